This design comes from an exercise in tuning for small area, a short achievable clock period and few clock cycles on the open sky130 flow, not from production work.
Only simulation tests tie the RTL to the original design; equivalence was not proved.
The runs stand in the order in which they began. Some may have run side by side, so a run need not build on the results above it, and the first need not be the original design.
The series may have gaps, and a smaller design here may also do less where the tests do not look.
Power and IR drop assume default switching activity.

[flow/config.mk]
export PLATFORM = sky130hd
export DESIGN_NAME = saturn_alu_core
export DESIGN_NICKNAME = saturn_alu_core
export VERILOG_FILES = /design/flow/design.v
export SDC_FILE = /design/flow/constraint.sdc
export NUM_CORES = 4
export LEC_CHECK = 0
export CAP_MARGIN = 20
export CORE_MARGIN = 2
export CORE_UTILIZATION = 40
export SLEW_MARGIN = 20
[flow/constraint.sdc]
create_clock -name core_clock -period 10.0 [get_ports {i_clk}]
set_input_delay 2.0000 -clock core_clock [delete_from_list [all_inputs] [get_ports {i_clk}]]
set_output_delay 2.0000 -clock core_clock [all_outputs]
set_load 0.01 [all_outputs]
[flow/design.v]
package saturn_alu_pkg;
  localparam int NIBBLES = 16;
  typedef logic [3:0] nibble_t;
  typedef logic [$clog2(NIBBLES)-1:0] field_idx_t;
  typedef logic [4*NIBBLES-1:0] word_t;
  typedef enum logic [2:0] {
    REG_A    = 3'd0,
    REG_B    = 3'd1,
    REG_C    = 3'd2,
    REG_D    = 3'd3,
    REG_R0   = 3'd4,
    REG_R1   = 3'd5,
    REG_IMM  = 3'd6,
    REG_ZERO = 3'd7
  } reg_id_e;
  typedef enum logic [2:0] {
    OP_ZERO     = 3'd0,
    OP_COPY     = 3'd1,
    OP_EXCH     = 3'd2,
    OP_ADD      = 3'd3,
    OP_DEC      = 3'd4,
    OP_2CMPL    = 3'd5,
    OP_CLR_MASK = 3'd6,
    OP_TEST_NEQ = 3'd7
  } alu_op_e;
  typedef struct packed {
    alu_op_e    op;
    reg_id_e    dest;
    reg_id_e    src1;
    reg_id_e    src2;
    field_idx_t field_first;
    field_idx_t field_last;
    nibble_t    imm;
  } alu_cmd_t;
  typedef struct packed {
    logic       prep;
    logic       calc;
    logic       save;
    logic       first;
    logic       last;
    logic       clear;
    field_idx_t idx;
  } alu_step_t;
  typedef struct packed {
    logic       we1;
    reg_id_e    reg1;
    nibble_t    data1;
    logic       we2;
    reg_id_e    reg2;
    nibble_t    data2;
    field_idx_t idx;
  } nib_write_t;
endpackage
`timescale 1ns/1ps
module saturn_alu_core (
  input  logic        i_clk,
  input  logic        i_reset,
  input  logic        i_cmd_valid,
  input  logic [2:0]  i_cmd_op,
  input  logic [2:0]  i_cmd_dest,
  input  logic [2:0]  i_cmd_src1,
  input  logic [2:0]  i_cmd_src2,
  input  logic [3:0]  i_cmd_first,
  input  logic [3:0]  i_cmd_last,
  input  logic [3:0]  i_cmd_imm,
  output logic        o_busy,
  output logic        o_done,
  output logic        o_carry,
  input  logic [2:0]  i_peek_reg,
  output logic [63:0] o_peek_word
);
  localparam int NUM_REGS = 6;
  logic [63:0] regs [NUM_REGS];
  logic        carry_q;
  logic        done_q;
  assign o_busy  = 1'b0;
  assign o_done  = done_q;
  assign o_carry = carry_q;
  logic accept;
  assign accept = i_cmd_valid && !i_reset;
  always_comb begin
    o_peek_word = '0;
    for (int r = 0; r < NUM_REGS; r++)
      if (i_peek_reg == 3'(r)) o_peek_word = regs[r];
  end
  logic [63:0] a, b;
  always_comb begin
    a = '0;
    b = '0;
    for (int r = 0; r < NUM_REGS; r++) begin
      if (i_cmd_src1 == 3'(r)) a = regs[r];
      if (i_cmd_src2 == 3'(r)) b = regs[r];
    end
    if (i_cmd_src1 == 3'd6) a = {16{i_cmd_imm}};
    if (i_cmd_src2 == 3'd6) b = {16{i_cmd_imm}};
  end
  logic [15:0] in_f;      
  logic [15:0] kill;      
  logic [15:0] is_last;
  always_comb begin
    for (int i = 0; i < 16; i++) begin
      logic ge_f, le_l;
      ge_f = (4'(i) >= i_cmd_first);
      le_l = (4'(i) <= i_cmd_last);
      in_f[i]    = (i_cmd_first > i_cmd_last) ? (ge_f | le_l) : (ge_f & le_l);
      kill[i]    = (4'(i + 1) == i_cmd_first);
      is_last[i] = (4'(i) == i_cmd_last);
    end
  end
  logic is_add;
  assign is_add = (i_cmd_op == 3'd3);
  logic [63:0] y;
  assign y = is_add ? b : 64'hFFFF_FFFF_FFFF_FFFF;
  logic [15:0] g, p;          
  logic [3:0]  s0 [16];       
  logic [3:0]  s1 [16];       
  always_comb begin
    for (int i = 0; i < 16; i++) begin
      logic [4:0] t0;
      logic [3:0] an, yn;
      an = a[4*i +: 4];
      yn = y[4*i +: 4];
      t0 = 5'(an) + 5'(yn);
      g[i]  = t0[4];
      p[i]  = &(an ^ yn);
      s0[i] = t0[3:0];
      s1[i] = an + yn + 4'd1;
    end
  end
  logic [15:0] gk [5];
  logic [15:0] pk [5];
  always_comb begin
    gk[0] = g & ~kill;
    pk[0] = p & ~kill;
    for (int l = 0; l < 4; l++) begin
      for (int i = 0; i < 16; i++) begin
        int j;
        j = (i - (1 << l)) & 15;
        gk[l+1][i] = gk[l][i] | (pk[l][i] & gk[l][j]);
        pk[l+1][i] = pk[l][i] & pk[l][j];
      end
    end
  end
  logic [15:0] cin;           
  logic [63:0] sum;
  logic        cout;          
  always_comb begin
    cout = 1'b0;
    for (int i = 0; i < 16; i++) begin
      cin[i] = gk[4][(i + 15) & 15];
      sum[4*i +: 4] = cin[i] ? s1[i] : s0[i];
      if (is_last[i]) cout = g[i] | (p[i] & cin[i]);
    end
  end
  logic [63:0] res;
  always_comb begin
    case (i_cmd_op)
      3'd0:    res = '0;
      3'd1:    res = a;
      3'd2:    res = b;
      3'd3,
      3'd4:    res = sum;
      3'd5:    res = ~sum;
      3'd6:    res = a & ~b;
      default: res = sum;
    endcase
  end
  logic neq;
  always_comb begin
    neq = 1'b0;
    for (int i = 0; i < 16; i++)
      if (in_f[i] && (a[4*i +: 4] != b[4*i +: 4])) neq = 1'b1;
  end
  logic is_exch, wr1;
  logic [2:0] tgt1;
  assign is_exch = (i_cmd_op == 3'd2);
  assign wr1     = (i_cmd_op != 3'd7);
  assign tgt1    = is_exch ? i_cmd_src1 : i_cmd_dest;
  logic [NUM_REGS-1:0] we, use_a;
  always_comb begin
    for (int r = 0; r < NUM_REGS; r++) begin
      use_a[r] = accept && is_exch && (i_cmd_src2 == 3'(r));
      we[r]    = use_a[r] || (accept && wr1 && (tgt1 == 3'(r)));
    end
  end
  logic [63:0] wres;
  assign wres = i_reset ? 64'd0 : res;
  always_ff @(posedge i_clk) begin
    for (int r = 0; r < NUM_REGS; r++)
      for (int i = 0; i < 16; i++)
        if (i_reset || (we[r] && in_f[i]))
          regs[r][4*i +: 4] <= use_a[r] ? a[4*i +: 4] : wres[4*i +: 4];
  end
  always_ff @(posedge i_clk) begin
    if (i_reset) begin
      carry_q <= 1'b0;
      done_q  <= 1'b0;
    end else begin
      done_q <= accept;
      if (accept) begin
        case (i_cmd_op)
          3'd3, 3'd4, 3'd5: carry_q <= cout;
          3'd7:             carry_q <= neq;
          default:          carry_q <= carry_q;
        endcase
      end
    end
  end
endmodule
[flow/run.sh]
#!/bin/bash
# synth_recipe.tcl (not shown) runs the flow's synth.tcl, then flattens the netlist and writes it again
# the make line also repeats each setting of config.mk as NAME=value (left out here)
make -C /OpenROAD-flow-scripts/flow DESIGN_CONFIG=/design/flow/config.mk WORK_HOME=/design/flow/orfs CLKGATE_MAP_FILE= SYNTH_SCRIPT=/design/flow/synth_recipe.tcl finish
==> flow_summary.ini, run 1 <==
[outcome]
status = complete, no violations

[yosys]
yosysUniqueCellTypes = 114
async_flop_share_pct = 0
synth_edf_count = 384
postSynthCellCount = 4296
ys_ff_latch = 386
avgSynthCellArea_um2 = 8.466
synth-main-ff-cell = edfxtp_1
ys_seq_area_share_pct = 31.82
syn_nets = 4506
syn-cell-area_um2 = 36370
ys_warn_count = 6

[place]
place.gp.congestion = 1.106
portBuffers = 95
hpwlAfterDp_mm = 124.5
post-place-ws_ns = 1.110

[timing]
finalHoldViolCount = 0
setup_viol = 0
worst_pin_slew_ns = 1.236
max_slew_margin_pct = 17.44
slew_viol_final = 0
fmax_ghz = 0.1195
post-route-min-period_ns = 8.366
post-route-period-util_pct = 83.66
setup-tns-final_ns = 0
rsz0062_at_grt = false
skew_ns = 0.03103
worst_slack_ns = 1.634

[pwr]
ir_drop_mv = 0.1135
p_leak_nw = 15.14
powerDensity_nw_per_um2 = 158.6

[grt]
grt_pass1_vias = 36260
overflow = 0
grt_use_met2_pct = 56.39
top_usage_layer = met2
antenna_found_initial = 12
grt_use_met1_pct = 49.40
grt_pass1_wl_mm = 262.4
track_usage_pct = 38.63
grt_use_met3_pct = 11.81
grt_max_degree = 79

[floorplanning]
rows = 110
die_area_um2 = 93350
initial_utilization_pct = 40.41
core-area_um2 = 90010
die_w_um = 305.5
io_pins = 97
die_h_um = 305.5

[critical_path]
crit_path_end_kind = register
arrival_ns = 8.67
critPathKind = input pin to register
crit_path_max_fanout = 11
required_ns = 10.30
start_kind = input pin

[clock_network]
holdBufCountCts = 0
clk_latency_ns = 0.63
cts-root-buf = clkbuf_16
cts_tree = built
cts_buffers = 45
post_cts_resized = 0
cts_buffer_depth = 3
cts_setup_buffers = 0
clkSinkCount = 386
path_clk_slew_ns = 0.07
h-tree-depth = 2

[final_layout]
multi_input_area_um2 = 22970
drive_gt1_share_pct = 10.80
nNetsFinal = 4444
layout.area.seq_um2 = 11570
areaGrowthSynthToFinish_pct = 11.22
fillCellCount = 8766

[route]
wl_per_cell_um = 34.28
ant_nets = 0
routed_via_density = 7.151
first_pass_iters = 8
drtIter0Drc = 6871
drc = 0
routed_wl_mm = 186.8
vias = 38980

[min_path]
min_path_type = register to register

[run]
cap_viol_max_count = 0
## flip-flops by register name (all words and copies together) (netlist names)
name,count
carry_q,1
done_q,1
regs,384
## power by group
group / switching [mW] / internal (mW)
clock network: 0.748 / 0.936
logic: 1.63 / 0.901
registers: 0.157 / 2.04
total: 2.54 / 3.88
## cell families (layout without fill, tap and decap cells)
group	Yosys count	in the layout	synth area share, %
xor gates and xnor gates	37	37	0.9908
muxes	296	296	8.759
DFF	386	386	31.82
other	1	6	0.01031
and+or+nand+nor	1262	1262	16.28
buffers and inverters	517	490	5.604
AOI/OAI and AO/OA	1614	1614	29.61
adders and majority gates	183	183	6.935
## worst paths after layout
kind	from	endpoint	slack, ns	cells past startpoint
hold / removal	carry_q	carry_q	0.75	2
setup reg to reg	regs[4][38]	regs[3][50]	3.68	18
setup / recovery	i_cmd_src2[0]	regs[2][38]	1.63	19
hold reg to reg	carry_q	carry_q	0.75	2
## metrics by stage
| step | utilization [%] | area [um^2] | cells | hold slack, ns | power (mW) |
|---|---|---|---|---|---|
| after CTS | 44.88 | 40400 | 5443 | 0.7290 | 6.296 |
| after floorplan | - | 36370 | 4296 | 0.5922 | 3.758 |
| after global routing | 44.93 | 40440 | 5446 | 0.7712 | 6.630 |
| final | 44.94 | 40450 | 5450 | 0.7493 | 6.416 |
| after global placement | 43.29 | 38960 | 5360 | 0.7184 | 4.623 |
| after detailed placement | 43.32 | 38990 | 5361 | 0.7037 | 4.642 |
## layout make-up
cell class	instances	share of cell area (%)
Timing Repair Buffer	271	6.177
Antenna cell	5	0.03093
Tap cell	1176	3.638
Clock inverter	21	0.4423
Multi-Input combinational cell	3393	56.79
Sequential cell	386	28.61
Clock buffer	61	3.038
Inverter	137	1.278
## critical path, stage by stage
cell,delay (ns)
clkdlybuf4s50_1,0.46
and3b_1,0.71
buf_12,0.18
and2_1,0.86
a221oi_1,0.09
and3_1,0.29
nand2_1,0.08
ha_1,0.26
nand4_1,0.48
or3_1,0.59
nor3_2,0.40
nand2_1,0.24
nor3_1,0.19
a221o_1,0.47
mux2i_1,0.28
xor2_1,0.24
xnor2_1,0.15
a2bb2oi_1,0.43
o221ai_1,0.21
## routing by layer
layer	up-vias	routed length, um
li1	16280	-
met1	18570	67790
met2	3328	76900
met3	783	28260
met4	12	13830
met5	-	74
## synthesized netlist by cell type, drive strengths merged (10+ instances only)
cell type,count,area share [%]
nand2,662,6.8
o21ai,481,6.6
edfxtp,384,32
a21oi,366,5.1
clkbuf,289,3.0
mux2i,208,5.7
nor2,201,2.1
a22oi,187,3.9
ha,148,5.1
inv,136,1.4
o221ai,120,2.9
buf,91,1.2
a221oi,83,2.3
mux2,78,2.4
nor3b,65,1.4
a211oi,61,1.3
and3,54,0.93
nor3,46,0.65
nand4,42,0.72
o211ai,40,0.85
o22ai,36,0.71
fa,32,1.8
a21o,30,0.62
nand3,28,0.40
nand2b,27,0.46
xnor2,21,0.55
nor2b,20,0.34
and2,19,0.34
and4,19,0.46
o32ai,19,0.57
a222oi,18,0.50
a31oi,18,0.31
o21a,17,0.35
or3,17,0.29
nand3b,16,0.33
o31ai,16,0.44
a22o,15,0.36
or2,15,0.26
xor2,15,0.38
a32o,13,0.36
nor4,13,0.28
o211a,12,0.33
mux4,10,0.62
## layout by cell type (no fill, tap or decap), drive strengths merged, types with 42 or more instances in the layout
master / netlist / routed
and3: 54 / 54
nor2: 201 / 201
nand2: 662 / 662
nor3b: 65 / 65
a211oi: 61 / 61
ha: 148 / 148
o221ai: 120 / 120
o21ai: 481 / 481
a21oi: 366 / 366
nor3: 46 / 46
buf: 91 / 185
clkdlybuf4s50: 0 / 85
inv: 136 / 137
nand4: 42 / 42
a22oi: 187 / 187
mux2i: 208 / 208
clkbuf: 289 / 62
a221oi: 83 / 83
edfxtp: 384 / 384
mux2: 78 / 78
Testbench counts, summed over its fixed seeds: cycles 3,208.
==> run 2: changes to the inputs <==
--- a/flow/design.v
+++ b/flow/design.v
@@ -78,21 +78,27 @@
   assign o_carry = carry_q;
   logic accept;
   assign accept = i_cmd_valid && !i_reset;
+  logic [NUM_REGS-1:0] sel_pk, sel_s1, sel_s2;
+  always_comb begin
+    for (int r = 0; r < NUM_REGS; r++) begin
+      sel_pk[r] = (i_peek_reg == 3'(r));
+      sel_s1[r] = (i_cmd_src1 == 3'(r));
+      sel_s2[r] = (i_cmd_src2 == 3'(r));
+    end
+  end
   always_comb begin
     o_peek_word = '0;
     for (int r = 0; r < NUM_REGS; r++)
-      if (i_peek_reg == 3'(r)) o_peek_word = regs[r];
+      o_peek_word = o_peek_word | (regs[r] & {64{sel_pk[r]}});
   end
   logic [63:0] a, b;
   always_comb begin
-    a = '0;
-    b = '0;
+    a = {16{i_cmd_imm & {4{i_cmd_src1 == 3'd6}}}};
+    b = {16{i_cmd_imm & {4{i_cmd_src2 == 3'd6}}}};
     for (int r = 0; r < NUM_REGS; r++) begin
-      if (i_cmd_src1 == 3'(r)) a = regs[r];
-      if (i_cmd_src2 == 3'(r)) b = regs[r];
-    end
-    if (i_cmd_src1 == 3'd6) a = {16{i_cmd_imm}};
-    if (i_cmd_src2 == 3'd6) b = {16{i_cmd_imm}};
+      a = a | (regs[r] & {64{sel_s1[r]}});
+      b = b | (regs[r] & {64{sel_s2[r]}});
+    end
   end
   logic [15:0] in_f;      
   logic [15:0] kill;      
@@ -107,24 +113,23 @@
       is_last[i] = (4'(i) == i_cmd_last);
     end
   end
-  logic is_add;
-  assign is_add = (i_cmd_op == 3'd3);
-  logic [63:0] y;
-  assign y = is_add ? b : 64'hFFFF_FFFF_FFFF_FFFF;
+  logic use_b;
+  assign use_b = (i_cmd_op == 3'd3) || (i_cmd_op == 3'd7);
+  logic [63:0] y, bp, bg;     
+  assign y  = use_b ? b : 64'hFFFF_FFFF_FFFF_FFFF;
+  assign bp = a ^ y;
+  assign bg = a & y;
   logic [15:0] g, p;          
-  logic [3:0]  s0 [16];       
-  logic [3:0]  s1 [16];       
-  always_comb begin
+  logic        neq;
+  always_comb begin
+    neq = 1'b0;
     for (int i = 0; i < 16; i++) begin
-      logic [4:0] t0;
-      logic [3:0] an, yn;
-      an = a[4*i +: 4];
-      yn = y[4*i +: 4];
-      t0 = 5'(an) + 5'(yn);
-      g[i]  = t0[4];
-      p[i]  = &(an ^ yn);
-      s0[i] = t0[3:0];
-      s1[i] = an + yn + 4'd1;
+      logic [3:0] pn, gn;
+      pn = bp[4*i +: 4];
+      gn = bg[4*i +: 4];
+      g[i] = gn[3] | (pn[3] & gn[2]) | (pn[3] & pn[2] & gn[1]) | (pn[3] & pn[2] & pn[1] & gn[0]);
+      p[i] = &pn;
+      neq  = neq | (in_f[i] & (|pn));
     end
   end
   logic [15:0] gk [5];
@@ -147,8 +152,15 @@
   always_comb begin
     cout = 1'b0;
     for (int i = 0; i < 16; i++) begin
+      logic [3:0] pn, gn, cn;
+      pn = bp[4*i +: 4];
+      gn = bg[4*i +: 4];
       cin[i] = gk[4][(i + 15) & 15];
-      sum[4*i +: 4] = cin[i] ? s1[i] : s0[i];
+      cn[0] = cin[i];
+      cn[1] = gn[0] | (pn[0] & cin[i]);
+      cn[2] = gn[1] | (pn[1] & gn[0]) | (pn[1] & pn[0] & cin[i]);
+      cn[3] = gn[2] | (pn[2] & gn[1]) | (pn[2] & pn[1] & gn[0]) | (pn[2] & pn[1] & pn[0] & cin[i]);
+      sum[4*i +: 4] = pn ^ cn;
       if (is_last[i]) cout = g[i] | (p[i] & cin[i]);
     end
   end
@@ -165,31 +177,32 @@
       default: res = sum;
     endcase
   end
-  logic neq;
-  always_comb begin
-    neq = 1'b0;
-    for (int i = 0; i < 16; i++)
-      if (in_f[i] && (a[4*i +: 4] != b[4*i +: 4])) neq = 1'b1;
-  end
   logic is_exch, wr1;
   logic [2:0] tgt1;
   assign is_exch = (i_cmd_op == 3'd2);
   assign wr1     = (i_cmd_op != 3'd7);
   assign tgt1    = is_exch ? i_cmd_src1 : i_cmd_dest;
-  logic [NUM_REGS-1:0] we, use_a;
-  always_comb begin
-    for (int r = 0; r < NUM_REGS; r++) begin
-      use_a[r] = accept && is_exch && (i_cmd_src2 == 3'(r));
-      we[r]    = use_a[r] || (accept && wr1 && (tgt1 == 3'(r)));
-    end
-  end
   logic [63:0] wres;
   assign wres = i_reset ? 64'd0 : res;
+  logic [15:0] keep [NUM_REGS];
+  logic [15:0] tk_r [NUM_REGS];
+  logic [15:0] tk_a [NUM_REGS];
+  always_comb begin
+    for (int r = 0; r < NUM_REGS; r++) begin
+      logic use_a, we1;
+      use_a = accept && is_exch && (i_cmd_src2 == 3'(r));
+      we1   = i_reset || (accept && wr1 && (tgt1 == 3'(r)) && !use_a);
+      tk_a[r] = in_f & {16{use_a}};
+      tk_r[r] = in_f & {16{we1}} | {16{i_reset}};
+      keep[r] = ~(tk_a[r] | tk_r[r]);
+    end
+  end
   always_ff @(posedge i_clk) begin
     for (int r = 0; r < NUM_REGS; r++)
       for (int i = 0; i < 16; i++)
-        if (i_reset || (we[r] && in_f[i]))
-          regs[r][4*i +: 4] <= use_a[r] ? a[4*i +: 4] : wres[4*i +: 4];
+        regs[r][4*i +: 4] <= (regs[r][4*i +: 4] & {4{keep[r][i]}})
+                           | (wres[4*i +: 4]    & {4{tk_r[r][i]}})
+                           | (a[4*i +: 4]       & {4{tk_a[r][i]}});
   end
   always_ff @(posedge i_clk) begin
     if (i_reset) begin
--- a/flow/config.mk
+++ b/flow/config.mk
@@ -8,4 +8,5 @@
 export CAP_MARGIN = 20
 export CORE_MARGIN = 2
 export CORE_UTILIZATION = 40
+export SETUP_SLACK_MARGIN = 3.5
 export SLEW_MARGIN = 20
==> run 2 against run 1 <==
Worst setup slack better by 1.9 ns; clock power is 14% higher; total power down 25%; register-to-register slack improved by 1.5 ns; non-clock buffer count increased by 169; critical path depth shrank 13; global-route usage increased by 3.6 points.
==> flow_summary.ini, run 2 <==
[outcome]
status = complete, no violations

[floorplanning]
die_h_um = 283.7
core-area_um2 = 77470
rows = 102
die_w_um = 283.7
die_area_um2 = 80500
initial_utilization_pct = 40.40
io_pins = 97

[place]
place.gp.congestion = 1.088
hpwlAfterDp_mm = 113.4
portBuffers = 95
post-place-ws_ns = 1.123

[min_path]
holdPathStages = 2
min_path_type = register to register
hold_path_end = regs[0][33]
hp-start = regs[0][33]

[yosys]
ys_seq_area_share_pct = 24.69
ys_ff_latch = 386
syn-cell-area_um2 = 31300
yosys.area.top_type = dfxtp_1
avgSynthCellArea_um2 = 7.531
synthDominantCellAreaShare_pct = 24.69
synth_edf_count = 0
ys_top_cells_by_count = a22oi_1 (660), dfxtp_1 (386), nor2_1 (374)
synth_top_cells_by_area = dfxtp_1 (25%), a22oi_1 (16%), a221o_1 (6.9%)
synth-main-ff-cell = dfxtp_1
yosysMostFrequentCell = a22oi_1
postSynthCellCount = 4156
yosysUniqueCellTypes = 106
syn_nets = 4270
async_flop_share_pct = 0
ys_warn_count = 7

[route]
wl_per_cell_um = 34.26
routed_wl_mm = 183.8
vias = 41260
drtIter0Drc = 8561
first_pass_iters = 10
routed_via_density = 7.688
ant_nets = 0
drc = 0

[final_layout]
post-route-util_pct = 50.63
fillCellCount = 7441
areaGrowthSynthToFinish_pct = 25.32
drive_gt1_share_pct = 20.01
top_register = regs
layout.area.seq_um2 = 7727
largestRegisters = regs (384), carry_q (1), done_q (1)
multi_input_area_um2 = 23960
largest_reg_flops = 384
final_cell_mix = a22oi_1 (645), dfxtp_1 (386), nor2_1 (364)
final_common_cell = a22oi_1
nNetsFinal = 4398

[critical_path]
required_ns = 8.00
critical_path.max_stage_delay_ns = 0.67
crit_path_max_fanout = 64
crit_path_end_kind = primary output
r2r_end = regs[2][45]
cpMaxStageDelayCell = clkdlybuf4s50_1
rr_worst_depth = 22
crit_buf_inv = 3
start_kind = input pin
crit_family = buffers and inverters
path_cells = clkdlybuf4s15_2, nor3b_2, buf_12, a22oi_1, nand3_1, clkdlybuf4s50_1
reg2reg_slack_ns = 5.16
critPathKind = input pin to primary output
arrival_ns = 4.48
worstReg2RegStart = regs[1][59]

[timing]
post-route-min-period_ns = 6.479
post-route-period-util_pct = 64.79
fmax_ghz = 0.1543
max_slew_margin_pct = 15.53
setup_viol = 0
setup-tns-final_ns = 0
worst_slack_ns = 3.521
slew_viol_final = 0
rsz0062_at_grt = true
skew_ns = 0.03271
worst_pin_slew_ns = 1.257
finalHoldViolCount = 0

[grt]
overflow = 0
grt_pass1_vias = 37220
antenna_found_initial = 5
grt_max_degree = 65
track_usage_pct = 42.27
grt_pass1_wl_mm = 257.6

[clock_network]
cts_tree = built
clk_latency_ns = 0.64
cts-root-buf = clkbuf_16
clkSinkCount = 386
holdBufCountCts = 0
path_clk_slew_ns = 0.06
cts_buffers = 48
h-tree-depth = 2
cts_buffer_depth = 3

[pwr]
ir_drop_mv = 0.1124
p_leak_nw = 13.60
powerDensity_nw_per_um2 = 122.4

[run]
cap_viol_max_count = 0
run 2: how the worst max path moves through the flow:
stage | startpoint | to | slack [ns] | cells after the start
final | i_peek_reg[0] | o_peek_word[61] | 3.52 | 6
after global routing | i_cmd_src1[2] | regs[3][12] | 3.42 | 22
after CTS | i_cmd_src2[0] | regs[0][17] | 3.50 | 21
after detailed placement | i_cmd_src1[1] | regs[0][5] | 1.12 | 21
after global placement | i_cmd_src1[1] | regs[4][5] | 1.15 | 21
after floorplan | i_cmd_src2[1] | regs[0][25] | 3.48 | 24
run 2: worst min-delay path: stages (launching register included):
cell and delay, ns:
dfxtp_1 0.34, nand2_1 0.06, nand2_1 0.04
run 2: cell families (layout without fill, tap and decap cells):
kind of cell / after synthesis / after routing / synth area share, %
AO/OA/AOI/OAI: 1720 / 1720 / 41.38
XOR/XNOR: 35 / 35 / 1.067
adder cells (fa/ha/maj): 91 / 91 / 3.966
buffers and inverters: 451 / 611 / 5.725
flip-flops: 386 / 386 / 24.69
multiplexers: 19 / 19 / 0.6436
other: 1 / 5 / 0.01198
AND/OR/NAND/NOR: 1453 / 1459 / 22.51
run 2: cell type report:
class	instances	share of cell area, %
multi-input combinational	3325	61.09
sequential	386	19.70
timing repair buffer	440	10.81
clock buffer	70	3.659
tap	1040	3.318
inverter	83	0.7943
clock inverter	18	0.5997
antenna	4	0.02552
run 2: per-stage QoR:
stage / power, mW / hold slack (ns) / cell area (um^2) / instances
after floorplan: 2.275 / 0.4433 / 31840 / 4156
after global placement: 2.648 / 0.4682 / 33840 / 5059
after detailed placement: 2.651 / 0.4667 / 33840 / 5059
after CTS: 4.648 / 0.4781 / 37910 / 5286
after global routing: 4.875 / 0.5081 / 39210 / 5362
final: 4.802 / 0.4863 / 39220 / 5366
run 2: power breakdown:
group | switching, mW | internal, mW
sequential | 0.0203 | 1.55
clock | 0.783 | 1.12
combinational | 0.902 | 0.422
total | 1.71 | 3.10
run 2: layer usage:
metal	GRT usage [%]	share of wire, %	vias to the layer above
met2	59.31	39	3991
li1	-	-	16850
met3	15.55	16	1155
met4	32.20	9.7	4
met1	52.25	35	19250
met5	0	0.015	-
run 2: what timing repair did:
action                     4_1_cts  5_1_grt
cloned                          11        5
gates resized for setup        331      143
setup buffers                  128       71
setup endpoints to repair      449      292
pin swaps                      114       82
Testbench counts for the RTL of run 2, summed over its fixed seeds: cycles 3,208.
==> run 3: changes to the inputs <==
--- a/flow/design.v
+++ b/flow/design.v
@@ -113,10 +113,17 @@
       is_last[i] = (4'(i) == i_cmd_last);
     end
   end
-  logic use_b;
-  assign use_b = (i_cmd_op == 3'd3) || (i_cmd_op == 3'd7);
+  logic op_copy, op_exch, op_add, op_dec, op_neg, op_clr, op_neq, use_b;
+  assign op_copy = (i_cmd_op == 3'd1);
+  assign op_exch = (i_cmd_op == 3'd2);
+  assign op_add  = (i_cmd_op == 3'd3);
+  assign op_dec  = (i_cmd_op == 3'd4);
+  assign op_neg  = (i_cmd_op == 3'd5);
+  assign op_clr  = (i_cmd_op == 3'd6);
+  assign op_neq  = (i_cmd_op == 3'd7);
+  assign use_b   = op_add | op_neq;
   logic [63:0] y, bp, bg;     
-  assign y  = use_b ? b : 64'hFFFF_FFFF_FFFF_FFFF;
+  assign y  = b | {64{~use_b}};
   assign bp = a ^ y;
   assign bg = a & y;
   logic [15:0] g, p;          
@@ -139,10 +146,13 @@
     pk[0] = p & ~kill;
     for (int l = 0; l < 4; l++) begin
       for (int i = 0; i < 16; i++) begin
-        int j;
-        j = (i - (1 << l)) & 15;
-        gk[l+1][i] = gk[l][i] | (pk[l][i] & gk[l][j]);
-        pk[l+1][i] = pk[l][i] & pk[l][j];
+        if (((i >> l) & 1) == 1) begin
+          gk[l+1][i] = gk[l][i] | (pk[l][i] & gk[l][((i >> l) << l) - 1]);
+          pk[l+1][i] = pk[l][i] & pk[l][((i >> l) << l) - 1];
+        end else begin
+          gk[l+1][i] = gk[l][i];
+          pk[l+1][i] = pk[l][i];
+        end
       end
     end
   end
@@ -155,7 +165,8 @@
       logic [3:0] pn, gn, cn;
       pn = bp[4*i +: 4];
       gn = bg[4*i +: 4];
-      cin[i] = gk[4][(i + 15) & 15];
+      if (i == 0) cin[i] = gk[4][15];
+      else        cin[i] = gk[4][i-1] | (pk[4][i-1] & gk[4][15]);
       cn[0] = cin[i];
       cn[1] = gn[0] | (pn[0] & cin[i]);
       cn[2] = gn[1] | (pn[1] & gn[0]) | (pn[1] & pn[0] & cin[i]);
@@ -165,25 +176,13 @@
     end
   end
   logic [63:0] res;
-  always_comb begin
-    case (i_cmd_op)
-      3'd0:    res = '0;
-      3'd1:    res = a;
-      3'd2:    res = b;
-      3'd3,
-      3'd4:    res = sum;
-      3'd5:    res = ~sum;
-      3'd6:    res = a & ~b;
-      default: res = sum;
-    endcase
-  end
+  assign res = ({64{op_copy}} & a) | ({64{op_exch}} & b) | ({64{op_clr}} & a & ~b)
+             | ({64{op_add | op_dec}} & sum) | ({64{op_neg}} & ~sum);
   logic is_exch, wr1;
   logic [2:0] tgt1;
   assign is_exch = (i_cmd_op == 3'd2);
   assign wr1     = (i_cmd_op != 3'd7);
   assign tgt1    = is_exch ? i_cmd_src1 : i_cmd_dest;
-  logic [63:0] wres;
-  assign wres = i_reset ? 64'd0 : res;
   logic [15:0] keep [NUM_REGS];
   logic [15:0] tk_r [NUM_REGS];
   logic [15:0] tk_a [NUM_REGS];
@@ -191,17 +190,17 @@
     for (int r = 0; r < NUM_REGS; r++) begin
       logic use_a, we1;
       use_a = accept && is_exch && (i_cmd_src2 == 3'(r));
-      we1   = i_reset || (accept && wr1 && (tgt1 == 3'(r)) && !use_a);
+      we1   = accept && wr1 && (tgt1 == 3'(r)) && !use_a;
       tk_a[r] = in_f & {16{use_a}};
-      tk_r[r] = in_f & {16{we1}} | {16{i_reset}};
-      keep[r] = ~(tk_a[r] | tk_r[r]);
+      tk_r[r] = in_f & {16{we1}};
+      keep[r] = ~(tk_a[r] | tk_r[r] | {16{i_reset}});
     end
   end
   always_ff @(posedge i_clk) begin
     for (int r = 0; r < NUM_REGS; r++)
       for (int i = 0; i < 16; i++)
         regs[r][4*i +: 4] <= (regs[r][4*i +: 4] & {4{keep[r][i]}})
-                           | (wres[4*i +: 4]    & {4{tk_r[r][i]}})
+                           | (res[4*i +: 4]     & {4{tk_r[r][i]}})
                            | (a[4*i +: 4]       & {4{tk_a[r][i]}});
   end
   always_ff @(posedge i_clk) begin
--- a/flow/config.mk
+++ b/flow/config.mk
@@ -5,6 +5,7 @@
 export SDC_FILE = /design/flow/constraint.sdc
 export NUM_CORES = 4
 export LEC_CHECK = 0
+export ABC_AREA = 1
 export CAP_MARGIN = 20
 export CORE_MARGIN = 2
 export CORE_UTILIZATION = 40
==> run 3 against run 2 <==
Fmax is 3.1% lower; area after synthesis is 7.2% lower; largest cell class unchanged; worst setup slack worse by 0.21 ns; clock power is 3% lower; total power is 7.6% lower; still clean on timing, DRC and antenna; first-iteration DRC count is 29% lower; critical path depth is 7 higher; non-clock buffer count is 117 lower; utilization is 0.21 points higher; critical endpoint is now regs[2][8]; synthesized cell count is 14% higher; largest power group unchanged; sequential share of layout area is 1.5 points higher; sequential power hardly changed.
==> flow_summary.ini, run 3 <==
[outcome]
status = complete, no violations

[clock_network]
cts_buffer_depth = 3
clk_latency_ns = 0.64
h-tree-depth = 2
holdBufCountCts = 0
clkSinkCount = 386
cts_buffers = 49
path_clk_slew_ns = 0.06
cts-root-buf = clkbuf_16
cts_tree = built

[grt]
grt_max_degree = 65
track_usage_pct = 40.23
overflow = 0
antenna_found_initial = 7
grt_pass1_vias = 34750
grt_pass1_wl_mm = 225.8

[timing]
rsz0062_at_grt = true
fin_hold_ws_ns = 0.4703
worst_pin_slew_ns = 1.181
post-route-period-util_pct = 66.87
slew_viol_final = 0
setup-tns-final_ns = 0
fmax_ghz = 0.1495
skew_ns = 0.02407
setup_viol = 0
post-route-min-period_ns = 6.687
max_slew_margin_pct = 21.03
finalHoldViolCount = 0

[run]
cap_viol_max_count = 0

[yosys]
ys_ff_latch = 386
synth_edf_count = 0
syn_nets = 4865
synthDominantCellAreaShare_pct = 26.60
yosysMostFrequentCell = nand2_1
avgSynthCellArea_um2 = 6.115
yosysUniqueCellTypes = 57
ys_seq_area_share_pct = 26.60
postSynthCellCount = 4751
synth-main-ff-cell = dfxtp_1
async_flop_share_pct = 0
ys_top_cells_by_count = nand2_1 (1678), nand3_1 (439), inv_1 (432)
syn-cell-area_um2 = 29050
ys_warn_count = 7
synth_top_cells_by_area = dfxtp_1 (27%), nand2_1 (22%), nand3_1 (7.6%)
yosys.area.top_type = dfxtp_1

[route]
drc = 0
wl_per_cell_um = 26.82
first_pass_iters = 8
routed_via_density = 6.494
routed_wl_mm = 158.8
vias = 38450
ant_nets = 0
drtIter0Drc = 6060

[min_path]
min_path_type = register to register

[floorplanning]
die_h_um = 273.5
core-area_um2 = 71730
io_pins = 97
rows = 98
initial_utilization_pct = 40.50
die_w_um = 273.5
die_area_um2 = 74810

[critical_path]
critPathKind = input pin to register
start_kind = input pin
arrival_ns = 7.26
crit_path_end_kind = register
required_ns = 10.57
crit_path_max_fanout = 43

[pwr]
power.switching_mw = 1.527
finalPower_mw = 4.438
p_int_mw = 2.912
switching_share_pct = 34.40
p_leak_nw = 14.36
seq_power_share_pct = 35.4
pwr-share-clk_pct = 41.8
powerDensity_nw_per_um2 = 121.7
ir_drop_mv = 0.1323
combPwrFrac_pct = 22.9

[final_layout]
nNetsFinal = 5041
largestRegisters = regs (384), carry_q (1), done_q (1)
largest_reg_flops = 384
areaGrowthSynthToFinish_pct = 25.53
final_common_cell = nand2_1
top_register = regs
final_cell_mix = nand2_1 (1649), nand3_1 (433), inv_1 (387)
drive_gt1_share_pct = 13.40
finalNonFillerCells = 5921
post-route-util_pct = 50.84

[place]
placed_cells = 5689
hpwlAfterDp_mm = 96.21
portBuffers = 95
place.gp.congestion = 0.9691
run 3: cell count changes after synthesis, moves of 64 or more:
cell       delta
a221o_1     -216
a22oi_1     -637
clkbuf_1    -111
inv_1       +351
nand2_1    +1357
nand3_1     +305
nor3_1      -163
o2111ai_1    +64
o221ai_1     +74
o22ai_1     +106
run 3: worst paths after layout:
check	slack, ns	end	startpoint	depth (start not counted)
hold reg to reg	0.47	regs[5][55]	regs[5][55]	2
setup / recovery	3.31	regs[2][8]	i_cmd_op[2]	13
hold / removal	0.47	regs[5][55]	regs[5][55]	2
setup reg to reg	5.47	regs[1][33]	regs[4][38]	22
run 3: power by group through the flow:
stage / combinational (mW) / sequential (mW) / clock [mW]
after global placement: 0.810 / 1.60 / 0
after detailed placement: 0.808 / 1.60 / 0
after floorplan: 0.509 / 1.60 / 0
final: 1.01 / 1.57 / 1.85
after CTS: 0.890 / 1.57 / 1.84
after global routing: 1.05 / 1.57 / 1.91
run 3: critical path, stage by stage:
cell	delay, ns
clkdlybuf4s50_1	0.66
nor3_4	0.27
buf_4	0.64
inv_1	0.31
o21ai_0	0.77
nor2_1	0.18
and2_1	0.22
nand3_1	0.53
buf_4	0.51
nor2_1	0.22
nor3_1	0.64
nand2_1	0.14
nand3_1	0.12
run 3: area by class of cell:
| class | count | area, um^2 |
|---|---|---|
| inverter | 451 | 1819 |
| sequential | 386 | 7727 |
| fill | 7262 | 35260 |
| clock buffer | 68 | 1398 |
| clock inverter | 20 | 215.2 |
| multi-input combinational | 3715 | 20660 |
| antenna | 7 | 17.52 |
| timing repair inverter | 1 | 6.256 |
| timing repair buffer | 323 | 3441 |
| tap | 950 | 1189 |
run 3: per-layer routing:
metal  vias up  global-route usage, %  share of wire, %
li1      16690                      -                 -
met1     17580                  50.51                36
met2      3245                  57.28                39
met3       918                  13.28                15
met4        14                  29.22               8.8
met5         -                 0.2567             0.079
run 3: through the flow:
step | instance area, um^2 | setup WS [ns]
after floorplan | 29050 | 3.575
after global placement | 31280 | 1.389
after detailed placement | 31280 | 1.280
after CTS | 34780 | 3.501
after global routing | 36450 | 3.357
final | 36470 | 3.313
run 3: cells by family (layout without fill, tap and decap cells):
logic type | after synthesis | in the layout | share of synthesized area [%]
AO/OA/AOI/OAI | 909 | 909 | 21.63
other | 1 | 8 | 0.01291
AND/OR/NAND/NOR | 2673 | 2674 | 37.81
buffers and inverters | 651 | 863 | 8.493
adder cells (fa/ha/maj) | 87 | 87 | 4.134
flip-flops | 386 | 386 | 26.60
XOR/XNOR | 44 | 44 | 1.326
run 3: what timing repair did:
| item | in CTS | in global routing |
|---|---|---|
| setup buffers | 68 | 57 |
| setup endpoints to repair | 449 | 410 |
| gates resized for setup | 258 | 226 |
| cloned | 7 | 5 |
| pin swaps | 20 | 59 |
Testbench counts for the RTL of run 3, summed over its fixed seeds: cycles 3,208.
==> run 4: changes to the inputs <==
==> flow/flow/run.sh (new file) <==
#!/bin/bash
# Layout flow: the standard ORFS flow, with the port buffers made from
# sky130_fd_sc_hd__buf_2 instead of the delay cell buffer_ports picks by default.
# Every tool's output goes to standard.log in the work folder (ORFS keeps its
# own per-step logs under orfs/logs as usual).
set -euo pipefail
cat >> "$FLOW_CONFIG" <<'EOM'
export BUFFER_PORTS_ARGS = -buffer_cell sky130_fd_sc_hd__buf_2
EOM
cp standard.sh standard_sh.log
bash standard.sh > standard.log 2>&1
==> flow/standard.sh (new file) <==
#!/bin/bash
# synth_recipe.tcl (not shown) runs the flow's synth.tcl, then flattens the netlist and writes it again
# the make line also repeats each setting of config.mk as NAME=value (left out here)
make -C /OpenROAD-flow-scripts/flow DESIGN_CONFIG=/design/flow/config.mk WORK_HOME=/design/flow/orfs CLKGATE_MAP_FILE= SYNTH_SCRIPT=/design/flow/synth_recipe.tcl "${@:-finish}"
--- a/flow/config.mk
+++ b/flow/config.mk
@@ -9,5 +9,6 @@
 export CAP_MARGIN = 20
 export CORE_MARGIN = 2
 export CORE_UTILIZATION = 40
-export SETUP_SLACK_MARGIN = 3.5
+export SETUP_SLACK_MARGIN = 3.8
 export SLEW_MARGIN = 20
+export BUFFER_PORTS_ARGS = -buffer_cell sky130_fd_sc_hd__buf_2
removed: flow/run.sh
==> run 4 against run 3 <==
Global-route usage decreased by 0.69 points; cell area up 2.6%; critical endpoint is now o_peek_word[5]; sequential power barely moved; non-clock buffer count up 70; critical path type is now input pin to primary output.
==> flow_summary.ini, run 4 <==
[yosys]
ys_top_cells_by_count = nand2_1 (1678), nand3_1 (439), inv_1 (432)
synth_edf_count = 0
async_flop_share_pct = 0
syn_nets = 4865
avgSynthCellArea_um2 = 6.115
synthDominantCellAreaShare_pct = 26.60
yosys.area.top_type = dfxtp_1
synth_top_cells_by_area = dfxtp_1 (27%), nand2_1 (22%), nand3_1 (7.6%)
ys_warn_count = 7
ys_ff_latch = 386
postSynthCellCount = 4751
ys_seq_area_share_pct = 26.60
yosysMostFrequentCell = nand2_1
syn-cell-area_um2 = 29050
synth-main-ff-cell = dfxtp_1
yosysUniqueCellTypes = 57

[clock_network]
holdBufCountCts = 0
path_clk_slew_ns = 0.06
h-tree-depth = 2
clkSinkCount = 386
cts_tree = built
cts-root-buf = clkbuf_16
cts_buffer_depth = 3
clk_latency_ns = 0.64
cts_buffers = 48

[critical_path]
crit_path_max_fanout = 29
crit_path_end_kind = primary output
critPathKind = input pin to primary output
arrival_ns = 4.29
start_kind = input pin
required_ns = 8.00

[route]
vias = 39340
ant_nets = 0
wl_per_cell_um = 26.74
drtIter0Drc = 7223
routed_wl_mm = 160.5
first_pass_iters = 12
drc = 0
routed_via_density = 6.554

[pwr]
finalPower_mw = 4.410
p_leak_nw = 14.85
powerDensity_nw_per_um2 = 117.8
ir_drop_mv = 0.1174

[final_layout]
nNetsFinal = 5112
final_common_cell = nand2_1
largest_reg_flops = 384
final_cell_mix = nand2_1 (1633), nand3_1 (428), dfxtp_1 (386)
multi_input_area_um2 = 21470
areaGrowthSynthToFinish_pct = 28.79
top_register = regs
largestRegisters = regs (384), carry_q (1), done_q (1)
layout.area.seq_um2 = 7727
drive_gt1_share_pct = 18.10
fillCellCount = 7099

[outcome]
status = complete, no violations

[timing]
finalHoldViolCount = 0
worst_pin_slew_ns = 1.038
slew_viol_final = 0
max_slew_margin_pct = 30.60
fmax_ghz = 0.1591
skew_ns = 0.03802
rsz0062_at_grt = true
setup_viol = 0
setup-tns-final_ns = 0
post-route-period-util_pct = 62.85
post-route-min-period_ns = 6.285

[grt]
antenna_found_initial = 17
grt_pass1_wl_mm = 222.0
track_usage_pct = 39.53
grt_pass1_vias = 33760
grt_max_degree = 65
overflow = 0

[floorplanning]
die_w_um = 273.5
io_pins = 97
die_area_um2 = 74810
initial_utilization_pct = 40.50
core-area_um2 = 71730
die_h_um = 273.5
rows = 98

[min_path]
min_path_type = register to register

[place]
portBuffers = 95
hpwlAfterDp_mm = 96.01
place.gp.congestion = 1.006

[run]
cap_viol_max_count = 0
run 4: area by class of cell:
cell class	count	area share (%)
multi-input combinational	3715	57.38
sequential	386	20.65
timing repair buffer	393	9.399
inverter	451	5.156
clock buffer	70	3.728
tap	950	3.177
clock inverter	15	0.3076
antenna	20	0.1338
timing repair inverter	3	0.07022
run 4: routing by layer:
layer  global-route usage [%]  share of wire (%)  vias up
li1                         -                  -    16870
met1                    51.37                 36    17940
met2                    54.41                 38     3530
met3                    14.97                 17      990
met4                    25.01                8.2       10
met5                        0              0.055        -
run 4: through the flow:
| step | std cells | instance area [um^2] | utilization, % | setup slack (ns) | hold WS [ns] |
|---|---|---|---|---|---|
| final | 6003 | 37420 | 52.16 | 3.715 | 0.4667 |
| after CTS | 5855 | 34540 | 48.16 | 3.796 | 0.4686 |
| after global placement | 5672 | 30740 | 42.85 | 1.702 | 0.4551 |
| after global routing | 5991 | 37390 | 52.12 | 3.689 | 0.4909 |
| after floorplan | 4751 | 29150 | - | 3.814 | 0.4418 |
| after detailed placement | 5673 | 30770 | 42.89 | 1.591 | 0.4566 |
run 4: worst max-delay path: stages:
cell	delay (ns)
buf_2	0.11
inv_1	0.08
nor3_2	0.15
buf_4	0.52
inv_6	0.21
buf_8	0.29
o221ai_1	0.61
buf_2	0.26
run 4: repair_timing:
item                       4_1_cts  5_1_grt
resized for setup              270      344
gates cloned                     6        9
setup endpoints to repair      419      411
pin swaps                       33       89
setup buffers                   91      118
run 4: worst paths after layout:
check	slack, ns	from	endpoint	cells past startpoint
worst max-delay path	3.71	i_peek_reg[0]	o_peek_word[5]	8
worst min register to register	0.47	carry_q	carry_q	2
worst min-delay path	0.47	carry_q	carry_q	2
worst max register to register	5.58	regs[5][48]	regs[0][53]	27
run 4: cell families after synthesis:
group,after synthesis,share of synthesized area [%]
fa+ha+maj,87,4.134
simple gates,2673,37.81
xor+xnor,44,1.326
other cells,1,0.01291
buf+inv,651,8.493
compound gates,909,21.63
flops,386,26.60
run 4: where the power goes:
group	leakage, nW	switching, mW	internal, mW
Clock	0.742	0.766	0.988
Combinational	11.0	0.747	0.338
Sequential	3.11	0.0174	1.55
==> run 5: changes to the inputs <==
--- a/flow/config.mk
+++ b/flow/config.mk
@@ -9,6 +9,6 @@
 export CAP_MARGIN = 20
 export CORE_MARGIN = 2
 export CORE_UTILIZATION = 40
-export SETUP_SLACK_MARGIN = 3.8
+export SETUP_SLACK_MARGIN = 4.1
 export SLEW_MARGIN = 20
 export BUFFER_PORTS_ARGS = -buffer_cell sky130_fd_sc_hd__buf_2
==> run 5 against run 4 <==
Die area did not move; fmax rose by 3.9%; worst setup slack improved by 0.24 ns; clock power up 7%; critical path type is now input pin to register; largest cell class unchanged; highest routed layer unchanged.
==> flow_summary.ini, run 5 <==
[yosys]
yosys.area.top_type = dfxtp_1
postSynthCellCount = 4751
yosysMostFrequentCell = nand2_1
synth-main-ff-cell = dfxtp_1
syn_nets = 4865
avgSynthCellArea_um2 = 6.115
ys_seq_area_share_pct = 26.60
synth_edf_count = 0
ys_ff_latch = 386
ys_warn_count = 7
ys_top_cells_by_count = nand2_1 (1678), nand3_1 (439), inv_1 (432)
syn-cell-area_um2 = 29050
synthDominantCellAreaShare_pct = 26.60
synth_top_cells_by_area = dfxtp_1 (27%), nand2_1 (22%), nand3_1 (7.6%)
yosysUniqueCellTypes = 57
async_flop_share_pct = 0

[clock_network]
cts_tree = built
clk_latency_ns = 0.62
cts_buffers = 47
cts-root-buf = clkbuf_16
clkSinkCount = 386
path_clk_slew_ns = 0.06
holdBufCountCts = 0
h-tree-depth = 2
cts_buffer_depth = 3

[grt]
grt_pass1_wl_mm = 233.4
antenna_found_initial = 20
grt_max_degree = 61
overflow = 0
grt_pass1_vias = 35960
track_usage_pct = 41.53

[route]
first_pass_iters = 9
routed_wl_mm = 166.3
drc = 0
wl_per_cell_um = 27.54
ant_nets = 0
routed_via_density = 6.569
vias = 39660
drtIter0Drc = 6390

[place]
portBuffers = 95
place.gp.congestion = 1.022
hpwlAfterDp_mm = 97.67

[timing]
worst_pin_slew_ns = 1.035
setup-tns-final_ns = 0
setup_viol = 0
rsz0062_at_grt = true
finalHoldViolCount = 0
post-route-min-period_ns = 6.047
fmax_ghz = 0.1654
skew_ns = 0.02153
fin_hold_ws_ns = 0.4675
slew_viol_final = 0
post-route-period-util_pct = 60.47
max_slew_margin_pct = 30.99

[floorplanning]
die_area_um2 = 74810
io_pins = 97
initial_utilization_pct = 40.50
core-area_um2 = 71730
rows = 98
die_w_um = 273.5
die_h_um = 273.5

[final_layout]
top_register = regs
largest_reg_flops = 384
nNetsFinal = 5151
final_common_cell = nand2_1
final_cell_mix = nand2_1 (1599), nand3_1 (424), dfxtp_1 (386)
largestRegisters = regs (384), carry_q (1), done_q (1)
drive_gt1_share_pct = 20.74
areaGrowthSynthToFinish_pct = 34.16
post-route-util_pct = 54.34
fillCellCount = 6942
layout.area.seq_um2 = 7727
multi_input_area_um2 = 22290

[outcome]
status = complete, no violations

[critical_path]
rr_worst_depth = 24
start_kind = input pin
required_ns = 10.48
arrival_ns = 6.53
cpMaxStageDelayCell = nor4_1
critical_path.max_stage_delay_ns = 0.45
cp_common_cell = nand2_1
crit_path_max_fanout = 7
crit_path_end_kind = register
critPathKind = input pin to register

[min_path]
holdPathStages = 2
min_path_type = register to register

[pwr]
p_leak_nw = 15.41
ir_drop_mv = 0.1242
powerDensity_nw_per_um2 = 118.7

[run]
cap_viol_max_count = 0
-- run 5: cell counts after synthesis --
No cell type changed its count.
-- run 5: routing by layer --
layer / wire length, um / vias to the layer above / GRT usage (%)
li1: - / 16930 / -
met3: 28130 / 1050 / 16.18
met4: 14710 / 6 / 28.31
met1: 58760 / 18130 / 51.86
met2: 64530 / 3544 / 58.48
met5: 136 / - / 0
-- run 5: through the flow --
stage,power [mW],worst slack (ns),cell area (um^2),instances
2_1_floorplan,2.132,4.116,29920,4751
3_3_place_gp,2.418,1.749,31320,5668
3_5_place_dp,2.420,1.615,31330,5669
4_1_cts,4.423,4.071,36550,5919
5_1_grt,4.706,3.829,38960,6030
6_report,4.628,3.953,38980,6037
-- run 5: final cells by class --
type / count / area share (%)
clock buffer: 69 / 3.518
clock inverter: 16 / 0.6420
antenna: 14 / 0.08988
multi-input combinational: 3714 / 57.18
timing repair buffer: 433 / 10.64
tap: 950 / 3.050
inverter: 451 / 4.960
timing repair inverter: 4 / 0.09631
sequential: 386 / 19.83
-- run 5: timing repair --
action | in CTS | in global routing
resized for setup | 440 | 282
endpoints found under the hold margin | 0 | 0
pin swaps | 114 | 166
cloned | 10 | 7
endpoints found under the setup margin | 447 | 409
setup buffers | 155 | 97
-- run 5: worst max-delay path, delay by kind of cell --
| family | cells | cell delay [ns] |
|---|---|---|
| AO/OA/AOI/OAI | 6 | 1.05 |
| XOR/XNOR | 1 | 0.24 |
| AND/OR/NAND/NOR | 13 | 1.55 |
| adder cells (fa/ha/maj) | 2 | 0.75 |
| buffers and inverters | 6 | 0.93 |
-- run 5: cell families (layout without fill, tap and decap cells) --
group / count (synthesis) / after routing / share of synthesized area [%]
xor+xnor: 44 / 44 / 1.326
compound gates: 909 / 909 / 21.63
other cells: 1 / 15 / 0.01291
simple gates: 2673 / 2673 / 37.81
fa+ha+maj: 87 / 87 / 4.134
flops: 386 / 386 / 26.60
buf+inv: 651 / 973 / 8.493
-- run 5: worst paths after layout --
path                startpoint          end  slack (ns)
setup / recovery  i_cmd_imm[3]   regs[0][9]        3.95
hold / removal     regs[0][36]  regs[0][36]        0.47
hold reg to reg    regs[0][36]  regs[0][36]        0.47
setup reg to reg   regs[4][43]   regs[0][9]        5.70
-- run 5: report_power, final --
group	total [mW]	leakage [nW]	switching, mW	internal, mW
sequential	1.57	3.11	0.0172	1.55
clock	1.87	0.787	0.766	1.10
combinational	1.19	11.5	0.795	0.392
total	4.63	15.4	1.58	3.05
==> run 6: changes to the inputs <==
--- a/flow/design.v
+++ b/flow/design.v
@@ -91,13 +91,15 @@
     for (int r = 0; r < NUM_REGS; r++)
       o_peek_word = o_peek_word | (regs[r] & {64{sel_pk[r]}});
   end
-  logic [63:0] a, b;
+  logic        ones;
+  logic [63:0] a, y;
+  assign ones = (i_cmd_op == 3'd4) || (i_cmd_op == 3'd5);
   always_comb begin
     a = {16{i_cmd_imm & {4{i_cmd_src1 == 3'd6}}}};
-    b = {16{i_cmd_imm & {4{i_cmd_src2 == 3'd6}}}};
+    y = {16{i_cmd_imm & {4{i_cmd_src2 == 3'd6}}}} | {64{ones}};
     for (int r = 0; r < NUM_REGS; r++) begin
       a = a | (regs[r] & {64{sel_s1[r]}});
-      b = b | (regs[r] & {64{sel_s2[r]}});
+      y = y | (regs[r] & {64{sel_s2[r]}});
     end
   end
   logic [15:0] in_f;      
@@ -113,19 +115,15 @@
       is_last[i] = (4'(i) == i_cmd_last);
     end
   end
-  logic op_copy, op_exch, op_add, op_dec, op_neg, op_clr, op_neq, use_b;
+  logic op_copy, op_exch, op_neg, op_clr, arith;
   assign op_copy = (i_cmd_op == 3'd1);
   assign op_exch = (i_cmd_op == 3'd2);
-  assign op_add  = (i_cmd_op == 3'd3);
-  assign op_dec  = (i_cmd_op == 3'd4);
   assign op_neg  = (i_cmd_op == 3'd5);
   assign op_clr  = (i_cmd_op == 3'd6);
-  assign op_neq  = (i_cmd_op == 3'd7);
-  assign use_b   = op_add | op_neq;
-  logic [63:0] y, bp, bg;     
-  assign y  = b | {64{~use_b}};
+  assign arith   = (i_cmd_op == 3'd3) || (i_cmd_op == 3'd4) || (i_cmd_op == 3'd5);
+  logic [63:0] bp, bg;        
   assign bp = a ^ y;
-  assign bg = a & y;
+  assign bg = a & y & {64{arith}};
   logic [15:0] g, p;          
   logic        neq;
   always_comb begin
@@ -156,8 +154,11 @@
       end
     end
   end
+  logic [63:0] q;
+  assign q = ({64{arith & ~op_neg}} & bp) | ({64{op_neg | op_copy}} & a) | ({64{op_exch}} & y)
+           | ({64{op_clr}} & a & ~y);
   logic [15:0] cin;           
-  logic [63:0] sum;
+  logic [63:0] res;
   logic        cout;          
   always_comb begin
     cout = 1'b0;
@@ -171,13 +172,10 @@
       cn[1] = gn[0] | (pn[0] & cin[i]);
       cn[2] = gn[1] | (pn[1] & gn[0]) | (pn[1] & pn[0] & cin[i]);
       cn[3] = gn[2] | (pn[2] & gn[1]) | (pn[2] & pn[1] & gn[0]) | (pn[2] & pn[1] & pn[0] & cin[i]);
-      sum[4*i +: 4] = pn ^ cn;
+      res[4*i +: 4] = q[4*i +: 4] ^ cn;
       if (is_last[i]) cout = g[i] | (p[i] & cin[i]);
     end
   end
-  logic [63:0] res;
-  assign res = ({64{op_copy}} & a) | ({64{op_exch}} & b) | ({64{op_clr}} & a & ~b)
-             | ({64{op_add | op_dec}} & sum) | ({64{op_neg}} & ~sum);
   logic is_exch, wr1;
   logic [2:0] tgt1;
   assign is_exch = (i_cmd_op == 3'd2);
--- a/flow/config.mk
+++ b/flow/config.mk
@@ -9,6 +9,6 @@
 export CAP_MARGIN = 20
 export CORE_MARGIN = 2
 export CORE_UTILIZATION = 40
-export SETUP_SLACK_MARGIN = 4.1
+export SETUP_SLACK_MARGIN = 3.8
 export SLEW_MARGIN = 20
 export BUFFER_PORTS_ARGS = -buffer_cell sky130_fd_sc_hd__buf_2
==> run 6 against run 5 <==
Still clean; worst hold slack better by 0.0042 ns; combinational power is 32% lower; first-iteration DRC count is 6.8% lower; fmax is 2.9% lower; total power is 11% lower; cell count is 3.8% lower; count of clock-buffer cells in the layout is 2 higher; die area is 2.1% lower; area after synthesis is 2.2% lower.
==> flow_summary.ini, run 6 <==
[outcome]
status = complete, no violations

[timing]
skew_ns = 0.02708
post-route-period-util_pct = 62.27
finalHoldViolCount = 0
slew_viol_final = 0
max_slew_margin_pct = 25.06
post-route-min-period_ns = 6.227
setup-tns-final_ns = 0
setup_viol = 0
worst_pin_slew_ns = 1.120
rsz0062_at_grt = true
fmax_ghz = 0.1606

[final_layout]
drive_gt1_share_pct = 13.76
areaGrowthSynthToFinish_pct = 22.24
nNetsFinal = 4925
top_register = regs
post-route-util_pct = 49.54
largestRegisters = regs (384), carry_q (1), done_q (1)
final_cell_mix = nand2_1 (1762), nand3_1 (518), dfxtp_1 (386)
final_common_cell = nand2_1
final_area_um2 = 34750
largest_reg_flops = 384

[grt]
track_usage_pct = 37.73
antenna_found_initial = 6
overflow = 0
grt_pass1_wl_mm = 211.4
grt_pass1_vias = 32980
grt_max_degree = 72

[critical_path]
crit_path_end_kind = primary output
rr_worst_depth = 32
r2r_end = regs[4][55]
start_kind = input pin
worstReg2RegStart = regs[0][11]
reg2reg_slack_ns = 5.69
required_ns = 8.00
crit_path_max_fanout = 22
arrival_ns = 4.23
critPathKind = input pin to primary output

[clock_network]
h-tree-depth = 2
clk_latency_ns = 0.62
cts-root-buf = clkbuf_16
cts_tree = built
clkSinkCount = 386
path_clk_slew_ns = 0.06
cts_buffer_depth = 3
holdBufCountCts = 0
cts_buffers = 48

[yosys]
yosysUniqueCellTypes = 58
ys_ff_latch = 386
synthDominantCellAreaShare_pct = 27.18
syn_nets = 4764
synth-main-ff-cell = dfxtp_1
async_flop_share_pct = 0
yosysMostFrequentCell = nand2_1
synth_edf_count = 0
ys_warn_count = 7
avgSynthCellArea_um2 = 6.092
ys_top_cells_by_count = nand2_1 (1778), nand3_1 (531), dfxtp_1 (386)
yosys.area.top_type = dfxtp_1
ys_seq_area_share_pct = 27.18
postSynthCellCount = 4666
synth_top_cells_by_area = dfxtp_1 (27%), nand2_1 (23%), nand3_1 (9.3%)
syn-cell-area_um2 = 28430

[route]
drtIter0Drc = 5958
dr_wl_met2_mm = 60.35
routed_via_density = 6.384
routed_wl_mm = 151.3
top_layer = met5
dr_wl_met3_mm = 21.73
met1_length_mm = 55.33
wl_per_cell_um = 26.06
ant_nets = 0
vias = 37060
drc = 0
first_pass_iters = 8

[run]
cap_viol_max_count = 0

[place]
portBuffers = 95
place.gp.congestion = 0.9954
hpwlAfterDp_mm = 92.22
placed_cell_area_um2 = 29990

[min_path]
hold_path_end = regs[5][55]
min_path_type = register to register
hp-start = regs[5][55]
holdPathStages = 2

[floorplanning]
die_w_um = 270.6
core-area_um2 = 70150
initial_utilization_pct = 40.52
die_h_um = 270.6
rows = 97
io_pins = 97
die_area_um2 = 73220

[pwr]
powerDensity_nw_per_um2 = 119.2
p_leak_nw = 13.80
ir_drop_mv = 0.1107
run 6: stage by stage:
step / std cells / power (mW) / worst slack (ns) / hold WS [ns]
final: 5805 / 4.141 / 3.773 / 0.4717
after global routing: 5801 / 4.220 / 3.673 / 0.4886
after CTS: 5711 / 4.020 / 3.807 / 0.4734
after detailed placement: 5583 / 2.232 / 1.689 / 0.4568
after global placement: 5582 / 2.231 / 1.803 / 0.4547
after floorplan: 4666 / 1.979 / 3.808 / 0.4421
run 6: worst max path at each step:
stage / start / endpoint / slack (ns) / cells after the start
after CTS: i_cmd_src1[1] / regs[4][55] / 3.81 / 34
final: i_peek_reg[0] / o_peek_word[25] / 3.77 / 9
after floorplan: i_cmd_src1[2] / regs[0][31] / 3.81 / 33
after global routing: i_cmd_src2[1] / regs[4][55] / 3.67 / 31
after global placement: i_cmd_src1[1] / regs[4][38] / 1.80 / 29
after detailed placement: i_cmd_src1[2] / regs[4][38] / 1.69 / 29
run 6: cells by family after synthesis:
| group | count (synthesis) | share of synthesized area [%] |
|---|---|---|
| flip-flops | 386 | 27.18 |
| AND/OR/NAND/NOR | 2814 | 41.03 |
| XOR/XNOR | 60 | 1.981 |
| adder cells (fa/ha/maj) | 72 | 3.134 |
| other | 1 | 0.01319 |
| buffers and inverters | 545 | 7.328 |
| AO/OA/AOI/OAI | 788 | 19.33 |
run 6: power by group:
part           switching (mW)  leakage, nW  total (mW)  internal, mW
Clock                   0.746        0.757        1.77          1.03
Combinational           0.589         9.94       0.805         0.215
Sequential             0.0125         3.11        1.56          1.55
Total                    1.35         13.8        4.14          2.79
run 6: repair_timing:
item                                    in CTS  in global routing
setup buffers                               41                 81
gates cloned                                 3                  9
resized for setup                          140                248
endpoints found under the setup margin     402                344
pin swaps                                   15                 58
run 6: area by class of cell:
cell class,instances,area (um^2)
inverter,352,1463
tap,940,1176
clock inverter,13,130.1
timing repair inverter,2,15.01
fill,7226,35400
antenna,4,10.01
timing repair buffer,301,2561
clock buffer,71,1419
multi-input combinational,3736,20250
sequential,386,7727
run 6: metal layers:
layer / global-route usage, % / up-vias
met3: 11.04 / 853
li1: - / 16410
met4: 26.14 / 8
met1: 47.25 / 16900
met5: 0 / -
met2: 55.51 / 2892
run 6: worst max-delay path, cell delays in order:
cell       delay [ns]
buf_2            0.10
inv_1            0.08
nor3_2           0.55
inv_4            0.36
buf_4            0.39
o22ai_1          0.17
a21oi_1          0.06
o2111ai_1        0.23
buf_2            0.24
Testbench counts for the RTL of run 6, summed over its fixed seeds: cycles 3,208.
==> run 7: changes to the inputs <==
--- a/flow/design.v
+++ b/flow/design.v
@@ -144,13 +144,8 @@
     pk[0] = p & ~kill;
     for (int l = 0; l < 4; l++) begin
       for (int i = 0; i < 16; i++) begin
-        if (((i >> l) & 1) == 1) begin
-          gk[l+1][i] = gk[l][i] | (pk[l][i] & gk[l][((i >> l) << l) - 1]);
-          pk[l+1][i] = pk[l][i] & pk[l][((i >> l) << l) - 1];
-        end else begin
-          gk[l+1][i] = gk[l][i];
-          pk[l+1][i] = pk[l][i];
-        end
+        gk[l+1][i] = gk[l][i] | (pk[l][i] & gk[l][(i - (1 << l)) & 15]);
+        pk[l+1][i] = pk[l][i] & pk[l][(i - (1 << l)) & 15];
       end
     end
   end
@@ -166,8 +161,7 @@
       logic [3:0] pn, gn, cn;
       pn = bp[4*i +: 4];
       gn = bg[4*i +: 4];
-      if (i == 0) cin[i] = gk[4][15];
-      else        cin[i] = gk[4][i-1] | (pk[4][i-1] & gk[4][15]);
+      cin[i] = gk[4][(i + 15) & 15];
       cn[0] = cin[i];
       cn[1] = gn[0] | (pn[0] & cin[i]);
       cn[2] = gn[1] | (pn[1] & gn[0]) | (pn[1] & pn[0] & cin[i]);
==> run 7 against run 6 <==
Worst setup slack better by 0.011 ns; via count grew 0.11%; sequential power about the same; clock power grew 4%; cell area down 1.8%; worst hold slack barely moved; largest cell class unchanged.
==> flow_summary.ini, run 7 <==
[final_layout]
largest_reg_flops = 384
largestRegisters = regs (384), carry_q (1), done_q (1)
final_area_um2 = 34130
nNetsFinal = 4952
top_register = regs
drive_gt1_share_pct = 11.49
final_cell_mix = nand2_1 (1787), nand3_1 (536), dfxtp_1 (386)
final_common_cell = nand2_1
areaGrowthSynthToFinish_pct = 18.37

[grt]
grt_pass1_wl_mm = 216.2
grt_max_degree = 72
track_usage_pct = 38.36
overflow = 0
grt_pass1_vias = 33800
antenna_found_initial = 7

[timing]
post-route-min-period_ns = 6.216
finalHoldViolCount = 0
setup-tns-final_ns = 0
skew_ns = 0.02195
worst_slack_ns = 3.784
fmax_ghz = 0.1609
post-route-period-util_pct = 62.16
slew_viol_final = 0
max_slew_margin_pct = 24.91
worst_pin_slew_ns = 1.123
setup_viol = 0
rsz0062_at_grt = true

[clock_network]
clk_latency_ns = 0.61
cts_buffer_depth = 3
path_clk_slew_ns = 0.06
holdBufCountCts = 0
h-tree-depth = 2
cts_tree = built
cts_buffers = 46
cts-root-buf = clkbuf_16
clkSinkCount = 386

[critical_path]
critical_path.max_stage_delay_ns = 0.71
start_kind = input pin
cpMaxStageDelayCell = o211ai_1
path_cells = buf_2, inv_1, nor3_2, buf_6, inv_2, buf_6, o211ai_1, buf_2
required_ns = 8.00
crit_path_max_fanout = 39
crit_path_end_kind = primary output
arrival_ns = 4.22
critPathKind = input pin to primary output

[pwr]
ir_drop_mv = 0.1175
powerDensity_nw_per_um2 = 121.8
finalPower_mw = 4.158
p_leak_nw = 13.75

[route]
drtIter0Drc = 5656
wl_per_cell_um = 25.45
ant_nets = 0
first_pass_iters = 7
routed_wl_mm = 148.8
vias = 37100
drc = 0
routed_via_density = 6.346

[place]
portBuffers = 95
hpwlAfterDp_mm = 97.67
place.gp.congestion = 1.036
placed_cell_area_um2 = 30470
post-place-ws_ns = 2.401

[yosys]
synth_fa_ha_area_share_pct = 3.125
synth-main-ff-cell = dfxtp_1
synthMuxAreaShare_pct = 0
synth_compound_area_share_pct = 20.12
async_flop_share_pct = 0
postSynthCellCount = 4750
ys_seq_area_share_pct = 26.80
yosys.area.top_type = dfxtp_1
avgSynthCellArea_um2 = 6.070
syn-cell-area_um2 = 28830
synth_edf_count = 0
ys_warn_count = 7
synth_xor_area_share_pct = 2.074
syn_nets = 4848
yosysUniqueCellTypes = 61
ys_ff_latch = 386
yosysMostFrequentCell = nand2_1
yosys.area_share.simple_pct = 40.03
synthDominantCellAreaShare_pct = 26.80
synth_comb_area_leader = simple AND/OR/NAND/NOR gates
ys_top_cells_by_count = nand2_1 (1796), nand3_1 (544), dfxtp_1 (386)
synth_top_cells_by_area = dfxtp_1 (27%), nand2_1 (23%), nand3_1 (9.4%)

[run]
cap_viol_max_count = 0

[floorplanning]
die_h_um = 272.5
rows = 98
io_pins = 97
die_w_um = 272.5
core-area_um2 = 71360
die_area_um2 = 74240
initial_utilization_pct = 40.40

[outcome]
status = complete, no violations

[min_path]
min_path_type = register to register
==> run 7: cell count changes after synthesis, moves of 9 or more <==
| cell | before | now |
|---|---|---|
| inv_1 | 332 | 383 |
| o211ai_1 | 20 | 29 |
| nand4_1 | 33 | 20 |
| nand2_2 | 16 | 2 |
| nor3_1 | 131 | 112 |
| nand2_1 | 1778 | 1796 |
| buf_2 | 3 | 19 |
| nor2_1 | 294 | 319 |
| nand3_1 | 531 | 544 |
| a22oi_1 | 25 | 9 |
| clkbuf_1 | 172 | 161 |
| a21oi_1 | 136 | 148 |
==> run 7: path summary, 6_finish.rpt <==
| path | start | endpoint | slack [ns] | cells after the start |
|---|---|---|---|---|
| setup / recovery | i_peek_reg[0] | o_peek_word[2] | 3.78 | 8 |
| hold / removal | regs[4][13] | regs[4][13] | 0.47 | 2 |
| setup reg to reg | regs[4][6] | regs[2][63] | 5.79 | 23 |
| hold reg to reg | regs[4][13] | regs[4][13] | 0.47 | 2 |
==> run 7: cell type report <==
| class | count | area [um^2] |
|---|---|---|
| Antenna cell | 4 | 10.01 |
| Clock buffer | 67 | 1404 |
| Clock inverter | 19 | 212.7 |
| Fill cell | 7561 | 37230 |
| Inverter | 395 | 1560 |
| Multi-Input combinational cell | 3777 | 20110 |
| Sequential cell | 386 | 7727 |
| Tap cell | 950 | 1189 |
| Timing Repair Buffer | 248 | 1913 |
==> run 7: cells by family (layout without fill, tap and decap cells) <==
kind of cell,after synthesis,in the layout
other cells,1,5
fa+ha+maj,73,73
xor+xnor,64,64
flops,386,386
compound gates,822,822
buf+inv,587,729
simple gates,2817,2817
==> run 7: layer usage <==
metal / part of all wire, % / vias to the layer above / track usage [%]
met5: 0.054 / - / 0
met4: 7.3 / 14 / 23.24
met3: 14 / 777 / 12.03
met2: 40 / 2807 / 55.62
met1: 38 / 16990 / 49.50
li1: - / 16510 / -
==> run 7: what timing repair did <==
item	CTS	global route
setup buffers	22	48
pin swaps	16	27
setup endpoints to repair	416	398
resized for setup	94	173
endpoints found under the hold margin	0	0
==> run 7: through the flow <==
step / util, % / hold WS, ns / instances
after global placement: 42.70 / 0.4544 / 5686
after detailed placement: 42.70 / 0.4555 / 5686
after floorplan: - / 0.4420 / 4750
after global routing: 47.81 / 0.4931 / 5843
final: 47.82 / 0.4717 / 5846
after CTS: 45.98 / 0.4735 / 5794
==> run 7: power breakdown <==
group	leakage (nW)	internal [mW]	switching [mW]
registers	3.11	1.55	0.0126
logic	9.84	0.193	0.567
clock network	0.804	1.08	0.757
total	13.8	2.82	1.34
==> run 7: worst max-delay path, delay by kind of cell <==
family	cells	cell delay (ns)
AND/OR/NAND/NOR	1	0.19
buffers and inverters	6	1.27
AO/OA/AOI/OAI	1	0.71
Testbench counts for the RTL of run 7, summed over its fixed seeds: cycles 3,208.
==> run 8: changes to the inputs <==
==> flow/flow/run.sh (replaced) <==
#!/bin/bash
# Layout flow: the standard ORFS flow with two changes.
#  1. Port buffers are sky130_fd_sc_hd__buf_2 instead of the delay cell that
#     buffer_ports picks by default.
#  2. Synthesis is the standard flow's own script (synth_recipe.tcl, unchanged) with ABC's
#     mapping script swapped for flow/abc_nf.script, an area-oriented &nf
#     mapping. Only the combinational mapping changes; registers, their names
#     and cell types are those of the standard synthesis.
# standard.sh's output (every tool's log) goes to standard.log; ORFS also keeps
# its per-step logs under orfs/logs.
set -euo pipefail
WORK=$(pwd)
cat >> "$FLOW_CONFIG" <<'EOM'
export BUFFER_PORTS_ARGS = -buffer_cell sky130_fd_sc_hd__buf_2
EOM
ABC_SCRIPT="$WORK/flow/abc_nf.script"
{
  echo "proc abc {args} {"
  echo "  set i [lsearch -exact \$args -script]"
  echo "  if {\$i >= 0} { lset args [expr {\$i + 1}] $ABC_SCRIPT }"
  echo "  yosys abc {*}\$args"
  echo "}"
  cat synth_recipe.tcl
} > my_synth.tcl
sed "s#SYNTH_SCRIPT=[^ ]*#SYNTH_SCRIPT=$WORK/my_synth.tcl#" standard.sh > my_standard.sh
cp standard.sh standard_sh.log
bash my_standard.sh > standard.log 2>&1
==> flow/flow/abc_nf.script (new file) <==
strash
&get -n
&st
&dch
&nf -a
&put
topo
stime -c
buffer -c
upsize -c
dnsize -c
--- a/flow/config.mk
+++ b/flow/config.mk
@@ -9,6 +9,6 @@
 export CAP_MARGIN = 20
 export CORE_MARGIN = 2
 export CORE_UTILIZATION = 40
-export SETUP_SLACK_MARGIN = 3.8
+export SETUP_SLACK_MARGIN = 3.9
 export SLEW_MARGIN = 20
 export BUFFER_PORTS_ARGS = -buffer_cell sky130_fd_sc_hd__buf_2
==> run 8 against run 7 <==
Still clean; global-route usage shrank 2.4 points; cell count shrank 19%; sequential power is essentially flat; first-iteration DRC count grew 50%; combinational power shrank 2%; worst hold slack gained 0.0059 ns; routed wire length shrank 8.5%; total power shrank 1.7%; largest power group unchanged; highest routed layer unchanged.
==> flow_summary.ini, run 8 <==
[outcome]
status = complete, no violations

[yosys]
synth_edf_count = 0
async_flop_share_pct = 0
syn-cell-area_um2 = 26670
ys_top_cells_by_count = nand2_1 (1076), a22oi_1 (408), dfxtp_1 (386)
avgSynthCellArea_um2 = 7.244
synth-main-ff-cell = dfxtp_1
postSynthCellCount = 3681
synthDominantCellAreaShare_pct = 28.98
synth_top_cells_by_area = dfxtp_1 (29%), nand2_1 (15%), a22oi_1 (11%)
syn_nets = 3779
yosysUniqueCellTypes = 71
ys_warn_count = 7
ys_ff_latch = 386
yosysMostFrequentCell = nand2_1
yosys.area.top_type = dfxtp_1
ys_seq_area_share_pct = 28.98

[critical_path]
cpMaxStageDelayCell = buf_4
path_cells = buf_2, nor3b_2, buf_4, buf_4, a222oi_1, nand2_1, buf_2
crit_path_end_kind = primary output
rr_worst_depth = 20
required_ns = 8.00
crit_buf_inv = 4
r2r_end = carry_q
crit_family = buffers and inverters
arrival_ns = 4.13
crit_path_max_fanout = 33
start_kind = input pin
reg2reg_slack_ns = 5.63
worstReg2RegStart = regs[2][19]
critical_path.max_stage_delay_ns = 0.57
critPathKind = input pin to primary output

[final_layout]
areaGrowthSynthToFinish_pct = 22.52
layout.area.seq_um2 = 7727
final_cell_mix = nand2_1 (1029), a22oi_1 (407), dfxtp_1 (386)
largest_reg_flops = 384
final_common_cell = nand2_1
drive_gt1_share_pct = 17.04
post-route-util_pct = 49.60
largestRegisters = regs (384), carry_q (1), done_q (1)
top_register = regs
nNetsFinal = 3910
fillCellCount = 6501
multi_input_area_um2 = 19660

[route]
ant_nets = 0
drc = 0
wl_per_cell_um = 28.89
routed_via_density = 7.137
routed_wl_mm = 136.1
first_pass_iters = 15
drtIter0Drc = 8511
vias = 33630

[grt]
track_usage_pct = 35.99
grt_pass1_vias = 29790
grt_max_degree = 70
grt_pass1_wl_mm = 190.6
antenna_found_initial = 11
overflow = 0

[min_path]
hold_path_end = regs[5][13]
min_path_type = register to register
holdPathStages = 2
hp-start = regs[5][13]

[place]
place.gp.congestion = 1.045
hpwlAfterDp_mm = 83.32
post-place-ws_ns = 1.928
portBuffers = 95

[clock_network]
cts_buffers = 48
h-tree-depth = 2
cts_buffer_depth = 3
path_clk_slew_ns = 0.06
clk_latency_ns = 0.61
cts_tree = built
clkSinkCount = 386
cts-root-buf = clkbuf_16

[floorplanning]
core-area_um2 = 65860
io_pins = 97
die_area_um2 = 68750
die_h_um = 262.2
rows = 94
die_w_um = 262.2
initial_utilization_pct = 40.49

[timing]
worst_pin_slew_ns = 1.176
worst_slack_ns = 3.866
rsz0062_at_grt = true
slew_viol_final = 0
skew_ns = 0.02845
post-route-period-util_pct = 61.34
fmax_ghz = 0.1630
setup_viol = 0
setup-tns-final_ns = 0
fin_hold_ws_ns = 0.4776
post-route-min-period_ns = 6.134
finalHoldViolCount = 0
max_slew_margin_pct = 21.41

[pwr]
finalPower_mw = 4.085
powerDensity_nw_per_um2 = 125.0
ir_drop_mv = 0.1176
p_leak_nw = 13.56

[run]
cap_viol_max_count = 0
run 8: worst min-delay path, delay by kind of cell, from the launching register on:
kind / cells / cell delay, ns
AND/OR/NAND/NOR: 2 / 0.10
flip-flops: 1 / 0.34
run 8: worst max path at each step:
stage	from	endpoint	depth (start not counted)
finish	i_peek_reg[2]	o_peek_word[37]	7
global route	i_cmd_src1[2]	regs[3][55]	21
CTS	i_cmd_src1[2]	regs[1][37]	19
detailed placement	i_cmd_op[1]	carry_q	22
global placement	i_cmd_op[1]	regs[3][21]	17
floorplan	i_cmd_src1[0]	carry_q	24
run 8: report_power, final:
part	internal, mW	total, mW	switching (mW)	leakage (nW)
Clock	1.03	1.78	0.746	0.750
Sequential	1.55	1.56	0.0150	3.11
Combinational	0.216	0.744	0.528	9.70
Total	2.80	4.09	1.29	13.6
run 8: per-stage QoR:
stage | std cells | cell area, um^2
after global routing | 4708 | 32660
final | 4712 | 32670
after CTS | 4612 | 30790
after global placement | 4480 | 28140
after floorplan | 3681 | 26820
after detailed placement | 4480 | 28150
run 8: cells by family (layout without fill, tap and decap cells):
kind of cell    Yosys count  count (layout)  synth area share [%]
simple gates           1680            1684                 26.01
compound gates         1222            1222                 35.51
flops                   386             386                 28.98
buf+inv                 244             403                 3.585
fa+ha+maj                80              80                 3.641
xor+xnor                 64              64                 2.102
mux                       4               4                0.1595
other cells               1               5               0.01406
run 8: final cells by class:
cell class,count,share of cell area (%)
clock inverter,14,0.5132
clock buffer,68,4.216
timing repair buffer,303,7.893
multi-input combinational,3055,60.18
tap,864,3.309
sequential,386,23.65
antenna,4,0.03064
inverter,18,0.2068
run 8: layer usage:
metal  vias to the layer above  routed length, um  global-route usage (%)
met3                       592              20960                   11.17
met2                      2847              54820                   51.59
li1                      14510                  -                       -
met5                         -                 80                  0.3472
met4                        14               8575                   17.83
met1                     15670              51720                   48.52
run 8: timing repair:
| item | 4_1_cts | 5_1_grt |
|---|---|---|
| cloned | 5 | 10 |
| setup endpoints to repair | 387 | 270 |
| gates resized for setup | 151 | 205 |
| setup buffers | 45 | 86 |
| hold buffers | 0 | 0 |
| pin swaps | 30 | 96 |
==> run 9: changes to the inputs <==
--- a/flow/design.v
+++ b/flow/design.v
@@ -154,9 +154,10 @@
            | ({64{op_clr}} & a & ~y);
   logic [15:0] cin;           
   logic [63:0] res;
+  logic [15:0] co_n;          
   logic        cout;          
-  always_comb begin
-    cout = 1'b0;
+  assign cout = |co_n;
+  always_comb begin
     for (int i = 0; i < 16; i++) begin
       logic [3:0] pn, gn, cn;
       pn = bp[4*i +: 4];
@@ -167,7 +168,7 @@
       cn[2] = gn[1] | (pn[1] & gn[0]) | (pn[1] & pn[0] & cin[i]);
       cn[3] = gn[2] | (pn[2] & gn[1]) | (pn[2] & pn[1] & gn[0]) | (pn[2] & pn[1] & pn[0] & cin[i]);
       res[4*i +: 4] = q[4*i +: 4] ^ cn;
-      if (is_last[i]) cout = g[i] | (p[i] & cin[i]);
+      co_n[i] = is_last[i] & (g[i] | (p[i] & cin[i]));
     end
   end
   logic is_exch, wr1;
--- a/flow/config.mk
+++ b/flow/config.mk
@@ -9,6 +9,6 @@
 export CAP_MARGIN = 20
 export CORE_MARGIN = 2
 export CORE_UTILIZATION = 40
-export SETUP_SLACK_MARGIN = 3.9
+export SETUP_SLACK_MARGIN = 3.8
 export SLEW_MARGIN = 20
 export BUFFER_PORTS_ARGS = -buffer_cell sky130_fd_sc_hd__buf_2
==> run 9 against run 8 <==
Utilization fell by 2.3 points; synthesized cell count fell by 1.8%; highest routed layer unchanged; worst hold slack got worse by 0.0011 ns; sequential share of layout area rose by 0.82 points; fmax fell by 2.3%; register-to-register slack barely moved; sequential power barely moved; largest power group unchanged.
==> flow_summary.ini, run 9 <==
[outcome]
status = complete, no violations

[final_layout]
drive_gt1_share_pct = 14.88
final_common_cell = nand2_1
final_cell_mix = nand2_1 (880), dfxtp_1 (386), a22oi_1 (348)
nNetsFinal = 3752
largest_reg_flops = 384
largestRegisters = regs (384), carry_q (1), done_q (1)
areaGrowthSynthToFinish_pct = 17.49
top_register = regs
post-route-util_pct = 47.26

[place]
portBuffers = 95
hpwlAfterDp_mm = 85.08
place.gp.congestion = 1.052

[clock_network]
clk_latency_ns = 0.61
cts_buffers = 47
holdBufCountCts = 0
clkSinkCount = 386
cts-root-buf = clkbuf_16
path_clk_slew_ns = 0.06
cts_buffer_depth = 3
cts_tree = built
h-tree-depth = 2

[yosys]
ys_seq_area_share_pct = 28.76
syn_nets = 3711
synth_top_cells_by_area = dfxtp_1 (29%), nand2_1 (13%), a22oi_1 (9.8%)
ys_warn_count = 7
ys_ff_latch = 386
synthDominantCellAreaShare_pct = 28.76
postSynthCellCount = 3613
ys_top_cells_by_count = nand2_1 (911), dfxtp_1 (386), a22oi_1 (350)
yosys.area.top_type = dfxtp_1
yosysMostFrequentCell = nand2_1
async_flop_share_pct = 0
synth-main-ff-cell = dfxtp_1
yosysUniqueCellTypes = 83
avgSynthCellArea_um2 = 7.437
synth_edf_count = 0
syn-cell-area_um2 = 26870

[timing]
finalHoldViolCount = 0
skew_ns = 0.02651
max_slew_margin_pct = 26.31
slew_viol_final = 0
rsz0062_at_grt = true
fmax_ghz = 0.1593
setup-tns-final_ns = 0
fin_hold_ws_ns = 0.4766
post-route-min-period_ns = 6.276
setup_viol = 0
post-route-period-util_pct = 62.76
worst_pin_slew_ns = 1.104

[grt]
antenna_found_initial = 13
overflow = 0
grt_pass1_wl_mm = 199.8
grt_max_degree = 65
track_usage_pct = 37.14
grt_pass1_vias = 30250

[critical_path]
crit_path_max_fanout = 36
required_ns = 8.00
arrival_ns = 4.28
crit_path_end_kind = primary output
critPathKind = input pin to primary output
reg2reg_slack_ns = 5.64
start_kind = input pin

[route]
wl_per_cell_um = 30.15
first_pass_iters = 17
ant_nets = 0
routed_wl_mm = 137.8
routed_via_density = 7.350
drc = 0
vias = 33590
drtIter0Drc = 8542

[floorplanning]
rows = 95
die_h_um = 263.2
io_pins = 97
core-area_um2 = 66800
initial_utilization_pct = 40.22
die_area_um2 = 69270
die_w_um = 263.2

[pwr]
ir_drop_mv = 0.1093
powerDensity_nw_per_um2 = 129.1
p_leak_nw = 12.89

[run]
cap_viol_max_count = 0

[min_path]
min_path_type = register to register
run 9: logic make-up (layout without fill, tap and decap cells):
kind of cell / count (synthesis) / count (layout) / share of synthesized area, %
simple gates: 1573 / 1577 / 24.67
compound gates: 1245 / 1245 / 36.80
flops: 386 / 386 / 28.76
buf+inv: 265 / 337 / 3.893
fa+ha+maj: 75 / 75 / 3.427
xor+xnor: 64 / 64 / 2.282
mux: 4 / 4 / 0.1583
other cells: 1 / 9 / 0.01396
run 9: worst paths after layout:
kind | from | endpoint | cells past startpoint
worst max-delay path | i_peek_reg[0] | o_peek_word[44] | 7
worst min-delay path | regs[5][34] | regs[5][34] | 2
worst max register to register | regs[0][58] | carry_q | 17
worst min register to register | regs[5][34] | regs[5][34] | 2
run 9: through the flow:
stage / area [um^2] / setup slack [ns] / cells / power, mW
floorplan: 26880 / 3.801 / 3613 / 1.989
global placement: 28250 / 2.270 / 4411 / 2.219
detailed placement: 28250 / 2.391 / 4411 / 2.222
CTS: 30280 / 3.765 / 4506 / 3.990
global route: 31570 / 3.719 / 4568 / 4.147
finish: 31570 / 3.724 / 4570 / 4.075
run 9: power by group:
| part | leakage (nW) | switching [mW] | internal [mW] |
|---|---|---|---|
| sequential | 3.11 | 0.0143 | 1.55 |
| clock | 0.769 | 0.740 | 1.04 |
| combinational | 9.01 | 0.539 | 0.189 |
| total | 12.9 | 1.29 | 2.78 |
run 9: worst max-delay path, cell delays in order:
cell	delay [ns]
buf_2	0.16
nand2_1	0.23
nor2_4	0.71
buf_6	0.56
a222oi_1	0.15
nand2_1	0.24
buf_2	0.17
run 9: what timing repair did:
action / 4_1_cts / 5_1_grt
resized for setup: 92 / 175
setup buffers: 7 / 55
gates cloned: 4 / 1
setup endpoints to repair: 365 / 272
pin swaps: 9 / 69
run 9: layout make-up:
| class | instances | area [um^2] |
|---|---|---|
| tap | 873 | 1092 |
| timing repair buffer | 231 | 1729 |
| clock buffer | 72 | 1413 |
| sequential | 386 | 7727 |
| inverter | 22 | 90.09 |
| fill | 6692 | 35230 |
| antenna | 8 | 20.02 |
| clock inverter | 12 | 138.9 |
| multi-input combinational | 2966 | 19360 |
run 9: routing by layer:
metal  vias to the layer above  global-route usage (%)  part of all wire (%)
met5                         -                       0                 0.032
met4                         8                   20.26                   6.4
met3                       602                   11.81                    17
met2                      3088                   53.26                    40
met1                     15600                   49.23                    37
li1                      14290                       -                     -
Testbench counts for the RTL of run 9, summed over its fixed seeds: cycles 3,208.
==> run 10: changes to the inputs <==
--- a/flow/config.mk
+++ b/flow/config.mk
@@ -9,6 +9,6 @@
 export CAP_MARGIN = 20
 export CORE_MARGIN = 2
 export CORE_UTILIZATION = 40
-export SETUP_SLACK_MARGIN = 3.8
+export SETUP_SLACK_MARGIN = 3.9
 export SLEW_MARGIN = 20
 export BUFFER_PORTS_ARGS = -buffer_cell sky130_fd_sc_hd__buf_2
==> run 10 against run 9 <==
Clock power rose by 3%; sequential power about the same; critical path type is now input pin to register; via count barely moved; cell area up 1.9%; count of clock-buffer cells in the layout increased by 6; global-route usage shrank 0.65 points; flip-flop and latch count unchanged; fmax grew 0.14%; worst hold slack got worse by 0.0061 ns; area after synthesis is the same; non-clock buffer count up 18; still clean; sequential share of layout area is 0.46 points lower.
==> flow_summary.ini, run 10 <==
[outcome]
status = complete, no violations

[grt]
grt_pass1_wl_mm = 196.7
track_usage_pct = 36.49
grt_pass1_vias = 30250
grt_max_degree = 65
antenna_found_initial = 11
overflow = 0

[pwr]
seq_power_share_pct = 37.9
combPwrFrac_pct = 17.9
p_leak_nw = 13.17
finalPower_mw = 4.127
p_int_mw = 2.831
power.switching_mw = 1.295
pwr-share-clk_pct = 44.2
ir_drop_mv = 0.1240
powerDensity_nw_per_um2 = 128.2
switching_share_pct = 31.39

[yosys]
async_flop_share_pct = 0
synth_edf_count = 0
postSynthCellCount = 3613
yosysMostFrequentCell = nand2_1
yosys.area_share.simple_pct = 24.67
ys_warn_count = 7
ys_top_cells_by_count = nand2_1 (911), dfxtp_1 (386), a22oi_1 (350)
yosys.area.top_type = dfxtp_1
synth_top_cells_by_area = dfxtp_1 (29%), nand2_1 (13%), a22oi_1 (9.8%)
synthMuxAreaShare_pct = 0.1583
synth_fa_ha_area_share_pct = 3.427
yosysUniqueCellTypes = 83
synth_compound_area_share_pct = 36.80
syn_nets = 3711
synth_comb_area_leader = compound AO/OA/AOI/OAI gates
synthDominantCellAreaShare_pct = 28.76
synth_xor_area_share_pct = 2.282
ys_ff_latch = 386
syn-cell-area_um2 = 26870
synth-main-ff-cell = dfxtp_1
ys_seq_area_share_pct = 28.76
avgSynthCellArea_um2 = 7.437

[critical_path]
crit_path_max_fanout = 26
crit_path_end_kind = register
worstReg2RegStart = regs[2][58]
cpMaxStageDelayCell = or4_1
arrival_ns = 6.78
required_ns = 10.51
path_cells = buf_2, nor3b_2, buf_12, buf_16, a222oi_1, nand3_1, ha_4, and3_1, o211ai_1, nand3_2, a32oi_4, o21ai_1, o21ba_2, o31a_2, o31a_1, nor3_1, or4_1, nor3_4, a21oi_1, o21ba_1
critPathLaunch = i_cmd_src2[1]
crit_family = compound AO/OA/AOI/OAI gates
rr_worst_depth = 16
crit_buf_inv = 3
critical_path.max_stage_delay_ns = 0.58
start_kind = input pin
critPathKind = input pin to register
reg2reg_slack_ns = 5.64
r2r_end = carry_q

[clock_network]
cts_tree = built
cts_buffers = 49
path_clk_slew_ns = 0.06
h-tree-depth = 2
clk_latency_ns = 0.62
cts-root-buf = clkbuf_16
clkSinkCount = 386
cts_buffer_depth = 3

[timing]
rsz0062_at_grt = true
post-route-period-util_pct = 62.68
fin_hold_ws_ns = 0.4705
skew_ns = 0.02231
setup_viol = 0
max_slew_margin_pct = 23.50
finalHoldViolCount = 0
slew_viol_final = 0
setup-tns-final_ns = 0
post-route-min-period_ns = 6.268
worst_pin_slew_ns = 1.146
worst_slack_ns = 3.732
fmax_ghz = 0.1596

[route]
drc = 0
top_layer = met5
met1_length_mm = 50.83
routed_wl_mm = 136.5
ant_nets = 0
drtIter0Drc = 7653
routed_via_density = 7.307
dr_wl_met3_mm = 20.94
wl_per_cell_um = 29.71
vias = 33570
first_pass_iters = 11
dr_wl_met2_mm = 55.86

[final_layout]
fillCellCount = 6606
nNetsFinal = 3772
largest_reg_flops = 384
drive_gt1_share_pct = 16.44
final_cell_mix = nand2_1 (876), dfxtp_1 (386), a22oi_1 (346)
areaGrowthSynthToFinish_pct = 19.77
largestRegisters = regs (384), carry_q (1), done_q (1)
finalNonFillerCells = 4594
final_common_cell = nand2_1
top_register = regs
multi_input_area_um2 = 19740
layout.area.seq_um2 = 7727

[place]
portBuffers = 95
place.gp.congestion = 1.058
hpwlAfterDp_mm = 84.38
post-place-ws_ns = 2.206
placed_cells = 4405

[floorplanning]
initial_utilization_pct = 40.22
core-area_um2 = 66800
die_h_um = 263.2
die_w_um = 263.2
io_pins = 97
die_area_um2 = 69270
rows = 95

[min_path]
hp-start = regs[2][6]
min_path_type = register to register
hold_path_end = regs[2][6]
holdPathStages = 2

[run]
cap_viol_max_count = 0
-- run 10: changes by cell type in the layout (fill, tap and decap cells not counted), sizes merged --
cell    before  now
inv         19   20
diode        8   11
buf        228  245
nor2       246  245
clkinv      10    6
clkbuf      75   82
and3b        7    8
-- run 10: routing by layer --
metal / vias up / global-route usage, %
met3: 631 / 12.19
met1: 15770 / 47.52
met4: 6 / 20.25
met2: 2839 / 52.78
met5: - / 0
li1: 14330 / -
-- run 10: worst max path at each step --
stage,to,slack (ns),cells past startpoint
CTS,carry_q,3.79,20
floorplan,carry_q,3.92,21
finish,carry_q,3.73,20
detailed placement,carry_q,2.21,20
global route,carry_q,3.72,20
global placement,carry_q,2.22,20
-- run 10: area by class of cell --
class | count | area share (%)
antenna | 11 | 0.08553
multi-input combinational | 2966 | 61.34
inverter | 22 | 0.2722
tap | 873 | 3.394
clock inverter | 9 | 0.3927
timing repair buffer | 249 | 5.910
sequential | 386 | 24.01
clock buffer | 78 | 4.592
-- run 10: what timing repair did --
action	CTS	global route
pin swaps	17	76
setup buffers	10	75
endpoints found under the setup margin	420	315
resized for setup	112	213
cloned	4	2
hold buffers	0	0
-- run 10: logic make-up after synthesis --
kind of cell / Yosys count
AO/OA/AOI/OAI: 1245
XOR/XNOR: 64
adder cells (fa/ha/maj): 75
buffers and inverters: 265
flip-flops: 386
multiplexers: 4
other: 1
AND/OR/NAND/NOR: 1573
-- run 10: power by group through the flow --
stage	Combinational [mW]	Clock, mW	Sequential, mW
4_1_cts	0.645	1.82	1.56
6_report	0.738	1.83	1.56
3_3_place_gp	0.620	0	1.60
2_1_floorplan	0.400	0	1.59
3_5_place_dp	0.621	0	1.60
5_1_grt	0.762	1.88	1.56
-- run 10: tightest hold or removal path, stage by stage (launching register included) --
cell and delay [ns]:
dfxtp_1 0.33, nand2_1 0.06, nand2_1 0.04
-- run 10: metrics by stage --
| stage | utilization, % | instance area (um^2) |
|---|---|---|
| after global routing | 48.16 | 32170 |
| after floorplan | - | 26930 |
| after CTS | 45.57 | 30440 |
| final | 48.18 | 32180 |
| after detailed placement | 42.27 | 28240 |
| after global placement | 42.27 | 28240 |

-- re-timing with driven ports --
Ports are ideal in the flow. The routed layouts listed here were re-timed in OpenROAD. Step 1, drivers: a clkbuf_16 drives i_clk and a buf_2 each remaining input, both assumed. Step 2 times the ports against the registers' clock, not the clock port: input delays grow and output delays shrink by t, the midpoint of the rising clock arrivals with the driver on. a / b / c = ideal ports / drivers / drivers and shift; a / b = the first two.
| run | shift t [ns] | slack for setup (ns) | hold slack, ns | worst data-port slew with drivers (ns) |
|---|---|---|---|---|
| run 1 | 0.696 | 1.634 / 1.684 / 0.988 | 0.749 / 0.749 / 0.749 | 0.12 |
| run 2 | 0.692 | 3.521 / 3.496 / 2.861 | 0.486 / 0.486 / 0.486 | 0.13 |
| run 3 | 0.698 | 3.313 / 3.356 / 2.658 | 0.470 / 0.470 / 0.470 | 0.11 |
| run 4 | 0.689 | 3.715 / 3.688 / 3.160 | 0.467 / 0.467 / 0.467 | 0.15 |
| run 5 | 0.678 | 3.953 / 3.982 / 3.304 | 0.467 / 0.467 / 0.467 | 0.13 |
| run 6 | 0.669 | 3.773 / 3.750 / 3.290 | 0.472 / 0.472 / 0.472 | 0.11 |
| run 7 | 0.661 | 3.784 / 3.761 / 3.240 | 0.472 / 0.472 / 0.472 | 0.12 |
| run 8 | 0.663 | 3.866 / 3.845 / 3.329 | 0.478 / 0.478 / 0.478 | 0.13 |
| run 9 | 0.663 | 3.724 / 3.702 / 3.179 | 0.477 / 0.477 / 0.477 | 0.16 |
| run 10 | 0.671 | 3.732 / 3.776 / 3.105 | 0.470 / 0.470 / 0.470 | 0.17 |
After both steps setup and hold are still met in every run listed. For run 2, which loses most, drivers alone change the setup slack by -0.025 ns; drivers and shift together by -0.660 ns.
